From an optimization exercise on the open Yosys and OpenROAD flow, aimed at small area and a short achievable clock period; shortcuts taken in it are not production practice.
Only simulation tests tie the RTL to the original design; equivalence was not proved.
Runs are listed by start time; runs that overlapped did not see each other's results, and the first one shown may already differ from the original design.
The series may have gaps, and a smaller design here may also do less where the tests do not look.

==> design.v <==
`default_nettype none
package lsq_pkg;
	parameter int XLEN = 32;
	parameter int ROB_ID_BITS = 5;
	parameter int PTR_BITS = 5;
	localparam logic [1:0] BYTE = 2'h0;
	localparam logic [1:0] HALF = 2'h1;
	localparam logic [1:0] WORD = 2'h2;
	localparam int LQ_ROW_W  = 2 + 1 + PTR_BITS;
	localparam int LQ_TAIL_L = 0;
	localparam int LQ_SIGN_B = PTR_BITS;
	localparam int LQ_SIZE_L = PTR_BITS + 1;
	localparam int SQ_ROW_W  = 2 + XLEN + XLEN;
	localparam int SQ_DATA_L = 0;
	localparam int SQ_ADDR_L = XLEN;
	localparam int SQ_SIZE_L = 2*XLEN;
endpackage
`default_nettype wire
`timescale 1ns/100ps
`default_nettype none
module queue_pointers #(
	parameter int DEPTH = 8
) (
	input  wire logic                          clock,
	input  wire logic                          reset,
	input  wire logic                          push,
	input  wire logic                          pop,
	output logic [lsq_pkg::PTR_BITS-1:0]       head,
	output logic [lsq_pkg::PTR_BITS-1:0]       tail,
	output logic [lsq_pkg::PTR_BITS-1:0]       free,
	output logic                               full,
	output logic                               empty
);
	localparam int PTR_BITS = lsq_pkg::PTR_BITS;
	localparam int IDX = $clog2(DEPTH);
	logic [IDX:0] head_q;
	logic [IDX:0] tail_q;
	logic [IDX:0] count;
	assign count = tail_q - head_q;
	assign full  = (count == (IDX+1)'(DEPTH));
	assign empty = (count == '0);
	assign free  = PTR_BITS'(DEPTH) - PTR_BITS'(count);
	assign head = PTR_BITS'(head_q);
	assign tail = PTR_BITS'(tail_q);
	always_ff @(posedge clock) begin
		if (reset) begin
			head_q <= '0;
			tail_q <= '0;
		end else begin
			if (push && !full) begin
				tail_q <= tail_q + 1'b1;
			end
			if (pop && !empty) begin
				head_q <= head_q + 1'b1;
			end
		end
	end
endmodule
`default_nettype wire
`timescale 1ns/100ps
`default_nettype none
module queue_rows #(
	parameter int             DEPTH     = 8,
	parameter int             WIDTH     = 8,
	parameter logic [WIDTH-1:0] KEEP_MASK = '0
) (
	input  wire logic                                         clock,
	input  wire logic                                         reset,
	input  wire logic                                         alloc,
	input  wire logic [lsq_pkg::ROB_ID_BITS-1:0]              alloc_rob_id,
	input  wire logic [WIDTH-1:0]                             alloc_row,
	input  wire logic [lsq_pkg::PTR_BITS-1:0]                 tail,
	input  wire logic [lsq_pkg::PTR_BITS-1:0]                 head,
	input  wire logic                                         done,
	input  wire logic [lsq_pkg::ROB_ID_BITS-1:0]              done_rob_id,
	input  wire logic [WIDTH-1:0]                             done_row,
	input  wire logic                                         retire,
	output logic [DEPTH-1:0][WIDTH-1:0]                       rows,
	output logic [DEPTH-1:0][lsq_pkg::ROB_ID_BITS-1:0]        row_rob_ids,
	output logic [DEPTH-1:0]                                  row_valid,
	output logic [DEPTH-1:0]                                  row_complete,
	output logic [WIDTH-1:0]                                  head_row
);
	localparam int ROB_ID_BITS = lsq_pkg::ROB_ID_BITS;
	localparam int IDX = $clog2(DEPTH);
	logic [DEPTH-1:0][WIDTH-1:0]       row_q;
	logic [DEPTH-1:0][ROB_ID_BITS-1:0] rob_q;
	logic [DEPTH-1:0]                  valid_q;
	logic [DEPTH-1:0]                  complete_q;
	logic [DEPTH-1:0]                  done_hit;
	logic [IDX-1:0]                    tail_idx;
	logic [IDX-1:0]                    head_idx;
	assign tail_idx = tail[IDX-1:0];
	assign head_idx = head[IDX-1:0];
	always_comb begin
		for (int i = 0; i < DEPTH; i++) begin
			done_hit[i] = done && valid_q[i] && (rob_q[i] == done_rob_id);
		end
	end
	always_ff @(posedge clock) begin
		for (int i = 0; i < DEPTH; i++) begin
			if (alloc && (tail_idx == IDX'(i))) begin
				row_q[i] <= alloc_row;
				rob_q[i] <= alloc_rob_id;
			end else if (done_hit[i]) begin
				row_q[i] <= (row_q[i] & KEEP_MASK) | (done_row & ~KEEP_MASK);
			end
		end
	end
	always_ff @(posedge clock) begin
		if (reset) begin
			valid_q    <= '0;
			complete_q <= '0;
		end else begin
			for (int i = 0; i < DEPTH; i++) begin
				if (alloc && (tail_idx == IDX'(i))) begin
					valid_q[i]    <= 1'b1;
					complete_q[i] <= 1'b0;
				end else if (retire && (head_idx == IDX'(i))) begin
					valid_q[i]    <= 1'b0;
					complete_q[i] <= 1'b0;
				end else if (done_hit[i]) begin
					complete_q[i] <= 1'b1;
				end
			end
		end
	end
	assign rows         = row_q;
	assign row_rob_ids  = rob_q;
	assign row_valid    = valid_q;
	assign row_complete = complete_q;
	assign head_row     = row_q[head_idx];
endmodule
`default_nettype wire
`timescale 1ns/100ps
`default_nettype none
module load_result #(
	parameter int LQ_DEPTH = 8,
	parameter int SQ_DEPTH = 4
) (
	input  wire logic                                           clock,
	input  wire logic                                           reset,
	input  wire logic                                           load_done_valid,
	input  wire logic [lsq_pkg::ROB_ID_BITS-1:0]                load_done_rob_id,
	input  wire logic [lsq_pkg::XLEN-1:0]                       load_done_addr,
	input  wire logic [lsq_pkg::XLEN-1:0]                       load_done_mem_data,
	input  wire logic [LQ_DEPTH-1:0][lsq_pkg::LQ_ROW_W-1:0]     load_rows,
	input  wire logic [LQ_DEPTH-1:0][lsq_pkg::ROB_ID_BITS-1:0]  lq_rob_ids,
	input  wire logic [LQ_DEPTH-1:0]                            lq_valid,
	input  wire logic [SQ_DEPTH-1:0][lsq_pkg::SQ_ROW_W-1:0]     store_rows,
	input  wire logic [SQ_DEPTH-1:0]                            sq_complete,
	input  wire logic [lsq_pkg::PTR_BITS-1:0]                   sq_head,
	output logic                                                result_valid,
	output logic [lsq_pkg::ROB_ID_BITS-1:0]                     result_rob_id,
	output logic [lsq_pkg::XLEN-1:0]                            result_data,
	output logic                                                result_forwarded
);
	localparam int XLEN = lsq_pkg::XLEN;
	localparam int ROB_ID_BITS = lsq_pkg::ROB_ID_BITS;
	localparam int PTR_BITS = lsq_pkg::PTR_BITS;
	localparam int LQ_ROW_W = lsq_pkg::LQ_ROW_W;
	localparam int LQ_TAIL_L = lsq_pkg::LQ_TAIL_L;
	localparam int LQ_SIGN_B = lsq_pkg::LQ_SIGN_B;
	localparam int LQ_SIZE_L = lsq_pkg::LQ_SIZE_L;
	localparam int SQ_ROW_W = lsq_pkg::SQ_ROW_W;
	localparam int SQ_DATA_L = lsq_pkg::SQ_DATA_L;
	localparam int SQ_ADDR_L = lsq_pkg::SQ_ADDR_L;
	localparam int SQ_SIZE_L = lsq_pkg::SQ_SIZE_L;
	localparam logic [1:0] BYTE = lsq_pkg::BYTE;
	localparam logic [1:0] HALF = lsq_pkg::HALF;
	localparam int SQ_IDX = $clog2(SQ_DEPTH);
	logic [LQ_ROW_W-1:0] ld_row;
	logic                ld_hit;
	logic [1:0]          ld_size;
	logic                ld_signed;
	logic [SQ_IDX:0]     ld_store_tail;
	logic [SQ_IDX:0]     older_cnt;
	logic [SQ_IDX:0]     ring_pos;
	logic [SQ_ROW_W-1:0] st_row;
	logic                fwd_hit;
	logic [XLEN-1:0]     fwd_data;
	logic [XLEN-1:0]     raw_data;
	logic [XLEN-1:0]     ext_data;
	logic                result_valid_q;
	logic [ROB_ID_BITS-1:0] result_rob_q;
	logic [XLEN-1:0]     result_data_q;
	logic                result_fwd_q;
	always_comb begin
		ld_row = load_rows[0];
		ld_hit = 1'b0;
		for (int i = 0; i < LQ_DEPTH; i++) begin
			if (lq_valid[i] && (lq_rob_ids[i] == load_done_rob_id)) begin
				ld_row = load_rows[i];
				ld_hit = 1'b1;
			end
		end
	end
	assign ld_size       = ld_row[LQ_SIZE_L +: 2];
	assign ld_signed     = ld_row[LQ_SIGN_B];
	assign ld_store_tail = ld_row[LQ_TAIL_L +: SQ_IDX+1];
	always_comb begin
		older_cnt = ld_store_tail - sq_head[SQ_IDX:0];
		ring_pos  = '0;
		st_row    = '0;
		fwd_hit   = 1'b0;
		fwd_data  = '0;
		for (int k = 0; k < SQ_DEPTH; k++) begin
			ring_pos = sq_head[SQ_IDX:0] + (SQ_IDX+1)'(k);
			st_row   = store_rows[ring_pos[SQ_IDX-1:0]];
			if (((SQ_IDX+1)'(k) < older_cnt)
					&& sq_complete[ring_pos[SQ_IDX-1:0]]
					&& (st_row[SQ_ADDR_L +: XLEN] == load_done_addr)
					&& (st_row[SQ_SIZE_L +: 2] == ld_size)) begin
				fwd_hit  = 1'b1;
				fwd_data = st_row[SQ_DATA_L +: XLEN];
			end
		end
	end
	always_comb begin
		raw_data = fwd_hit ? fwd_data : load_done_mem_data;
		case (ld_size)
			BYTE: ext_data = {{(XLEN-8){ld_signed & raw_data[7]}}, raw_data[7:0]};
			HALF: ext_data = {{(XLEN-16){ld_signed & raw_data[15]}}, raw_data[15:0]};
			default: ext_data = raw_data;
		endcase
	end
	always_ff @(posedge clock) begin
		if (reset) begin
			result_valid_q <= 1'b0;
		end else begin
			result_valid_q <= load_done_valid && ld_hit;
		end
	end
	always_ff @(posedge clock) begin
		result_rob_q  <= load_done_rob_id;
		result_data_q <= ext_data;
		result_fwd_q  <= fwd_hit;
	end
	assign result_valid     = result_valid_q;
	assign result_rob_id    = result_rob_q;
	assign result_data      = result_data_q;
	assign result_forwarded = result_fwd_q;
endmodule
`default_nettype wire
`timescale 1ns/100ps
`default_nettype none
module lsq_top #(
	parameter int LQ_DEPTH = 16,
	parameter int SQ_DEPTH = 8
) (
	input  wire logic        clock,
	input  wire logic        reset,
	input  wire logic        dispatch_valid,
	input  wire logic        dispatch_is_store,
	input  wire logic [4:0]  dispatch_rob_id,
	input  wire logic [1:0]  dispatch_size,
	input  wire logic        dispatch_is_signed,
	input  wire logic        load_done_valid,
	input  wire logic [4:0]  load_done_rob_id,
	input  wire logic [31:0] load_done_addr,
	input  wire logic [31:0] load_done_mem_data,
	input  wire logic        store_done_valid,
	input  wire logic [4:0]  store_done_rob_id,
	input  wire logic [31:0] store_done_addr,
	input  wire logic [31:0] store_done_data,
	input  wire logic        retire_load,
	input  wire logic        retire_store,
	output logic             load_result_valid,
	output logic [4:0]       load_result_rob_id,
	output logic [31:0]      load_result_data,
	output logic             load_result_forwarded,
	output logic             store_commit_valid,
	output logic [31:0]      store_commit_addr,
	output logic [31:0]      store_commit_data,
	output logic [1:0]       store_commit_size,
	output logic [4:0]       lq_free,
	output logic [4:0]       sq_free
);
	localparam int XLEN = lsq_pkg::XLEN;
	localparam int ROB_ID_BITS = lsq_pkg::ROB_ID_BITS;
	localparam int PTR_BITS = lsq_pkg::PTR_BITS;
	localparam int LQ_ROW_W = lsq_pkg::LQ_ROW_W;
	localparam int SQ_ROW_W = lsq_pkg::SQ_ROW_W;
	localparam int SQ_DATA_L = lsq_pkg::SQ_DATA_L;
	localparam int SQ_ADDR_L = lsq_pkg::SQ_ADDR_L;
	localparam int SQ_SIZE_L = lsq_pkg::SQ_SIZE_L;
	localparam logic [1:0] BYTE = lsq_pkg::BYTE;
	localparam logic [LQ_ROW_W-1:0] LQ_KEEP = '1;
	localparam logic [SQ_ROW_W-1:0] SQ_KEEP = {2'b11, {XLEN{1'b0}}, {XLEN{1'b0}}};
	logic                                lq_push;
	logic                                sq_push;
	logic [PTR_BITS-1:0]                 lq_head;
	logic [PTR_BITS-1:0]                 lq_tail;
	logic [PTR_BITS-1:0]                 sq_head;
	logic [PTR_BITS-1:0]                 sq_tail;
	logic                                lq_full;
	logic                                lq_empty;
	logic                                sq_full;
	logic                                sq_empty;
	logic                                lq_alloc;
	logic                                sq_alloc;
	logic                                lq_retire;
	logic                                sq_retire;
	logic [LQ_ROW_W-1:0]                 lq_alloc_row;
	logic [LQ_ROW_W-1:0]                 lq_done_row;
	logic [SQ_ROW_W-1:0]                 sq_alloc_row;
	logic [SQ_ROW_W-1:0]                 sq_done_row;
	logic [LQ_DEPTH-1:0][LQ_ROW_W-1:0]   lq_rows;
	logic [LQ_DEPTH-1:0][ROB_ID_BITS-1:0] lq_rob_ids;
	logic [LQ_DEPTH-1:0]                 lq_valid;
	logic [SQ_DEPTH-1:0][SQ_ROW_W-1:0]   sq_rows;
	logic [SQ_DEPTH-1:0]                 sq_complete;
	logic [SQ_ROW_W-1:0]                 sq_head_row;
	assign lq_push   = dispatch_valid && !dispatch_is_store;
	assign sq_push   = dispatch_valid && dispatch_is_store;
	assign lq_alloc  = lq_push && !lq_full;
	assign sq_alloc  = sq_push && !sq_full;
	assign lq_retire = retire_load && !lq_empty;
	assign sq_retire = retire_store && !sq_empty;
	assign lq_alloc_row = {dispatch_size, dispatch_is_signed, sq_tail};
	assign lq_done_row  = '0;
	assign sq_alloc_row = {dispatch_size, {XLEN{1'b0}}, {XLEN{1'b0}}};
	assign sq_done_row  = {BYTE, store_done_addr, store_done_data};
	queue_pointers #(
		.DEPTH (LQ_DEPTH)
	) lq_ptr_i (
		.clock (clock),
		.reset (reset),
		.push  (lq_push),
		.pop   (retire_load),
		.head  (lq_head),
		.tail  (lq_tail),
		.free  (lq_free),
		.full  (lq_full),
		.empty (lq_empty)
	);
	queue_rows #(
		.DEPTH     (LQ_DEPTH),
		.WIDTH     (LQ_ROW_W),
		.KEEP_MASK (LQ_KEEP)
	) lq_rows_i (
		.clock        (clock),
		.reset        (reset),
		.alloc        (lq_alloc),
		.alloc_rob_id (dispatch_rob_id),
		.alloc_row    (lq_alloc_row),
		.tail         (lq_tail),
		.head         (lq_head),
		.done         (load_done_valid),
		.done_rob_id  (load_done_rob_id),
		.done_row     (lq_done_row),
		.retire       (lq_retire),
		.rows         (lq_rows),
		.row_rob_ids  (lq_rob_ids),
		.row_valid    (lq_valid),
		.row_complete (),
		.head_row     ()
	);
	queue_pointers #(
		.DEPTH (SQ_DEPTH)
	) sq_ptr_i (
		.clock (clock),
		.reset (reset),
		.push  (sq_push),
		.pop   (retire_store),
		.head  (sq_head),
		.tail  (sq_tail),
		.free  (sq_free),
		.full  (sq_full),
		.empty (sq_empty)
	);
	queue_rows #(
		.DEPTH     (SQ_DEPTH),
		.WIDTH     (SQ_ROW_W),
		.KEEP_MASK (SQ_KEEP)
	) sq_rows_i (
		.clock        (clock),
		.reset        (reset),
		.alloc        (sq_alloc),
		.alloc_rob_id (dispatch_rob_id),
		.alloc_row    (sq_alloc_row),
		.tail         (sq_tail),
		.head         (sq_head),
		.done         (store_done_valid),
		.done_rob_id  (store_done_rob_id),
		.done_row     (sq_done_row),
		.retire       (sq_retire),
		.rows         (sq_rows),
		.row_rob_ids  (),
		.row_valid    (),
		.row_complete (sq_complete),
		.head_row     (sq_head_row)
	);
	assign store_commit_valid = sq_retire;
	assign store_commit_addr  = sq_head_row[SQ_ADDR_L +: XLEN];
	assign store_commit_data  = sq_head_row[SQ_DATA_L +: XLEN];
	assign store_commit_size  = sq_head_row[SQ_SIZE_L +: 2];
	load_result #(
		.LQ_DEPTH (LQ_DEPTH),
		.SQ_DEPTH (SQ_DEPTH)
	) load_result_i (
		.clock              (clock),
		.reset              (reset),
		.load_done_valid    (load_done_valid),
		.load_done_rob_id   (load_done_rob_id),
		.load_done_addr     (load_done_addr),
		.load_done_mem_data (load_done_mem_data),
		.load_rows          (lq_rows),
		.lq_rob_ids         (lq_rob_ids),
		.lq_valid           (lq_valid),
		.store_rows         (sq_rows),
		.sq_complete        (sq_complete),
		.sq_head            (sq_head),
		.result_valid       (load_result_valid),
		.result_rob_id      (load_result_rob_id),
		.result_data        (load_result_data),
		.result_forwarded   (load_result_forwarded)
	);
endmodule
`default_nettype wire
==> run.sh <==
#!/bin/bash
# synth_recipe.tcl (not shown) runs the flow's synth.tcl, then flattens the netlist and writes it again
# the make line also repeats each setting of config.mk as NAME=value (left out here)
make -C /OpenROAD-flow-scripts/flow DESIGN_CONFIG=/design/flow/config.mk WORK_HOME=/design/flow/orfs CLKGATE_MAP_FILE= SYNTH_SCRIPT=/design/flow/synth_recipe.tcl finish
==> config.mk <==
export PLATFORM = sky130hd
export DESIGN_NAME = lsq_top
export DESIGN_NICKNAME = lsq_top
export VERILOG_FILES = /design/flow/design.v
export SDC_FILE = /design/flow/constraint.sdc
export NUM_CORES = 4
export LEC_CHECK = 0
export CAP_MARGIN = 20
export CORE_MARGIN = 2
export CORE_UTILIZATION = 40
export SLEW_MARGIN = 20
==> constraint.sdc <==
create_clock -name core_clock -period 7.0 [get_ports {clock}]
set_input_delay 1.4000 -clock core_clock [delete_from_list [all_inputs] [get_ports {clock}]]
set_output_delay 1.4000 -clock core_clock [all_outputs]
set_load 0.01 [all_outputs]
==> results of run 1 <==
==> stage by stage <==
step	area, µm²	cells	setup slack, ns	util, %
2_1_floorplan	65200	6187	0.0154	-
3_3_place_gp	71000	8400	-0.882	43.8
3_5_place_dp	71000	8400	-0.913	43.7
4_1_cts	74200	8574	0.0328	45.8
5_1_grt	74600	8594	-0.0269	46.0
6_report	74600	8599	0.220	46.0
==> synthesized netlist by cell type, types with 29 or more instances <==
library cell / instances
inv_1: 71
a211oi_1: 49
and3_1: 29
a221oi_1: 48
o22ai_1: 59
xnor2_1: 294
a31oi_1: 33
buf_4: 64
mux2_2: 86
nor2b_1: 54
mux2i_1: 993
dfxtp_1: 601
mux4_2: 605
nor4_1: 52
o211ai_1: 70
a22oi_1: 30
and2_1: 36
clkbuf_1: 198
buf_2: 111
buf_1: 173
nand4_1: 67
o21ai_0: 93
buf_6: 42
ha_1: 36
nor2_1: 722
nand2b_1: 29
edfxtp_1: 248
nand2_1: 499
xor2_1: 113
nand3_1: 88
nor3_1: 56
a21oi_1: 119
==> kinds of logic after synthesis <==
logic type / count (synthesis) / share of synthesized area, %
AO/OA/AOI/OAI: 747 / 8.44
multiplexers: 1687 / 37.8
adder cells (fa/ha/maj): 39 / 0.783
flip-flops: 849 / 29.9
buffers and inverters: 666 / 4.98
AND/OR/NAND/NOR: 1791 / 12.7
XOR/XNOR: 408 / 5.49
==> registers in the layout, indices dropped and copies added (netlist names) <==
register                      cells
lq_rows_i.valid_q                16
sq_rows_i.rob_q                  40
sq_ptr_i.tail_q                   4
load_result_i.result_rob_q        5
lq_ptr_i.tail_q                   5
lq_ptr_i.head_q                   5
load_result_i.result_valid_q      1
lq_rows_i.row_q                 112
lq_rows_i.rob_q                  80
sq_ptr_i.head_q                   4
load_result_i.result_fwd_q        1
sq_rows_i.complete_q              8
sq_rows_i.row_q                 528
load_result_i.result_data_q      32
sq_rows_i.valid_q                 8
==> per-layer routing <==
layer / up-vias / GRT usage, % / routed length (µm)
li1: 23700 / - / -
met1: 28300 / 42.9 / 109000
met2: 3180 / 50.3 / 125000
met3: 595 / 5.25 / 24900
met4: 10 / 14.8 / 14200
met5: - / 0 / 66
==> critical path, delay by kind of cell <==
family	cells	cell delay (ns)
and+or+nand+nor	5	0.82
buffers and inverters	8	1.43
xor gates and xnor gates	2	0.27
adders and majority gates	1	0.17
AOI/OAI and AO/OA	15	3.32
==> layout make-up <==
class                      count  area (µm²)
clock buffer                 134        2750
timing repair buffer         639        5950
clock inverter                40         492
tap                         2175        2720
fill                       15200       87600
multi-input combinational   4672       42800
antenna                       17        42.5
sequential                   849       19500
inverter                      73         279
==> worst paths after layout <==
check	start	cells after the start	end
setup / recovery	load_done_rob_id[3]	31	load_result_i.result_data_q[17]$_DFF_P_
hold / removal	sq_rows_i.valid_q[2]$_SDFFE_PP0P_	2	sq_rows_i.valid_q[2]$_SDFFE_PP0P_
setup reg to reg	sq_ptr_i.head_q[1]$_SDFFE_PP0P_	21	load_result_i.result_data_q[17]$_DFF_P_
hold reg to reg	sq_rows_i.valid_q[2]$_SDFFE_PP0P_	2	sq_rows_i.valid_q[2]$_SDFFE_PP0P_
==> repair_timing <==
| action | 4_1_cts | 5_1_grt |
|---|---|---|
| endpoints found under the setup margin | 15 | 32 |
| resized for setup | 4 | 48 |
| gates cloned | 0 | 2 |
| pin swaps | 0 | 19 |
| setup buffers | 0 | 6 |
==> flow_metrics.py, run 1 <==
metrics = {
    "route": {
        "detail_route.vias_per_cell": 6.49,
        "drcViolationCount": 0,
        "initialDrtViolationCount": 6788,
        "route.vias.total": 55800,
        "wl_per_cell_um": 31.8,
        "wl_um": 273000,
        "ant_nets": 0,
        "drt-pass1-iter-count": 6,
    },
    "final_layout": {
        "final_net_count": 6527,
        "layout.cells.most_common_list": "mux2i_1 (993), nor2_1 (718), mux4_2 (605), dfxtp_1 (598), nand2_1 (499)",
        "syn_to_final_growth_pct": 14.4,
        "mostFrequentLayoutCell": "mux2i_1",
        "drive_gt1_share_pct": 21.1,
    },
    "critical_path": {
        "start_kind": "input pin",
        "cp_common_cell": "buf_4",
        "critical-path-max-stage-delay_ns": 0.47,
        "critical_path.endpoint_type": "register",
        "timing.critical_path.slowest_stage_cell": "o32a_2",
        "cp_data_arrival_time_ns": 7.45,
        "setup.reg_to_reg.worst_slack_ns": 0.30,
        "critPathRequiredTime_ns": 7.67,
        "critPathMaxFanout": 8,
        "cp_class": "in -> reg",
    },
    "placed_design": {
        "gp_congestion": 1.06,
        "detailed_place_hpwl_um": 193000,
        "port_buffers": 269,
    },
    "yosys": {
        "yosys.area.top_type": "mux4_2",
        "proportion_of_synthesized_flip_flops_having_asynchronous_set_or_reset_pct": 0,
        "ys_types": 110,
        "synthesized_nets": 6380,
        "synthTopCellsByArea": "mux4_2 (21%), dfxtp_1 (18%), mux2i_1 (15%), edfxtp_1 (11%), nor2_1 (4.2%)",
        "postSynth.topFlopCell": "dfxtp_1",
        "post-synth-top-area-fraction_pct": 20.9,
        "post_synth_instance_area_um2": 65200,
        "edff_count_synth": 248,
        "synth_seq_area_share_pct": 29.9,
        "ys_ff_latch": 849,
        "syn-mean-instance-area_um2": 10.5,
        "yosysWarningCount": 5,
        "postSynthCellCount": 6187,
    },
    "clocking": {
        "cts-htree-levels": 3,
        "tritoncts": "built",
        "cts-buffers-inserted": 99,
        "worstSkewPairLatency_ns": 0.77,
        "hold_buffers": 0,
        "clock_path_buffers": 3,
        "cts.clk_slew.worst_paths_ns": 0.06,
        "clk_root_buffer_cell": "clkbuf_16",
        "cts_sinks": 849,
    },
    "global_route": {
        "grt_max_degree": 122,
        "antenna_found_initial": 25,
        "grt_first_pass_wirelength_um": 391000,
        "grt_util_all_layers_pct": 31.9,
        "grt_pass1_vias": 53100,
        "grt_overflow_total": 0,
    },
    "die": {
        "die_area_um2": 166000,
        "floorplan.initialDensity_pct": 40.2,
        "die_height_um": 408,
        "die_w_um": 408,
        "rows": 148,
        "floorplan.io_pins": 270,
        "design.core.area_um2": 162000,
    },
    "status": {
        "outcome": "timing/DRC/antenna clean",
    },
    "timing": {
        "timing.final.max_slew_violations": 0,
        "final.hold.worst_slack_ns": 0.498,
        "max_freq_ghz": 0.147,
        "timing_hold_violations_final": 0,
        "rsz_0062_raised_after_global_routing": "yes",
        "final_min_period_over_clock_period_pct": 96.9,
        "slew-limit-headroom_pct": 19.9,
        "skew_ns": 0.0601,
        "worst-slew-pin-transition_ns": 1.19,
        "setup_viol_count_final": 0,
        "timing.final.crit_period_ns": 6.78,
        "tns_ns": 0,
    },
    "run": {
        "drv.max_cap_violation_count": 0,
    },
    "worst_hold_path": {
        "min-delay-path-class": "reg -> reg",
    },
}
Power of run 1 is not shown: the default activity estimate is doubtful for this run.
==> inputs of run 2 (changes only) <==
==> design.v (replaced) <==
`default_nettype none
package lsq_pkg;
	parameter int XLEN = 32;
	parameter int ROB_ID_BITS = 5;
	parameter int PTR_BITS = 5;
	localparam logic [1:0] BYTE = 2'h0;
	localparam logic [1:0] HALF = 2'h1;
	localparam logic [1:0] WORD = 2'h2;
	localparam int LQ_ROW_W  = 2 + 1 + PTR_BITS;
	localparam int LQ_TAIL_L = 0;
	localparam int LQ_SIGN_B = PTR_BITS;
	localparam int LQ_SIZE_L = PTR_BITS + 1;
	localparam int SQ_ROW_W  = 2 + XLEN + XLEN;
	localparam int SQ_DATA_L = 0;
	localparam int SQ_ADDR_L = XLEN;
	localparam int SQ_SIZE_L = 2*XLEN;
endpackage
`default_nettype wire
`timescale 1ns/100ps
`default_nettype none
module lsq_top (
	input  wire logic        clock,
	input  wire logic        reset,
	input  wire logic        dispatch_valid,
	input  wire logic        dispatch_is_store,
	input  wire logic [4:0]  dispatch_rob_id,
	input  wire logic [1:0]  dispatch_size,
	input  wire logic        dispatch_is_signed,
	input  wire logic        load_done_valid,
	input  wire logic [4:0]  load_done_rob_id,
	input  wire logic [31:0] load_done_addr,
	input  wire logic [31:0] load_done_mem_data,
	input  wire logic        store_done_valid,
	input  wire logic [4:0]  store_done_rob_id,
	input  wire logic [31:0] store_done_addr,
	input  wire logic [31:0] store_done_data,
	input  wire logic        retire_load,
	input  wire logic        retire_store,
	output logic             load_result_valid,
	output logic [4:0]       load_result_rob_id,
	output logic [31:0]      load_result_data,
	output logic             load_result_forwarded,
	output logic             store_commit_valid,
	output logic [31:0]      store_commit_addr,
	output logic [31:0]      store_commit_data,
	output logic [1:0]       store_commit_size,
	output logic [4:0]       lq_free,
	output logic [4:0]       sq_free
);
	localparam int LQ = 16;
	localparam int SQ = 8;
	logic [3:0]       sq_head, sq_tail;      
	logic [3:0]       sq_cnt;
	logic             sq_full, sq_empty, sq_alloc, sq_retire;
	logic [SQ-1:0][4:0]  sq_rob;
	logic [SQ-1:0][1:0]  sq_size;
	logic [SQ-1:0][31:0] sq_addr;
	logic [SQ-1:0][31:0] sq_data;
	logic [SQ-1:0]       sq_complete;
	logic [SQ-1:0]       sq_wr, sq_done_hit, sq_head_oh;
	assign sq_cnt    = sq_tail - sq_head;
	assign sq_full   = sq_cnt[3];
	assign sq_empty  = (sq_head == sq_tail);
	assign sq_free   = 5'd8 - {1'b0, sq_cnt};
	assign sq_alloc  = dispatch_valid && dispatch_is_store && !sq_full;
	assign sq_retire = retire_store && !sq_empty;
	always_ff @(posedge clock) begin
		if (reset) begin
			sq_head <= '0;
			sq_tail <= '0;
		end else begin
			if (sq_alloc)  sq_tail <= sq_tail + 4'd1;
			if (sq_retire) sq_head <= sq_head + 4'd1;
		end
	end
	always_comb begin
		for (int j = 0; j < SQ; j++) begin
			sq_wr[j]       = sq_alloc && (sq_tail[2:0] == 3'(j));
			sq_done_hit[j] = store_done_valid && (sq_rob[j] == store_done_rob_id);
			sq_head_oh[j]  = (sq_head[2:0] == 3'(j));
		end
	end
	always_ff @(posedge clock) begin
		for (int j = 0; j < SQ; j++) begin
			if (sq_wr[j]) begin
				sq_rob[j]  <= dispatch_rob_id;
				sq_size[j] <= dispatch_size;
			end
			if (sq_done_hit[j]) begin
				sq_addr[j] <= store_done_addr;
				sq_data[j] <= store_done_data;
			end
			if (sq_wr[j])
				sq_complete[j] <= 1'b0;
			else if (sq_done_hit[j])
				sq_complete[j] <= 1'b1;
		end
	end
	always_comb begin
		store_commit_valid = sq_retire;
		store_commit_addr  = '0;
		store_commit_data  = '0;
		store_commit_size  = '0;
		for (int j = 0; j < SQ; j++) begin
			store_commit_addr = store_commit_addr | ({32{sq_head_oh[j]}} & sq_addr[j]);
			store_commit_data = store_commit_data | ({32{sq_head_oh[j]}} & sq_data[j]);
			store_commit_size = store_commit_size | ({2{sq_head_oh[j]}} & sq_size[j]);
		end
	end
	logic [4:0]       lq_head, lq_tail;      
	logic [4:0]       lq_cnt;
	logic             lq_full, lq_empty, lq_alloc, lq_retire;
	logic [LQ-1:0][4:0] lq_rob;
	logic [LQ-1:0][1:0] lq_size;
	logic [LQ-1:0]      lq_sign;
	logic [LQ-1:0][3:0] lq_stail;              
	logic [LQ-1:0]      lq_valid;
	assign lq_cnt    = lq_tail - lq_head;
	assign lq_full   = lq_cnt[4];
	assign lq_empty  = (lq_head == lq_tail);
	assign lq_free   = 5'd16 - lq_cnt;
	assign lq_alloc  = dispatch_valid && !dispatch_is_store && !lq_full;
	assign lq_retire = retire_load && !lq_empty;
	always_ff @(posedge clock) begin
		if (reset) begin
			lq_head <= '0;
			lq_tail <= '0;
		end else begin
			if (lq_alloc)  lq_tail <= lq_tail + 5'd1;
			if (lq_retire) lq_head <= lq_head + 5'd1;
		end
	end
	always_ff @(posedge clock) begin
		for (int i = 0; i < LQ; i++) begin
			if (lq_alloc && (lq_tail[3:0] == 4'(i))) begin
				lq_rob[i]   <= dispatch_rob_id;
				lq_size[i]  <= dispatch_size;
				lq_sign[i]  <= dispatch_is_signed;
				lq_stail[i] <= sq_tail;
			end
		end
	end
	always_ff @(posedge clock) begin
		if (reset) begin
			lq_valid <= '0;
		end else begin
			for (int i = 0; i < LQ; i++) begin
				if (lq_alloc && (lq_tail[3:0] == 4'(i)))
					lq_valid[i] <= 1'b1;
				else if (lq_retire && (lq_head[3:0] == 4'(i)))
					lq_valid[i] <= 1'b0;
			end
		end
	end
	logic [LQ-1:0] ld_hit_v;
	logic          ld_hit;
	logic [3:0]    ld_t;
	logic [1:0]    ld_size;
	logic          ld_sign;
	always_comb begin
		ld_t    = '0;
		ld_size = '0;
		ld_sign = 1'b0;
		for (int i = 0; i < LQ; i++) begin
			ld_hit_v[i] = lq_valid[i] && (lq_rob[i] == load_done_rob_id);
			ld_t    = ld_t    | ({4{ld_hit_v[i]}} & lq_stail[i]);
			ld_size = ld_size | ({2{ld_hit_v[i]}} & lq_size[i]);
			ld_sign = ld_sign | (ld_hit_v[i] & lq_sign[i]);
		end
		ld_hit = |ld_hit_v;
	end
	logic [SQ-1:0] below_h;
	logic [SQ-1:0] older;
	logic [SQ-1:0] cand;
	logic [SQ-1:0] sel;
	logic [SQ-1:0][SQ-1:0] younger_than;    
	always_comb begin
		for (int j = 0; j < SQ; j++) begin
			below_h[j] = (3'(j) < sq_head[2:0]);
		end
		for (int j = 0; j < SQ; j++) begin
			for (int k = 0; k < SQ; k++) begin
				if (k == j)
					younger_than[j][k] = 1'b0;
				else if (below_h[k] != below_h[j])
					younger_than[j][k] = below_h[k];
				else
					younger_than[j][k] = (k > j);
			end
		end
		for (int j = 0; j < SQ; j++) begin
			older[j] = sq_head[3] ^ below_h[j] ^ ld_t[3] ^ (3'(j) < ld_t[2:0]);
			cand[j]  = older[j] && sq_complete[j]
				&& (sq_addr[j] == load_done_addr) && (sq_size[j] == ld_size);
		end
		for (int j = 0; j < SQ; j++) begin
			sel[j] = cand[j] && !(|(cand & younger_than[j]));
		end
	end
	logic          res_valid;
	logic [4:0]    res_rob;
	logic [31:0]   res_mem;
	logic [SQ-1:0] res_sel;
	logic          res_fwd;
	logic [1:0]    res_size;
	logic          res_sign;
	always_ff @(posedge clock) begin
		if (reset)
			res_valid <= 1'b0;
		else
			res_valid <= load_done_valid && ld_hit;
	end
	always_ff @(posedge clock) begin
		res_rob  <= load_done_rob_id;
		res_mem  <= load_done_mem_data;
		res_sel  <= sel;
		res_fwd  <= |cand;
		res_size <= ld_size;
		res_sign <= ld_sign;
	end
	logic [31:0] fwd_data;
	logic [31:0] raw;
	always_comb begin
		fwd_data = '0;
		for (int j = 0; j < SQ; j++)
			fwd_data = fwd_data | ({32{res_sel[j]}} & sq_data[j]);
		raw = res_fwd ? fwd_data : res_mem;
		case (res_size)
			2'd0:    load_result_data = {{24{res_sign & raw[7]}}, raw[7:0]};
			2'd1:    load_result_data = {{16{res_sign & raw[15]}}, raw[15:0]};
			default: load_result_data = raw;
		endcase
	end
	assign load_result_valid     = res_valid;
	assign load_result_rob_id    = res_rob;
	assign load_result_forwarded = res_fwd;
endmodule
`default_nettype wire
==> run 2 against run 1 <==
  * Critical path depth fell by 24
  * Utilization rose by 2.2 points
  * Register-to-register slack improved by 2.5 ns
  * Global-route usage fell by 6.2 points
  * Still clean
  * Final cell count fell by 51%
  * Sequential share of layout area rose by 29 points
  * First-iteration DRC count fell by 49%
  * Final area fell by 40%
  * Non-clock buffer count fell by 299
  * Synthesized area fell by 43%
==> flow_metrics.py, run 2 <==
metrics = {
    "placed_design": {
        "detailed_place_hpwl_um": 82500,
        "numPlacedInstances": 4077,
        "port_buffers": 269,
        "gp_congestion": 0.892,
    },
    "final_layout": {
        "largest_registers": "sq_addr x256, sq_data x256, lq_rob x80",
        "drive_gt1_share_pct": 11.0,
        "syn_to_final_growth_pct": 19.5,
        "final-instance-count-excl-fill": 4254,
        "layout.cells.most_common_list": "edfxtp_1 (760), clkdlybuf4s50_1 (265), xor2_1 (218), xnor2_1 (202), nand4_1 (178)",
        "mostFrequentLayoutCell": "edfxtp_1",
        "fillers": 8118,
        "final_net_count": 3108,
    },
    "yosys": {
        "synth_comb_area_leader": "XOR/XNOR gates",
        "postSynth.topFlopCell": "edfxtp_1",
        "syn-mean-instance-area_um2": 14.1,
        "synth_seq_area_share_pct": 65.8,
        "synthMostInstantiatedCell": "edfxtp_1",
        "synthXorXnorAreaFrac_pct": 10.2,
        "ys_ff_latch": 852,
        "post-synth-top-area-fraction_pct": 60.9,
        "ys_types": 68,
        "synth_fa_ha_area_share_pct": 1.24,
        "synth_mux_area_share_pct": 1.94,
        "proportion_of_synthesized_flip_flops_having_asynchronous_set_or_reset_pct": 0,
        "ys_top_cells_by_count": "edfxtp_1 (760), xor2_1 (218), xnor2_1 (202)",
        "synth_compound_area_share_pct": 9.19,
        "yosysWarningCount": 1,
        "postSynthCellCount": 2655,
        "synthTopCellsByArea": "edfxtp_1 (61%), xor2_1 (5.1%), dfxtp_1 (4.9%), xnor2_1 (4.7%), nand4_1 (3.0%)",
        "yosys.area.top_type": "edfxtp_1",
        "post_synth_instance_area_um2": 37500,
        "yosys.area_share.simple_pct": 9.14,
        "edff_count_synth": 760,
        "synthesized_nets": 2845,
    },
    "clocking": {
        "setup_buffers_after_cts": 0,
        "cts-buffers-inserted": 93,
        "cts_sinks": 852,
        "cts.clk_slew.worst_paths_ns": 0.06,
        "ctsResizeCount": 0,
        "cts-htree-levels": 3,
        "worstSkewPairLatency_ns": 0.69,
        "tritoncts": "built",
        "clk_root_buffer_cell": "clkbuf_16",
        "hold_buffers": 0,
        "clock_path_buffers": 3,
    },
    "worst_hold_path": {
        "worstHoldPathCells": 2,
        "min_to": "sq_complete[2]$_SDFFE_PP0P_",
        "min-delay-path-class": "reg -> reg",
        "worstHoldStart": "sq_complete[2]$_SDFFE_PP0P_",
    },
    "critical_path": {
        "setup.reg_to_reg.worst_slack_ns": 2.77,
        "rr_worst_depth": 11,
        "r2r-end": "res_sel[2]$_DFF_P_",
        "cp_class": "reg -> out",
        "critPathRequiredTime_ns": 5.60,
        "start_kind": "register",
        "cp_data_arrival_time_ns": 4.35,
        "critPathMaxFanout": 49,
        "timing.rr.start": "lq_rob[54]$_DFFE_PP_",
        "critical_path.endpoint_type": "output pin",
    },
    "global_route": {
        "antenna_found_initial": 11,
        "grt_max_degree": 50,
        "grt_overflow_total": 0,
        "grt_first_pass_wirelength_um": 179000,
        "met3_usage_pct": 5.76,
        "grt_use_met1_pct": 33.7,
        "global_route.usage.met2_pct": 42.5,
        "gr-max-usage-layer": "met2",
        "grt_util_all_layers_pct": 25.7,
        "grt_pass1_vias": 25300,
    },
    "timing": {
        "skew_ns": 0.0420,
        "max_freq_ghz": 0.174,
        "final_min_period_over_clock_period_pct": 82.2,
        "worst-slew-pin-transition_ns": 1.07,
        "rsz_0062_raised_after_global_routing": "no",
        "timing.final.crit_period_ns": 5.75,
        "timing.final.max_slew_violations": 0,
        "setup_viol_count_final": 0,
        "tns_ns": 0,
        "timing_hold_violations_final": 0,
        "slew-limit-headroom_pct": 28.4,
    },
    "die": {
        "floorplan.io_pins": 270,
        "floorplan.initialDensity_pct": 40.3,
        "die_w_um": 310,
        "die_area_um2": 96200,
        "design.core.area_um2": 93000,
        "rows": 112,
        "die_height_um": 310,
    },
    "route": {
        "initialDrtViolationCount": 3478,
        "ant_nets": 0,
        "route.vias.total": 25300,
        "wl_um": 125000,
        "drcViolationCount": 0,
        "drt-pass1-iter-count": 7,
        "detail_route.vias_per_cell": 5.96,
        "wl_per_cell_um": 29.4,
    },
    "run": {
        "drv.max_cap_violation_count": 0,
    },
    "status": {
        "outcome": "timing/DRC/antenna clean",
    },
}
## run 2: cell count changes after synthesis, moves of 84 or more
cell and change:
a21oi_1 -84, a222oi_1 +85, buf_1 -159, buf_2 -109
dfxtp_1 -509, edfxtp_1 +512, mux2i_1 -990, mux4_2 -605
nand2_1 -361, nand4_1 +111, nor2_1 -600, o21ai_0 -86
xnor2_1 -92, xor2_1 +105
## run 2: area by class of cell
class                           count  area [µm²]  area share (%)
Antenna cell                        2        5.00          0.0112
Clock buffer                      127        2550            5.71
Clock inverter                     48         579            1.29
Inverter                           43         161           0.360
Multi-Input combinational cell   1588       12000            26.9
Sequential cell                   852       24700            55.1
Tap cell                         1254        1570            3.50
Timing Repair Buffer              340        3220            7.19
## run 2: worst max path at each step
stage | from | slack, ns | end | cells past startpoint
after floorplan | load_done_rob_id[4] | 2.38 | res_sel[3]$_DFF_P_ | 14
after global placement | load_done_rob_id[3] | 1.05 | res_sel[2]$_DFF_P_ | 12
after detailed placement | load_done_rob_id[3] | 1.05 | res_sel[2]$_DFF_P_ | 12
after CTS | sq_head[2]$_SDFFE_PP0P_ | 1.22 | store_commit_data[9] | 7
after global routing | sq_head[2]$_SDFFE_PP0P_ | 1.14 | store_commit_data[10] | 7
final | sq_head[2]$_SDFFE_PP0P_ | 1.25 | store_commit_data[9] | 7
## run 2: cells by family after synthesis
| logic type | count (synthesis) |
|---|---|
| AOI/OAI and AO/OA | 418 |
| xor gates and xnor gates | 427 |
| adders and majority gates | 36 |
| buffers and inverters | 215 |
| DFF | 852 |
| muxes | 65 |
| and+or+nand+nor | 642 |
## run 2: metrics by stage
| step | hold slack, ns | instance area (µm²) | utilization (%) | setup WS [ns] |
|---|---|---|---|---|
| 2_1_floorplan | 0.434 | 37500 | - | 2.38 |
| 3_3_place_gp | 0.460 | 41700 | 44.8 | 1.05 |
| 3_5_place_dp | 0.465 | 41700 | 44.8 | 1.05 |
| 4_1_cts | 0.478 | 44800 | 48.1 | 1.22 |
| 5_1_grt | 0.520 | 44800 | 48.1 | 1.14 |
| 6_report | 0.473 | 44800 | 48.1 | 1.25 |
## run 2: per-layer routing
metal  share of wire [%]  routed length, µm  vias up
met2                  48              60500     1327
met3                 9.3              11700      190
met5               0.097                121        -
li1                    -                  -    11000
met1                  40              49800    12800
met4                 2.5               3100       18
## run 2: worst max-delay path, stage by stage, from the launching register on
cell	delay, ns
dfxtp_4	0.67
buf_4	0.60
ha_4	0.84
buf_4	0.45
a22o_1	0.19
a221oi_1	0.05
nand3_1	0.22
clkdlybuf4s50_1	0.58
Power of run 2 is not shown: the default activity estimate is doubtful for this run.
==> inputs of run 3 (changes only) <==
--- a/design.v
+++ b/design.v
@@ -50,34 +50,42 @@
 	localparam int LQ = 16;
 	localparam int SQ = 8;
 	logic [3:0]       sq_head, sq_tail;      
-	logic [3:0]       sq_cnt;
+	logic [3:0]       sq_free_q;             
+	logic [SQ-1:0]    sq_head_oh;            
 	logic             sq_full, sq_empty, sq_alloc, sq_retire;
 	logic [SQ-1:0][4:0]  sq_rob;
 	logic [SQ-1:0][1:0]  sq_size;
 	logic [SQ-1:0][31:0] sq_addr;
 	logic [SQ-1:0][31:0] sq_data;
 	logic [SQ-1:0]       sq_complete;
-	logic [SQ-1:0]       sq_wr, sq_done_hit, sq_head_oh;
-	assign sq_cnt    = sq_tail - sq_head;
-	assign sq_full   = sq_cnt[3];
-	assign sq_empty  = (sq_head == sq_tail);
-	assign sq_free   = 5'd8 - {1'b0, sq_cnt};
+	logic [SQ-1:0]       sq_wr, sq_done_hit;
+	assign sq_full   = (sq_free_q == 4'd0);
+	assign sq_empty  = sq_free_q[3];
+	assign sq_free   = {1'b0, sq_free_q};
 	assign sq_alloc  = dispatch_valid && dispatch_is_store && !sq_full;
 	assign sq_retire = retire_store && !sq_empty;
 	always_ff @(posedge clock) begin
 		if (reset) begin
-			sq_head <= '0;
-			sq_tail <= '0;
+			sq_head    <= '0;
+			sq_tail    <= '0;
+			sq_free_q  <= 4'd8;
+			sq_head_oh <= 8'd1;
 		end else begin
 			if (sq_alloc)  sq_tail <= sq_tail + 4'd1;
-			if (sq_retire) sq_head <= sq_head + 4'd1;
+			if (sq_retire) begin
+				sq_head    <= sq_head + 4'd1;
+				sq_head_oh <= {sq_head_oh[SQ-2:0], sq_head_oh[SQ-1]};
+			end
+			if (sq_alloc && !sq_retire)
+				sq_free_q <= sq_free_q - 4'd1;
+			else if (sq_retire && !sq_alloc)
+				sq_free_q <= sq_free_q + 4'd1;
 		end
 	end
 	always_comb begin
 		for (int j = 0; j < SQ; j++) begin
 			sq_wr[j]       = sq_alloc && (sq_tail[2:0] == 3'(j));
 			sq_done_hit[j] = store_done_valid && (sq_rob[j] == store_done_rob_id);
-			sq_head_oh[j]  = (sq_head[2:0] == 3'(j));
 		end
 	end
 	always_ff @(posedge clock) begin
@@ -107,27 +115,31 @@
 			store_commit_size = store_commit_size | ({2{sq_head_oh[j]}} & sq_size[j]);
 		end
 	end
-	logic [4:0]       lq_head, lq_tail;      
-	logic [4:0]       lq_cnt;
+	logic [3:0]       lq_head, lq_tail;
+	logic [4:0]       lq_free_q;             
 	logic             lq_full, lq_empty, lq_alloc, lq_retire;
 	logic [LQ-1:0][4:0] lq_rob;
 	logic [LQ-1:0][1:0] lq_size;
 	logic [LQ-1:0]      lq_sign;
 	logic [LQ-1:0][3:0] lq_stail;              
 	logic [LQ-1:0]      lq_valid;
-	assign lq_cnt    = lq_tail - lq_head;
-	assign lq_full   = lq_cnt[4];
-	assign lq_empty  = (lq_head == lq_tail);
-	assign lq_free   = 5'd16 - lq_cnt;
+	assign lq_full   = (lq_free_q == 5'd0);
+	assign lq_empty  = lq_free_q[4];
+	assign lq_free   = lq_free_q;
 	assign lq_alloc  = dispatch_valid && !dispatch_is_store && !lq_full;
 	assign lq_retire = retire_load && !lq_empty;
 	always_ff @(posedge clock) begin
 		if (reset) begin
-			lq_head <= '0;
-			lq_tail <= '0;
+			lq_head   <= '0;
+			lq_tail   <= '0;
+			lq_free_q <= 5'd16;
 		end else begin
-			if (lq_alloc)  lq_tail <= lq_tail + 5'd1;
-			if (lq_retire) lq_head <= lq_head + 5'd1;
+			if (lq_alloc)  lq_tail <= lq_tail + 4'd1;
+			if (lq_retire) lq_head <= lq_head + 4'd1;
+			if (lq_alloc && !lq_retire)
+				lq_free_q <= lq_free_q - 5'd1;
+			else if (lq_retire && !lq_alloc)
+				lq_free_q <= lq_free_q + 5'd1;
 		end
 	end
 	always_ff @(posedge clock) begin
@@ -176,7 +188,7 @@
 	logic [SQ-1:0][SQ-1:0] younger_than;    
 	always_comb begin
 		for (int j = 0; j < SQ; j++) begin
-			below_h[j] = (3'(j) < sq_head[2:0]);
+			below_h[j] = |(sq_head_oh >> (j + 1));
 		end
 		for (int j = 0; j < SQ; j++) begin
 			for (int k = 0; k < SQ; k++) begin
@@ -197,13 +209,22 @@
 			sel[j] = cand[j] && !(|(cand & younger_than[j]));
 		end
 	end
+	logic [SQ-1:0] fillv;
+	logic          mem_fill;
+	always_comb begin
+		for (int j = 0; j < SQ; j++)
+			fillv[j] = ld_sign && ((ld_size == 2'd0) ? sq_data[j][7] : sq_data[j][15]);
+		mem_fill = ld_sign && ((ld_size == 2'd0) ? load_done_mem_data[7] : load_done_mem_data[15]);
+	end
 	logic          res_valid;
 	logic [4:0]    res_rob;
 	logic [31:0]   res_mem;
 	logic [SQ-1:0] res_sel;
+	logic [SQ-1:0] res_fillv;
+	logic          res_mem_fill;
 	logic          res_fwd;
-	logic [1:0]    res_size;
-	logic          res_sign;
+	logic          res_byte;
+	logic          res_word;
 	always_ff @(posedge clock) begin
 		if (reset)
 			res_valid <= 1'b0;
@@ -211,25 +232,27 @@
 			res_valid <= load_done_valid && ld_hit;
 	end
 	always_ff @(posedge clock) begin
-		res_rob  <= load_done_rob_id;
-		res_mem  <= load_done_mem_data;
-		res_sel  <= sel;
-		res_fwd  <= |cand;
-		res_size <= ld_size;
-		res_sign <= ld_sign;
-	end
-	logic [31:0] fwd_data;
+		res_rob      <= load_done_rob_id;
+		res_mem      <= load_done_mem_data;
+		res_sel      <= sel;
+		res_fillv    <= fillv;
+		res_mem_fill <= mem_fill;
+		res_fwd      <= |cand;
+		res_byte     <= (ld_size == 2'd0);
+		res_word     <= ld_size[1];
+	end
 	logic [31:0] raw;
-	always_comb begin
-		fwd_data = '0;
-		for (int j = 0; j < SQ; j++)
-			fwd_data = fwd_data | ({32{res_sel[j]}} & sq_data[j]);
-		raw = res_fwd ? fwd_data : res_mem;
-		case (res_size)
-			2'd0:    load_result_data = {{24{res_sign & raw[7]}}, raw[7:0]};
-			2'd1:    load_result_data = {{16{res_sign & raw[15]}}, raw[15:0]};
-			default: load_result_data = raw;
-		endcase
+	logic        fill;
+	always_comb begin
+		raw  = {32{!res_fwd}} & res_mem;
+		fill = !res_fwd && res_mem_fill;
+		for (int j = 0; j < SQ; j++) begin
+			raw  = raw | ({32{res_sel[j]}} & sq_data[j]);
+			fill = fill | (res_sel[j] && res_fillv[j]);
+		end
+		load_result_data[7:0]   = raw[7:0];
+		load_result_data[15:8]  = res_byte ? {8{fill}} : raw[15:8];
+		load_result_data[31:16] = res_word ? raw[31:16] : {16{fill}};
 	end
 	assign load_result_valid     = res_valid;
 	assign load_result_rob_id    = res_rob;
--- a/config.mk
+++ b/config.mk
@@ -8,4 +8,5 @@
 export CAP_MARGIN = 20
 export CORE_MARGIN = 2
 export CORE_UTILIZATION = 40
+export SETUP_SLACK_MARGIN = 3.5
 export SLEW_MARGIN = 20
==> run 3 against run 2 <==
  * Die area rose by 0.25%
  * Final cell count rose by 3.4%
  * Final area rose by 7.7%
  * First-iteration DRC count rose by 4.1%
  * Routed wire length rose by 12%
  * Sequential share of layout area fell by 2.9 points
  * Largest cell class unchanged
  * Register-to-register slack improved by 0.82 ns
  * Maximum frequency rose by 44%
  * Worst setup slack improved by 1.7 ns
  * Worst hold slack improved by 0.031 ns
  * Critical path type is now in -> reg
  * Non-clock buffer count rose by 126
==> flow_metrics.py, run 3 <==
metrics = {
    "status": {
        "outcome": "timing/DRC/antenna clean",
    },
    "yosys": {
        "synthesized_nets": 2840,
        "edff_count_synth": 760,
        "post_synth_instance_area_um2": 37600,
        "synthMostInstantiatedCell": "edfxtp_1",
        "ys_ff_latch": 875,
        "postSynthCellCount": 2662,
        "syn-mean-instance-area_um2": 14.1,
        "synthTopCellsByArea": "edfxtp_1 (61%), dfxtp_1 (6.1%), a22oi_1 (5.8%), xnor2_1 (5.4%), xor2_1 (4.2%)",
        "postSynth.topFlopCell": "edfxtp_1",
        "ys_top_cells_by_count": "edfxtp_1 (760), a22oi_1 (292), xnor2_1 (231)",
        "synth_seq_area_share_pct": 66.9,
        "yosys.area.top_type": "edfxtp_1",
        "post-synth-top-area-fraction_pct": 60.7,
        "proportion_of_synthesized_flip_flops_having_asynchronous_set_or_reset_pct": 0,
        "yosysWarningCount": 1,
        "ys_types": 69,
    },
    "clocking": {
        "cts-buffers-inserted": 93,
        "clk_root_buffer_cell": "clkbuf_16",
        "cts.clk_slew.worst_paths_ns": 0.06,
        "clock_path_buffers": 3,
        "cts_sinks": 875,
        "hold_buffers": 0,
        "worstSkewPairLatency_ns": 0.68,
        "tritoncts": "built",
        "cts-htree-levels": 3,
    },
    "timing": {
        "slew-limit-headroom_pct": 26.1,
        "timing.final.max_slew_violations": 0,
        "skew_ns": 0.0322,
        "rsz_0062_raised_after_global_routing": "yes",
        "setup_viol_count_final": 0,
        "final.hold.worst_slack_ns": 0.504,
        "final_min_period_over_clock_period_pct": 57.3,
        "worst-slew-pin-transition_ns": 1.11,
        "timing_hold_violations_final": 0,
        "tns_ns": 0,
        "timing.final.crit_period_ns": 4.01,
        "max_freq_ghz": 0.249,
    },
    "placed_design": {
        "detailed_place_hpwl_um": 81600,
        "gp_congestion": 0.937,
        "port_buffers": 268,
    },
    "die": {
        "die_area_um2": 96400,
        "rows": 112,
        "floorplan.initialDensity_pct": 40.3,
        "die_height_um": 311,
        "die_w_um": 311,
        "design.core.area_um2": 93200,
        "floorplan.io_pins": 270,
    },
    "global_route": {
        "grt_first_pass_wirelength_um": 198000,
        "grt_max_degree": 44,
        "antenna_found_initial": 14,
        "grt_overflow_total": 0,
        "grt_pass1_vias": 26800,
        "grt_util_all_layers_pct": 28.4,
    },
    "critical_path": {
        "cpLargestDelayFamily": "simple AND/OR/NAND/NOR gates",
        "cp_data_arrival_time_ns": 4.58,
        "depth_of_the_critical_timing_path_with_buffers_and_inverters_included": 11,
        "crit_chain": "dlygate4sd2_1 -> xnor2_1 -> nand4_1 -> nor4_1 -> nand4_1 -> nor4_2 -> nand4_1 -> buf_4 -> buf_6 -> a221o_1 -> nor4_2",
        "rr_worst_depth": 13,
        "cp_class": "in -> reg",
        "critPathRequiredTime_ns": 7.57,
        "critical-path-max-stage-delay_ns": 0.59,
        "critPathMaxFanout": 8,
        "timing.critical_path.slowest_stage_cell": "dlygate4sd2_1",
        "start_kind": "input pin",
        "critical_path.endpoint_type": "register",
        "buffers_inverters_on_critical_path": 3,
        "cp_common_cell": "nand4_1",
    },
    "final_layout": {
        "mostFrequentLayoutCell": "edfxtp_1",
        "drive_gt1_share_pct": 22.5,
        "syn_to_final_growth_pct": 28.4,
        "layout.cells.most_common_list": "edfxtp_1 (760), a22oi_1 (257), nand4_1 (216), xnor2_1 (192), xor2_1 (155)",
        "fillers": 7769,
        "final_net_count": 3235,
        "largest_registers": "sq_addr x256, sq_data x256, lq_rob x80",
    },
    "route": {
        "drcViolationCount": 0,
        "detail_route.vias_per_cell": 6.18,
        "drt-pass1-iter-count": 6,
        "route.vias.total": 27200,
        "ant_nets": 0,
        "wl_per_cell_um": 32.0,
        "wl_um": 141000,
        "initialDrtViolationCount": 3621,
    },
    "worst_hold_path": {
        "min-delay-path-class": "reg -> reg",
        "worstHoldPathCells": 2,
    },
    "run": {
        "drv.max_cap_violation_count": 0,
    },
}
[run 3: changes by cell type after synthesis, sizes merged, moves of 30 or more]
| cell | before | now |
|---|---|---|
| xor2 | 218 | 182 |
| a22o | 79 | 46 |
| nor2 | 122 | 66 |
| nand4 | 179 | 216 |
| a31oi | 42 | 12 |
| mux2 | 62 | 1 |
| a22oi | 37 | 292 |
| a222oi | 86 | 9 |
| a21oi | 35 | 66 |
| nand2 | 138 | 89 |
[run 3: metal layers]
layer,GRT usage (%),routed length [µm]
met5,0,70
met2,46.0,66800
met1,36.7,53300
met3,5.51,13100
met4,13.5,7400
[run 3: through the flow]
step | instances | instance area (µm²) | worst slack (ns) | util (%)
global route | 4395 | 48200 | 2.93 | 51.8
global placement | 4074 | 41800 | 0.892 | 44.8
floorplan | 2662 | 37800 | 2.84 | -
finish | 4398 | 48200 | 2.99 | 51.8
CTS | 4379 | 48000 | 3.10 | 51.5
detailed placement | 4074 | 41800 | 0.735 | 44.8
[run 3: logic make-up (layout without fill, tap and decap cells)]
family	Yosys count	count (layout)	share of synthesized area, %
and+or+nand+nor	566	571	8.51
other	1	7	0.00998
buffers and inverters	220	691	2.49
adders and majority gates	24	24	0.839
DFF	875	875	66.9
muxes	3	3	0.0832
AOI/OAI and AO/OA	552	552	11.1
xor gates and xnor gates	421	421	10.1
[run 3: final timing paths]
path	start	endpoint	slack [ns]
worst max-delay path	load_done_addr[17]	res_sel[4]$_DFF_P_	2.99
worst min register to register	sq_complete[5]$_SDFFE_PP0P_	sq_complete[5]$_SDFFE_PP0P_	0.50
worst max register to register	lq_rob[33]$_DFFE_PP_	res_sel[5]$_DFF_P_	3.59
worst min-delay path	sq_complete[5]$_SDFFE_PP0P_	sq_complete[5]$_SDFFE_PP0P_	0.50
[run 3: cell type report]
cell class              count  area (µm²)  share of cell area (%)
flip-flops and latches    875       25200                    52.2
multi-input cells        1572       13400                    27.7
repair buffers            466        4870                    10.1
clock buffers             129        2580                    5.36
well taps                1254        1570                    3.25
clock inverters            47         495                    1.03
inverters                  49         190                   0.394
diodes                      6        15.0                  0.0311
[run 3: worst reg2reg max path, stage by stage, from the launching register on]
cell and delay [ns]:
edfxtp_1 0.43, xor2_2 0.19, nor4_4 0.30, buf_4 0.15
buf_4 0.11, nand4_1 0.17, nand4_1 0.25, a2111oi_4 0.08
buf_6 0.16, a211oi_4 0.26, xnor3_2 0.43, a221oi_4 0.34
o221ai_2 0.15, a2111oi_2 0.31
[run 3: what timing repair did]
item                       CTS  global route
setup buffers              112            10
cloned                      17             3
setup endpoints to repair  327           156
pin swaps                  107            46
gates resized for setup    706           100
Power of run 3 is not shown: the default activity estimate is doubtful for this run.
==> inputs of run 4 (changes only) <==
==> flow/run.sh (new file) <==
#!/bin/bash
# The standard layout (standard.sh, standard synthesis included), except that the
# port buffers are plain sky130_fd_sc_hd__buf_2 cells instead of the delay buffers that
# buffer_ports picks on its own. Every input and output port still gets its buffer.
set -euo pipefail
export BUFFER_PORTS_ARGS="-buffer_cell sky130_fd_sc_hd__buf_2"
bash standard.sh finish > standard_make.log 2>&1
==> standard.sh (new file) <==
#!/bin/bash
# synth_recipe.tcl (not shown) runs the flow's synth.tcl, then flattens the netlist and writes it again
# the make line also repeats each setting of config.mk as NAME=value (left out here)
make -C /OpenROAD-flow-scripts/flow DESIGN_CONFIG=/design/flow/config.mk WORK_HOME=/design/flow/orfs CLKGATE_MAP_FILE= SYNTH_SCRIPT=/design/flow/synth_recipe.tcl "${@:-finish}"
--- a/config.mk
+++ b/config.mk
@@ -8,5 +8,7 @@
 export CAP_MARGIN = 20
 export CORE_MARGIN = 2
 export CORE_UTILIZATION = 40
-export SETUP_SLACK_MARGIN = 3.5
+export CTS_CLUSTER_DIAMETER = 60
+export CTS_CLUSTER_SIZE = 20
+export SETUP_SLACK_MARGIN = 3.2
 export SLEW_MARGIN = 20
removed: run.sh
==> run 4 against run 3 <==
  * Via count decreased by 3.0%
  * Final area decreased by 6.2%
  * Non-clock buffer count decreased by 84
  * Global-route usage decreased by 1.6 points
  * First-iteration DRC count decreased by 6.5%
  * Flip-flop and latch count unchanged
  * Largest cell class unchanged
  * Die area unchanged
  * Utilization decreased by 3.2 points
  * Final cell count decreased by 2.5%
==> flow_metrics.py, run 4 <==
metrics = {
    "die": {
        "die_w_um": 311,
        "die_area_um2": 96400,
        "die_height_um": 311,
        "floorplan.io_pins": 270,
        "design.core.area_um2": 93200,
        "floorplan.initialDensity_pct": 40.3,
        "rows": 112,
    },
    "critical_path": {
        "critPathMaxFanout": 8,
        "start_kind": "input pin",
        "critPathRequiredTime_ns": 7.56,
        "cp_data_arrival_time_ns": 4.41,
        "critical_path.endpoint_type": "register",
        "cp_class": "in -> reg",
    },
    "yosys": {
        "post_synth_instance_area_um2": 37600,
        "synthTopCellsByArea": "edfxtp_1 (61%), dfxtp_1 (6.1%), a22oi_1 (5.8%), xnor2_1 (5.4%), xor2_1 (4.2%)",
        "postSynthCellCount": 2662,
        "syn-mean-instance-area_um2": 14.1,
        "synth_seq_area_share_pct": 66.9,
        "ys_top_cells_by_count": "edfxtp_1 (760), a22oi_1 (292), xnor2_1 (231)",
        "edff_count_synth": 760,
        "synthMostInstantiatedCell": "edfxtp_1",
        "proportion_of_synthesized_flip_flops_having_asynchronous_set_or_reset_pct": 0,
        "synthesized_nets": 2840,
        "post-synth-top-area-fraction_pct": 60.7,
        "postSynth.topFlopCell": "edfxtp_1",
        "ys_ff_latch": 875,
        "yosys.area.top_type": "edfxtp_1",
        "ys_types": 69,
        "yosysWarningCount": 1,
    },
    "timing": {
        "worst_slack_ns": 3.15,
        "timing_hold_violations_final": 0,
        "max_freq_ghz": 0.260,
        "setup_viol_count_final": 0,
        "skew_ns": 0.0447,
        "tns_ns": 0,
        "final_min_period_over_clock_period_pct": 55.0,
        "worst-slew-pin-transition_ns": 1.09,
        "slew-limit-headroom_pct": 26.8,
        "timing.final.max_slew_violations": 0,
        "timing.final.crit_period_ns": 3.85,
        "rsz_0062_raised_after_global_routing": "yes",
    },
    "route": {
        "ant_nets": 0,
        "route.vias.total": 26400,
        "initialDrtViolationCount": 3387,
        "wl_per_cell_um": 31.5,
        "wl_um": 135000,
        "drt-pass1-iter-count": 8,
        "detail_route.vias_per_cell": 6.15,
        "drcViolationCount": 0,
    },
    "global_route": {
        "grt_max_degree": 50,
        "grt_pass1_vias": 26100,
        "grt_overflow_total": 0,
        "grt_first_pass_wirelength_um": 188000,
        "grt_util_all_layers_pct": 26.8,
        "antenna_found_initial": 24,
    },
    "status": {
        "outcome": "timing/DRC/antenna clean",
    },
    "placed_design": {
        "gp_congestion": 0.933,
        "setup_slack_at_placement_ns": 1.48,
        "port_buffers": 268,
        "detailed_place_hpwl_um": 81500,
    },
    "run": {
        "drv.max_cap_violation_count": 0,
    },
    "clocking": {
        "tritoncts": "built",
        "clk_root_buffer_cell": "clkbuf_16",
        "cts-htree-levels": 3,
        "worstSkewPairLatency_ns": 0.70,
        "cts_sinks": 875,
        "clock_path_buffers": 3,
        "hold_buffers": 0,
        "cts-buffers-inserted": 80,
        "cts.clk_slew.worst_paths_ns": 0.07,
    },
    "final_layout": {
        "mostFrequentLayoutCell": "edfxtp_1",
        "layout.cells.most_common_list": "edfxtp_1 (760), a22oi_1 (291), buf_2 (259), xnor2_1 (225), nand4_1 (216)",
        "syn_to_final_growth_pct": 20.4,
        "largest_registers": "sq_addr x256, sq_data x256, lq_rob x80",
        "final_net_count": 3133,
        "drive_gt1_share_pct": 22.5,
    },
    "worst_hold_path": {
        "min-delay-path-class": "reg -> reg",
    },
}
[run 4: routing by layer]
metal | routed length [µm] | share of wire [%] | up-vias | track usage, %
met4 | 6370 | 4.7 | 30 | 11.8
met2 | 63700 | 47 | 1492 | 43.1
li1 | - | - | 11100 | -
met1 | 52300 | 39 | 13400 | 34.6
met3 | 12500 | 9.2 | 336 | 6.11
met5 | 178 | 0.13 | - | 0
[run 4: stage by stage]
step / utilization [%] / cell area, µm² / instances / hold slack [ns]
final: 48.5 / 45200 / 4286 / 0.497
after global routing: 48.5 / 45200 / 4284 / 0.533
after CTS: 47.6 / 44300 / 4246 / 0.503
after detailed placement: 43.2 / 40200 / 4051 / 0.480
after global placement: 43.2 / 40200 / 4051 / 0.461
after floorplan: - / 37700 / 2662 / 0.440
[run 4: timing repair]
item | 4_1_cts | 5_1_grt
resized for setup | 135 | 74
setup endpoints to repair | 89 | 28
pin swaps | 28 | 15
gates cloned | 6 | 8
setup buffers | 39 | 23
[run 4: area by class of cell]
type	count	area [µm²]
antenna	9	22.5
timing repair buffer	382	2990
inverter	49	184
fill	7945	48000
clock inverter	63	746
tap	1254	1570
clock buffer	87	2050
sequential	875	25200
multi-input combinational	1567	12500
[run 4: final timing paths]
| kind | from | endpoint | slack [ns] | cells past startpoint |
|---|---|---|---|---|
| max | load_done_addr[31] | res_sel[4]$_DFF_P_ | 3.15 | 9 |
| min | sq_complete[5]$_SDFFE_PP0P_ | sq_complete[5]$_SDFFE_PP0P_ | 0.50 | 2 |
| max reg2reg | lq_rob[11]$_DFFE_PP_ | res_sel[0]$_DFF_P_ | 3.63 | 13 |
| min reg2reg | sq_complete[5]$_SDFFE_PP0P_ | sq_complete[5]$_SDFFE_PP0P_ | 0.50 | 2 |
[run 4: worst max-delay path, stage by stage]
cell and delay [ns]:
buf_2 0.18, xnor2_1 0.32, nand4_1 0.25, nor4_1 0.40, nand4_1 0.19, nor4_1 0.79, nand4_1 0.29, a221o_1 0.32
nor4_1 0.26
[run 4: cell families (layout without fill, tap and decap cells)]
group / after synthesis / in the layout / share of synthesized area, %
flip-flops: 875 / 875 / 66.9
AND/OR/NAND/NOR: 566 / 566 / 8.51
AO/OA/AOI/OAI: 552 / 552 / 11.1
XOR/XNOR: 421 / 421 / 10.1
buffers and inverters: 220 / 581 / 2.49
adder cells (fa/ha/maj): 24 / 24 / 0.839
multiplexers: 3 / 3 / 0.0832
other: 1 / 10 / 0.00998
Power of run 4 is not shown: the default activity estimate is doubtful for this run.
==> inputs of run 5 (changes only) <==
--- a/config.mk
+++ b/config.mk
@@ -8,7 +8,7 @@
 export CAP_MARGIN = 20
 export CORE_MARGIN = 2
 export CORE_UTILIZATION = 40
-export CTS_CLUSTER_DIAMETER = 60
-export CTS_CLUSTER_SIZE = 20
+export CTS_CLUSTER_DIAMETER = 70
+export CTS_CLUSTER_SIZE = 25
 export SETUP_SLACK_MARGIN = 3.2
 export SLEW_MARGIN = 20
==> run 5 against run 4 <==
  * Critical path type is now reg -> out
  * First-iteration DRC count down 8.1%
  * Critical endpoint is now load_result_data[13]
  * Routed wire length is 0.74% lower
  * Sequential share of layout area up 1.3 points
  * Still clean
  * Via count is 0.58% lower
==> flow_metrics.py, run 5 <==
metrics = {
    "status": {
        "outcome": "timing/DRC/antenna clean",
    },
    "placed_design": {
        "setup_slack_at_placement_ns": 1.48,
        "detailed_place_hpwl_um": 81500,
        "gp_congestion": 0.933,
        "port_buffers": 268,
    },
    "die": {
        "rows": 112,
        "die_height_um": 311,
        "floorplan.io_pins": 270,
        "die_w_um": 311,
        "floorplan.initialDensity_pct": 40.3,
        "die_area_um2": 96400,
        "design.core.area_um2": 93200,
    },
    "critical_path": {
        "critPathMaxFanout": 33,
        "buffers_inverters_on_critical_path": 4,
        "cp_class": "reg -> out",
        "cp_data_arrival_time_ns": 2.46,
        "timing.critical_path.slowest_stage_cell": "buf_6",
        "critical-path-max-stage-delay_ns": 0.38,
        "cpLargestDelayFamily": "buffers and inverters",
        "critical_path.endpoint_type": "output pin",
        "critPathRequiredTime_ns": 5.60,
        "crit_chain": "buf_6 -> a221oi_2 -> nand3_2 -> buf_4 -> nor2_4 -> buf_12 -> a31oi_1 -> buf_2",
        "start_kind": "register",
    },
    "route": {
        "wl_per_cell_um": 31.8,
        "route.vias.total": 26200,
        "initialDrtViolationCount": 3113,
        "wl_um": 134000,
        "detail_route.vias_per_cell": 6.22,
        "drcViolationCount": 0,
        "ant_nets": 0,
        "drt-pass1-iter-count": 7,
    },
    "clocking": {
        "cts-htree-levels": 2,
        "worstSkewPairLatency_ns": 0.68,
        "cts_sinks": 875,
        "tritoncts": "built",
        "hold_buffers": 0,
        "cts.clk_slew.worst_paths_ns": 0.10,
        "clock_path_buffers": 3,
        "cts-buffers-inserted": 53,
        "clk_root_buffer_cell": "clkbuf_16",
    },
    "yosys": {
        "yosys.area_share.simple_pct": 8.51,
        "yosysWarningCount": 1,
        "yosys.area.top_type": "edfxtp_1",
        "synthXorXnorAreaFrac_pct": 10.1,
        "synth_seq_area_share_pct": 66.9,
        "ys_ff_latch": 875,
        "ys_top_cells_by_count": "edfxtp_1 (760), a22oi_1 (292), xnor2_1 (231)",
        "synthMostInstantiatedCell": "edfxtp_1",
        "syn-mean-instance-area_um2": 14.1,
        "postSynth.topFlopCell": "edfxtp_1",
        "proportion_of_synthesized_flip_flops_having_asynchronous_set_or_reset_pct": 0,
        "synth_mux_area_share_pct": 0.0832,
        "synth_compound_area_share_pct": 11.1,
        "ys_types": 69,
        "synth_fa_ha_area_share_pct": 0.839,
        "edff_count_synth": 760,
        "post-synth-top-area-fraction_pct": 60.7,
        "synth_comb_area_leader": "compound AO/OA/AOI/OAI gates",
        "postSynthCellCount": 2662,
        "synthTopCellsByArea": "edfxtp_1 (61%), dfxtp_1 (6.1%), a22oi_1 (5.8%), xnor2_1 (5.4%), xor2_1 (4.2%)",
        "synthesized_nets": 2840,
        "post_synth_instance_area_um2": 37600,
    },
    "final_layout": {
        "fillers": 8087,
        "final_net_count": 3093,
        "drive_gt1_share_pct": 21.1,
        "syn_to_final_growth_pct": 17.5,
        "mostFrequentLayoutCell": "edfxtp_1",
        "layout.cells.most_common_list": "edfxtp_1 (760), a22oi_1 (292), buf_2 (259), xnor2_1 (225), nand4_1 (216)",
        "largest_registers": "sq_addr x256, sq_data x256, lq_rob x80",
    },
    "timing": {
        "timing_hold_violations_final": 0,
        "max_freq_ghz": 0.259,
        "slew-limit-headroom_pct": 25.5,
        "worst-slew-pin-transition_ns": 1.12,
        "rsz_0062_raised_after_global_routing": "yes",
        "timing.final.crit_period_ns": 3.86,
        "worst_slack_ns": 3.14,
        "tns_ns": 0,
        "final_min_period_over_clock_period_pct": 55.1,
        "skew_ns": 0.0337,
        "setup_viol_count_final": 0,
        "timing.final.max_slew_violations": 0,
    },
    "global_route": {
        "grt_max_degree": 50,
        "antenna_found_initial": 24,
        "grt_overflow_total": 0,
        "grt_first_pass_wirelength_um": 187000,
        "grt_util_all_layers_pct": 26.6,
        "grt_pass1_vias": 25800,
    },
    "worst_hold_path": {
        "min-delay-path-class": "reg -> reg",
    },
    "run": {
        "drv.max_cap_violation_count": 0,
    },
}
## run 5: cell counts after synthesis
Identical to the previous run, type by type.
## run 5: area by class of cell
type / instances / area [µm²] / share of cell area [%]
repair buffers: 369 / 2820 / 6.39
inverters: 49 / 184 / 0.416
clock buffers: 61 / 1400 / 3.16
well taps: 1254 / 1570 / 3.55
diodes: 7 / 17.5 / 0.0397
flip-flops and latches: 875 / 25200 / 57.0
multi-input cells: 1567 / 12500 / 28.4
clock inverters: 36 / 479 / 1.08
## run 5: metal layers
layer | GRT usage, % | routed length, µm | vias up
li1 | - | - | 11000
met1 | 34.8 | 52200 | 13400
met2 | 43.3 | 62800 | 1509
met3 | 5.11 | 12600 | 331
met4 | 11.3 | 6060 | 26
met5 | 0 | 168 | -
## run 5: path summary, 6_finish.rpt
check / end / cells past startpoint / start / slack (ns)
worst min-delay path: sq_complete[5]$_SDFFE_PP0P_ / 2 / sq_complete[5]$_SDFFE_PP0P_ / 0.50
worst min register to register: sq_complete[5]$_SDFFE_PP0P_ / 2 / sq_complete[5]$_SDFFE_PP0P_ / 0.50
worst max register to register: res_fwd$_DFF_P_ / 11 / lq_rob[62]$_DFFE_PP_ / 3.61
worst max-delay path: load_result_data[13] / 8 / res_sel[5]$_DFF_P_ / 3.14
## run 5: tightest hold or removal path, delay by kind of cell (launching register included)
kind | cells | cell delay, ns
and+or+nand+nor | 2 | 0.12
DFF | 1 | 0.35
## run 5: stage by stage
stage               util (%)  area, µm²  hold WS [ns]  cells
floorplan                  -      37700         0.440   2662
global placement        43.2      40200         0.461   4051
detailed placement      43.2      40200         0.480   4051
CTS                     46.6      43400         0.507   4195
global route            47.4      44200         0.537   4217
finish                  47.4      44200         0.499   4218
## run 5: repair_timing
action,4_1_cts,5_1_grt
pin swaps,27,22
endpoints found under the setup margin,89,30
gates cloned,6,5
resized for setup,132,76
setup buffers,41,11
## run 5: logic make-up (layout without fill, tap and decap cells)
logic type / Yosys count / in the layout
buf+inv: 220 / 515
mux: 3 / 3
compound gates: 552 / 552
flops: 875 / 875
other cells: 1 / 8
fa+ha+maj: 24 / 24
xor+xnor: 421 / 421
simple gates: 566 / 566
Power of run 5 is not shown: the default activity estimate is doubtful for this run.
==> inputs of run 6 (changes only) <==
--- a/design.v
+++ b/design.v
@@ -49,7 +49,8 @@
 );
 	localparam int LQ = 16;
 	localparam int SQ = 8;
-	logic [3:0]       sq_head, sq_tail;      
+	logic [3:0]       sq_tail;               
+	logic             sq_head_wrap;          
 	logic [3:0]       sq_free_q;             
 	logic [SQ-1:0]    sq_head_oh;            
 	logic             sq_full, sq_empty, sq_alloc, sq_retire;
@@ -66,14 +67,14 @@
 	assign sq_retire = retire_store && !sq_empty;
 	always_ff @(posedge clock) begin
 		if (reset) begin
-			sq_head    <= '0;
+			sq_head_wrap <= 1'b0;
 			sq_tail    <= '0;
 			sq_free_q  <= 4'd8;
 			sq_head_oh <= 8'd1;
 		end else begin
 			if (sq_alloc)  sq_tail <= sq_tail + 4'd1;
 			if (sq_retire) begin
-				sq_head    <= sq_head + 4'd1;
+				sq_head_wrap <= sq_head_wrap ^ sq_head_oh[SQ-1];
 				sq_head_oh <= {sq_head_oh[SQ-2:0], sq_head_oh[SQ-1]};
 			end
 			if (sq_alloc && !sq_retire)
@@ -201,7 +202,7 @@
 			end
 		end
 		for (int j = 0; j < SQ; j++) begin
-			older[j] = sq_head[3] ^ below_h[j] ^ ld_t[3] ^ (3'(j) < ld_t[2:0]);
+			older[j] = sq_head_wrap ^ below_h[j] ^ ld_t[3] ^ (3'(j) < ld_t[2:0]);
 			cand[j]  = older[j] && sq_complete[j]
 				&& (sq_addr[j] == load_done_addr) && (sq_size[j] == ld_size);
 		end
==> run 6 against run 5 <==
  * Synthesized area is essentially flat
  * Utilization grew 0.19 points
  * Final cell count shrank 0.47%
  * Non-clock buffer count shrank 6
  * First-iteration DRC count grew 3.7%
  * Worst setup slack gained 0.014 ns
  * Synthesized cell count shrank 0.53%
  * Final area grew 0.39%
  * Via count shrank 1.6%
  * Clock-buffer cell count is the same
  * Flip-flop and latch count shrank 3
  * Sequential share of layout area shrank 0.37 points
  * Critical path type unchanged
==> flow_metrics.py, run 6 <==
metrics = {
    "clocking": {
        "cts.clk_slew.worst_paths_ns": 0.10,
        "cts-htree-levels": 2,
        "clock_path_buffers": 3,
        "cts_sinks": 872,
        "cts-buffers-inserted": 50,
        "worstSkewPairLatency_ns": 0.68,
        "clk_root_buffer_cell": "clkbuf_16",
        "hold_buffers": 0,
        "tritoncts": "built",
    },
    "global_route": {
        "grt_max_degree": 57,
        "grt_overflow_total": 0,
        "grt_first_pass_wirelength_um": 177000,
        "grt_pass1_vias": 25600,
        "grt_util_all_layers_pct": 25.2,
        "antenna_found_initial": 12,
    },
    "yosys": {
        "synthMostInstantiatedCell": "edfxtp_1",
        "proportion_of_synthesized_flip_flops_having_asynchronous_set_or_reset_pct": 0,
        "yosysWarningCount": 1,
        "yosys.area.top_type": "edfxtp_1",
        "synthTopCellsByArea": "edfxtp_1 (61%), a22oi_1 (6.0%), dfxtp_1 (6.0%), xor2_1 (4.9%), xnor2_1 (4.5%)",
        "syn-mean-instance-area_um2": 14.2,
        "postSynthCellCount": 2648,
        "post-synth-top-area-fraction_pct": 60.8,
        "synth_seq_area_share_pct": 66.8,
        "edff_count_synth": 760,
        "synthesized_nets": 2825,
        "postSynth.topFlopCell": "edfxtp_1",
        "ys_types": 78,
        "post_synth_instance_area_um2": 37500,
        "ys_top_cells_by_count": "edfxtp_1 (760), a22oi_1 (299), xor2_1 (211)",
        "ys_ff_latch": 872,
    },
    "final_layout": {
        "final_net_count": 3069,
        "drive_gt1_share_pct": 23.1,
        "syn_to_final_growth_pct": 18.1,
        "largest_registers": "sq_addr x256, sq_data x256, lq_rob x80",
        "layout.cells.most_common_list": "edfxtp_1 (760), a22oi_1 (298), buf_2 (256), nand4_1 (188), xnor2_1 (178)",
        "mostFrequentLayoutCell": "edfxtp_1",
        "multi_input_comb_area_um2": 13000,
        "fillers": 8064,
        "reg_area_um2": 25100,
    },
    "critical_path": {
        "timing.critical_path.slowest_stage_cell": "dfxtp_1",
        "cp_class": "reg -> out",
        "cpLargestDelayFamily": "buffers and inverters",
        "timing.rr.start": "sq_head_oh[4]$_SDFFE_PP0P_",
        "cp_common_cell": "buf_12",
        "start_kind": "register",
        "critical_path.endpoint_type": "output pin",
        "crit_end": "load_result_data[21]",
        "critPathRequiredTime_ns": 5.60,
        "cp_data_arrival_time_ns": 2.44,
        "r2r-end": "res_sel[1]$_DFF_P_",
        "critical-path-max-stage-delay_ns": 0.40,
        "buffers_inverters_on_critical_path": 4,
        "crit_chain": "buf_12 -> a222oi_1 -> nand3_1 -> buf_6 -> nor2_4 -> buf_12 -> a21oi_1 -> buf_2",
        "rr_worst_depth": 12,
        "critPathMaxFanout": 33,
        "setup.reg_to_reg.worst_slack_ns": 3.45,
        "depth_of_the_critical_timing_path_with_buffers_and_inverters_included": 8,
        "critPathLaunch": "res_sel[7]$_DFF_P_",
    },
    "route": {
        "route.vias.total": 25800,
        "drcViolationCount": 0,
        "wl_um": 127000,
        "drt-pass1-iter-count": 6,
        "wl_per_cell_um": 30.2,
        "ant_nets": 0,
        "initialDrtViolationCount": 3228,
        "detail_route.vias_per_cell": 6.15,
    },
    "die": {
        "die_area_um2": 96300,
        "rows": 112,
        "die_w_um": 310,
        "design.core.area_um2": 93200,
        "floorplan.io_pins": 270,
        "die_height_um": 310,
        "floorplan.initialDensity_pct": 40.3,
    },
    "timing": {
        "timing.final.crit_period_ns": 3.84,
        "worst-slew-pin-transition_ns": 1.05,
        "tns_ns": 0,
        "max_freq_ghz": 0.260,
        "final.hold.worst_slack_ns": 0.495,
        "setup_viol_count_final": 0,
        "rsz_0062_raised_after_global_routing": "yes",
        "timing.final.max_slew_violations": 0,
        "slew-limit-headroom_pct": 30.1,
        "skew_ns": 0.0493,
        "worst_slack_ns": 3.16,
        "timing_hold_violations_final": 0,
        "final_min_period_over_clock_period_pct": 54.9,
    },
    "placed_design": {
        "setup_slack_at_placement_ns": 1.65,
        "detailed_place_hpwl_um": 77300,
        "gp_congestion": 0.908,
        "port_buffers": 268,
    },
    "status": {
        "outcome": "timing/DRC/antenna clean",
    },
    "worst_hold_path": {
        "min-delay-path-class": "reg -> reg",
    },
    "run": {
        "drv.max_cap_violation_count": 0,
    },
}
==> run 6: cell types whose count changed after synthesis, sizes merged, moves of 8 or more <==
| cell | delta |
|---|---|
| xnor2 | -38 |
| nand2 | -26 |
| a21oi | +16 |
| xor2 | +39 |
| buf | -8 |
| clkbuf | +8 |
| nand4 | -25 |
| o21ai | +11 |
==> run 6: cell families (layout without fill, tap and decap cells) <==
logic type	count (synthesis)	count (layout)	share of synthesized area (%)
XOR/XNOR	416	416	9.94
multiplexers	3	3	0.0800
flip-flops	872	872	66.8
other	1	11	0.00999
buffers and inverters	226	512	2.66
adder cells (fa/ha/maj)	23	23	0.806
AND/OR/NAND/NOR	523	523	8.22
AO/OA/AOI/OAI	584	584	11.5
==> run 6: layer usage <==
layer / GRT usage, % / share of wire, %
met3: 3.75 / 8.5
met4: 8.98 / 3.5
met5: 0 / 0.023
met2: 42.6 / 49
met1: 33.1 / 39
==> run 6: worst min path at each step <==
stage                                 from                          end  slack [ns]  cells past startpoint
2_1_floorplan  sq_complete[0]$_SDFFE_PP0P_  sq_complete[0]$_SDFFE_PP0P_        0.44                      2
3_3_place_gp   sq_complete[1]$_SDFFE_PP0P_  sq_complete[1]$_SDFFE_PP0P_        0.47                      2
3_5_place_dp   sq_complete[1]$_SDFFE_PP0P_  sq_complete[1]$_SDFFE_PP0P_        0.48                      2
4_1_cts        sq_complete[1]$_SDFFE_PP0P_  sq_complete[1]$_SDFFE_PP0P_        0.50                      2
5_1_grt        sq_complete[1]$_SDFFE_PP0P_  sq_complete[1]$_SDFFE_PP0P_        0.52                      2
6_report       sq_complete[0]$_SDFFE_PP0P_  sq_complete[0]$_SDFFE_PP0P_        0.50                      2
==> run 6: stage by stage <==
stage	util (%)	instances	cell area, µm²
after floorplan	-	2648	37700
after global placement	43.1	4028	40100
after detailed placement	43.1	4028	40100
after CTS	46.2	4155	43100
after global routing	47.6	4193	44300
final	47.6	4198	44300
==> run 6: repair_timing <==
item                                    in CTS  in global routing
gates resized for setup                    146                130
hold endpoints to repair                     0                  0
pin swaps                                   21                 57
cloned                                       3                  8
setup buffers                               30                 25
endpoints found under the setup margin     110                 43
==> run 6: tightest hold or removal path, cell delays in order (launching register included) <==
cell and delay (ns):
dfxtp_1 0.35, nor2_1 0.05, nor2_1 0.07
==> run 6: cell type report <==
cell class | count | area share (%)
Tap cell | 1254 | 3.54
Inverter | 55 | 0.468
Timing Repair Buffer | 363 | 6.15
Sequential cell | 872 | 56.6
Clock buffer | 61 | 3.03
Multi-Input combinational cell | 1550 | 29.3
Clock inverter | 33 | 0.813
Antenna cell | 10 | 0.0564
Power of run 6 is not shown: the default activity estimate is doubtful for this run.
==> inputs of run 7 (changes only) <==
--- a/config.mk
+++ b/config.mk
@@ -8,7 +8,7 @@
 export CAP_MARGIN = 20
 export CORE_MARGIN = 2
 export CORE_UTILIZATION = 40
-export CTS_CLUSTER_DIAMETER = 70
-export CTS_CLUSTER_SIZE = 25
+export CTS_CLUSTER_DIAMETER = 80
+export CTS_CLUSTER_SIZE = 30
 export SETUP_SLACK_MARGIN = 3.2
 export SLEW_MARGIN = 20
==> run 7 against run 6 <==
  * Via count is 1.4% lower
  * Utilization shrank 0.58 points
  * Maximum frequency decreased by 0.39%
  * Largest cell class unchanged
  * First-iteration DRC count hardly changed
  * Flip-flop and latch count stayed put
==> flow_metrics.py, run 7 <==
metrics = {
    "status": {
        "outcome": "timing/DRC/antenna clean",
    },
    "critical_path": {
        "cp_class": "reg -> out",
        "r2r-end": "res_sel[1]$_DFF_P_",
        "critPathLaunch": "res_sel[3]$_DFF_P_",
        "critPathMaxFanout": 33,
        "cp_data_arrival_time_ns": 2.46,
        "crit_end": "load_result_data[22]",
        "critical-path-max-stage-delay_ns": 0.38,
        "critical_path.endpoint_type": "output pin",
        "timing.rr.start": "sq_head_oh[4]$_SDFFE_PP0P_",
        "timing.critical_path.slowest_stage_cell": "dfxtp_1",
        "critPathRequiredTime_ns": 5.60,
        "rr_worst_depth": 11,
        "crit_chain": "buf_8 -> a221oi_2 -> nand3_1 -> buf_6 -> nor2_4 -> buf_12 -> a21oi_1 -> buf_2",
        "start_kind": "register",
        "setup.reg_to_reg.worst_slack_ns": 3.51,
    },
    "route": {
        "drcViolationCount": 0,
        "detail_route.vias_per_cell": 6.10,
        "route.vias.total": 25400,
        "ant_nets": 0,
        "wl_um": 126000,
        "drt-pass1-iter-count": 7,
        "initialDrtViolationCount": 3225,
        "wl_per_cell_um": 30.1,
    },
    "timing": {
        "timing.final.crit_period_ns": 3.86,
        "setup_viol_count_final": 0,
        "worst_slack_ns": 3.14,
        "skew_ns": 0.0582,
        "timing_hold_violations_final": 0,
        "tns_ns": 0,
        "slew-limit-headroom_pct": 31.5,
        "timing.final.max_slew_violations": 0,
        "worst-slew-pin-transition_ns": 1.02,
        "final_min_period_over_clock_period_pct": 55.1,
        "rsz_0062_raised_after_global_routing": "yes",
        "max_freq_ghz": 0.259,
    },
    "yosys": {
        "postSynthCellCount": 2648,
        "ys_top_cells_by_count": "edfxtp_1 (760), a22oi_1 (299), xor2_1 (211)",
        "ys_types": 78,
        "post-synth-top-area-fraction_pct": 60.8,
        "synth_seq_area_share_pct": 66.8,
        "synthesized_nets": 2825,
        "syn-mean-instance-area_um2": 14.2,
        "postSynth.topFlopCell": "edfxtp_1",
        "proportion_of_synthesized_flip_flops_having_asynchronous_set_or_reset_pct": 0,
        "yosys.area.top_type": "edfxtp_1",
        "post_synth_instance_area_um2": 37500,
        "synthTopCellsByArea": "edfxtp_1 (61%), a22oi_1 (6.0%), dfxtp_1 (6.0%), xor2_1 (4.9%), xnor2_1 (4.5%)",
        "synthMostInstantiatedCell": "edfxtp_1",
        "yosysWarningCount": 1,
        "edff_count_synth": 760,
        "ys_ff_latch": 872,
    },
    "die": {
        "die_w_um": 310,
        "design.core.area_um2": 93200,
        "die_height_um": 310,
        "floorplan.io_pins": 270,
        "die_area_um2": 96300,
        "floorplan.initialDensity_pct": 40.3,
        "rows": 112,
    },
    "final_layout": {
        "fillers": 8083,
        "mostFrequentLayoutCell": "edfxtp_1",
        "syn_to_final_growth_pct": 16.7,
        "reg_area_um2": 25100,
        "largest_registers": "sq_addr x256, sq_data x256, lq_rob x80",
        "layout.cells.most_common_list": "edfxtp_1 (760), a22oi_1 (298), buf_2 (255), nand4_1 (188), xnor2_1 (183)",
        "multi_input_comb_area_um2": 12700,
        "drive_gt1_share_pct": 21.6,
        "final_net_count": 3050,
    },
    "placed_design": {
        "setup_slack_at_placement_ns": 1.65,
        "detailed_place_hpwl_um": 77300,
        "gp_congestion": 0.908,
        "port_buffers": 268,
    },
    "global_route": {
        "grt_first_pass_wirelength_um": 177000,
        "grt_overflow_total": 0,
        "grt_max_degree": 57,
        "antenna_found_initial": 12,
        "grt_util_all_layers_pct": 25.2,
        "grt_pass1_vias": 25200,
    },
    "clocking": {
        "tritoncts": "built",
        "cts.clk_slew.worst_paths_ns": 0.11,
        "cts_sinks": 872,
        "hold_buffers": 0,
        "clock_path_buffers": 3,
        "cts-buffers-inserted": 43,
        "worstSkewPairLatency_ns": 0.67,
        "cts-htree-levels": 2,
        "clk_root_buffer_cell": "clkbuf_16",
    },
    "worst_hold_path": {
        "min-delay-path-class": "reg -> reg",
    },
    "run": {
        "drv.max_cap_violation_count": 0,
    },
}
[run 7: cell counts after synthesis]
No cell type changed its count.
[run 7: through the flow]
step | hold slack [ns] | cells | area, µm² | utilization (%)
5_1_grt | 0.525 | 4167 | 43800 | 47.0
4_1_cts | 0.505 | 4141 | 42900 | 46.1
3_5_place_dp | 0.475 | 4028 | 40100 | 43.1
3_3_place_gp | 0.467 | 4028 | 40100 | 43.1
6_report | 0.494 | 4173 | 43800 | 47.0
2_1_floorplan | 0.440 | 2648 | 37700 | -
[run 7: worst min-delay path by stage]
stage                                      from                          end  slack, ns  cells past startpoint
floorplan           sq_complete[0]$_SDFFE_PP0P_  sq_complete[0]$_SDFFE_PP0P_       0.44                      2
global placement    sq_complete[1]$_SDFFE_PP0P_  sq_complete[1]$_SDFFE_PP0P_       0.47                      2
detailed placement  sq_complete[1]$_SDFFE_PP0P_  sq_complete[1]$_SDFFE_PP0P_       0.48                      2
CTS                 sq_complete[1]$_SDFFE_PP0P_  sq_complete[1]$_SDFFE_PP0P_       0.50                      2
global route        sq_complete[1]$_SDFFE_PP0P_  sq_complete[1]$_SDFFE_PP0P_       0.52                      2
finish              sq_complete[0]$_SDFFE_PP0P_  sq_complete[0]$_SDFFE_PP0P_       0.49                      2
[run 7: cell families (layout without fill, tap and decap cells)]
group,count (synthesis),after routing,synth area share [%]
multiplexers,3,3,0.0800
buffers and inverters,226,485,2.66
XOR/XNOR,416,416,9.94
AND/OR/NAND/NOR,523,523,8.22
adder cells (fa/ha/maj),23,23,0.806
flip-flops,872,872,66.8
other,1,13,0.00999
AO/OA/AOI/OAI,584,584,11.5
[run 7: area by class of cell]
| type | instances | area share [%] |
|---|---|---|
| timing repair buffer | 351 | 5.98 |
| sequential | 872 | 57.3 |
| antenna | 12 | 0.0686 |
| clock buffer | 49 | 2.56 |
| multi-input combinational | 1550 | 29.1 |
| clock inverter | 30 | 0.946 |
| inverter | 55 | 0.474 |
| tap | 1254 | 3.58 |
[run 7: critical path: cells and delay by family, from the launching register on]
kind | cells | cell delay, ns
buffers and inverters | 4 | 0.81
AOI/OAI and AO/OA | 2 | 0.42
DFF | 1 | 0.38
and+or+nand+nor | 2 | 0.17
[run 7: per-layer routing]
layer	global-route usage [%]	part of all wire [%]	vias to the layer above
li1	-	-	10800
met1	33.5	40	13000
met2	42.5	49	1334
met3	3.44	8.2	249
met4	8.26	3.3	6
met5	0	0.027	-
[run 7: what timing repair did]
| action | CTS | global route |
|---|---|---|
| gates cloned | 3 | 7 |
| gates resized for setup | 151 | 89 |
| setup buffers | 31 | 13 |
| endpoints found under the setup margin | 110 | 42 |
| pin swaps | 19 | 35 |
| hold endpoints to repair | 0 | 0 |
Power of run 7 is not shown: the default activity estimate is doubtful for this run.
==> inputs of run 8 (changes only) <==
--- a/config.mk
+++ b/config.mk
@@ -7,7 +7,7 @@
 export LEC_CHECK = 0
 export CAP_MARGIN = 20
 export CORE_MARGIN = 2
-export CORE_UTILIZATION = 40
+export CORE_UTILIZATION = 50
 export CTS_CLUSTER_DIAMETER = 80
 export CTS_CLUSTER_SIZE = 30
 export SETUP_SLACK_MARGIN = 3.2
==> run 8 against run 7 <==
  * Still clean on timing, DRC and antenna
  * Maximum frequency decreased by 2.1%
  * Sequential share of layout area about the same
  * Final area about the same
  * Worst setup slack got worse by 0.082 ns
  * Global-route usage increased by 5.7 points
  * Via count increased by 0.56%
  * First-iteration DRC count increased by 6.7%
  * Die area decreased by 20%
  * Synthesized area unchanged
==> flow_metrics.py, run 8 <==
metrics = {
    "route": {
        "initialDrtViolationCount": 3442,
        "route.vias.total": 25600,
        "drt-pass1-iter-count": 6,
        "ant_nets": 0,
        "wl_per_cell_um": 31.5,
        "drcViolationCount": 0,
        "detail_route.vias_per_cell": 6.56,
        "wl_um": 123000,
    },
    "yosys": {
        "synth_seq_area_share_pct": 66.8,
        "synthesized_nets": 2825,
        "syn-mean-instance-area_um2": 14.2,
        "ys_types": 78,
        "synthTopCellsByArea": "edfxtp_1 (61%), a22oi_1 (6.0%), dfxtp_1 (6.0%), xor2_1 (4.9%), xnor2_1 (4.5%)",
        "proportion_of_synthesized_flip_flops_having_asynchronous_set_or_reset_pct": 0,
        "yosysWarningCount": 1,
        "ys_ff_latch": 872,
        "edff_count_synth": 760,
        "ys_top_cells_by_count": "edfxtp_1 (760), a22oi_1 (299), xor2_1 (211)",
        "yosys.area.top_type": "edfxtp_1",
        "postSynthCellCount": 2648,
        "post-synth-top-area-fraction_pct": 60.8,
        "post_synth_instance_area_um2": 37500,
        "synthMostInstantiatedCell": "edfxtp_1",
        "postSynth.topFlopCell": "edfxtp_1",
    },
    "final_layout": {
        "drive_gt1_share_pct": 22.0,
        "layout.cells.most_common_list": "edfxtp_1 (760), a22oi_1 (298), buf_2 (263), nand4_1 (188), xnor2_1 (185)",
        "syn_to_final_growth_pct": 16.6,
        "fillers": 5848,
        "mostFrequentLayoutCell": "edfxtp_1",
        "final_net_count": 3068,
        "largest_registers": "sq_addr x256, sq_data x256, lq_rob x80",
    },
    "timing": {
        "rsz_0062_raised_after_global_routing": "yes",
        "timing.final.max_slew_violations": 0,
        "tns_ns": 0,
        "setup_viol_count_final": 0,
        "timing_hold_violations_final": 0,
        "skew_ns": 0.0244,
        "final_min_period_over_clock_period_pct": 56.3,
        "slew-limit-headroom_pct": 34.8,
        "timing.final.crit_period_ns": 3.94,
        "max_freq_ghz": 0.254,
        "worst-slew-pin-transition_ns": 0.970,
    },
    "global_route": {
        "antenna_found_initial": 11,
        "grt_util_all_layers_pct": 30.9,
        "met3_usage_pct": 5.07,
        "grt_use_met1_pct": 41.5,
        "global_route.usage.met2_pct": 51.1,
        "grt_first_pass_wirelength_um": 175000,
        "gr-max-usage-layer": "met2",
        "grt_overflow_total": 0,
        "grt_pass1_vias": 25400,
        "grt_max_degree": 59,
    },
    "die": {
        "die_w_um": 278,
        "rows": 100,
        "floorplan.io_pins": 270,
        "die_area_um2": 77300,
        "die_height_um": 278,
        "floorplan.initialDensity_pct": 50.4,
        "design.core.area_um2": 74400,
    },
    "status": {
        "outcome": "timing/DRC/antenna clean",
    },
    "critical_path": {
        "critPathMaxFanout": 8,
        "crit_chain": "buf_2 -> xnor2_1 -> nand4_1 -> nor4_2 -> nand4_1 -> nor4_2 -> nand3b_1 -> o21ba_2 -> o221ai_1 -> a2111oi_4",
        "critPathRequiredTime_ns": 7.54,
        "timing.critical_path.slowest_stage_cell": "nor4_2",
        "buffers_inverters_on_critical_path": 1,
        "start_kind": "input pin",
        "cp_data_arrival_time_ns": 4.48,
        "critical-path-max-stage-delay_ns": 0.52,
        "critical_path.endpoint_type": "register",
        "cpLargestDelayFamily": "simple AND/OR/NAND/NOR gates",
        "cp_class": "in -> reg",
    },
    "clocking": {
        "cts_sinks": 872,
        "cts-htree-levels": 2,
        "tritoncts": "built",
        "clock_path_buffers": 3,
        "worstSkewPairLatency_ns": 0.63,
        "cts.clk_slew.worst_paths_ns": 0.11,
        "clk_root_buffer_cell": "clkbuf_16",
        "cts-buffers-inserted": 43,
        "hold_buffers": 0,
    },
    "worst_hold_path": {
        "min-delay-path-class": "reg -> reg",
    },
    "placed_design": {
        "gp_congestion": 0.920,
        "port_buffers": 268,
        "detailed_place_hpwl_um": 75000,
    },
    "run": {
        "drv.max_cap_violation_count": 0,
    },
}
-- run 8: cell counts after synthesis --
No cell type changed its count.
-- run 8: logic make-up (layout without fill, tap and decap cells) --
logic type      Yosys count  in the layout  synth area share, %
flops                   872            872                 66.8
compound gates          584            584                 11.5
simple gates            523            523                 8.22
xor+xnor                416            416                 9.94
buf+inv                 226            502                 2.66
fa+ha+maj                23             23                0.806
mux                       3              3               0.0800
other cells               1             12              0.00999
-- run 8: through the flow --
stage	util, %	worst slack [ns]	instances	area (µm²)	hold slack (ns)
finish	58.8	3.06	3904	43800	0.495
global route	58.8	3.07	3900	43800	0.536
CTS	57.2	3.09	3861	42600	0.503
detailed placement	53.4	1.70	3743	39800	0.474
global placement	53.4	1.73	3743	39800	0.474
floorplan	-	2.87	2648	37700	0.440
-- run 8: cell type report --
type	count	area [µm²]	share of cell area, %
inverters	55	206	0.472
multi-input cells	1550	12900	29.5
repair buffers	369	2770	6.33
well taps	969	1210	2.77
flip-flops and latches	872	25100	57.4
clock inverters	31	422	0.963
diodes	11	27.5	0.0629
clock buffers	47	1090	2.49
-- run 8: worst paths after layout --
check	cells past startpoint	slack [ns]	startpoint	to
worst max-delay path	10	3.06	load_done_addr[13]	res_sel[0]$_DFF_P_
worst min-delay path	2	0.50	sq_complete[4]$_SDFFE_PP0P_	sq_complete[4]$_SDFFE_PP0P_
worst max register to register	11	3.30	sq_head_oh[3]$_SDFFE_PP0P_	res_sel[1]$_DFF_P_
worst min register to register	2	0.50	sq_complete[4]$_SDFFE_PP0P_	sq_complete[4]$_SDFFE_PP0P_
-- run 8: layer usage --
layer / wire [µm] / vias up
met4: 4680 / 6
met3: 10800 / 275
met2: 59200 / 1463
li1: - / 10900
met1: 48100 / 13000
met5: 39 / -
-- run 8: worst min-delay path, stage by stage, from the launching register on --
cell     delay (ns)
dfxtp_1        0.35
nor2_1         0.05
nor2_1         0.07
-- run 8: repair_timing --
item | in CTS | in global routing
cloned | 5 | 7
gates resized for setup | 140 | 112
endpoints found under the setup margin | 110 | 31
pin swaps | 27 | 80
setup buffers | 35 | 25
Power of run 8 is not shown: the default activity estimate is doubtful for this run.
==> inputs of run 9 (changes only) <==
--- a/config.mk
+++ b/config.mk
@@ -8,7 +8,7 @@
 export CAP_MARGIN = 20
 export CORE_MARGIN = 2
 export CORE_UTILIZATION = 50
-export CTS_CLUSTER_DIAMETER = 80
-export CTS_CLUSTER_SIZE = 30
+export CTS_CLUSTER_DIAMETER = 70
+export CTS_CLUSTER_SIZE = 25
 export SETUP_SLACK_MARGIN = 3.2
 export SLEW_MARGIN = 20
==> run 9 against run 8 <==
  * Synthesized area did not move
  * Synthesized cell count is the same
  * Critical endpoint is now res_sel[1]$_DFF_P_
  * Still clean
  * Global-route usage increased by 0.27 points
  * Largest cell class unchanged
  * Highest routed layer unchanged
==> flow_metrics.py, run 9 <==
metrics = {
    "status": {
        "outcome": "timing/DRC/antenna clean",
    },
    "die": {
        "die_area_um2": 77300,
        "floorplan.initialDensity_pct": 50.4,
        "die_height_um": 278,
        "design.core.area_um2": 74400,
        "die_w_um": 278,
        "floorplan.io_pins": 270,
        "rows": 100,
    },
    "yosys": {
        "yosysWarningCount": 1,
        "synth_seq_area_share_pct": 66.8,
        "ys_ff_latch": 872,
        "yosys.area.top_type": "edfxtp_1",
        "post-synth-top-area-fraction_pct": 60.8,
        "edff_count_synth": 760,
        "proportion_of_synthesized_flip_flops_having_asynchronous_set_or_reset_pct": 0,
        "postSynth.topFlopCell": "edfxtp_1",
        "ys_types": 78,
        "syn-mean-instance-area_um2": 14.2,
        "synthesized_nets": 2825,
        "synthMostInstantiatedCell": "edfxtp_1",
        "ys_top_cells_by_count": "edfxtp_1 (760), a22oi_1 (299), xor2_1 (211)",
        "synthTopCellsByArea": "edfxtp_1 (61%), a22oi_1 (6.0%), dfxtp_1 (6.0%), xor2_1 (4.9%), xnor2_1 (4.5%)",
        "post_synth_instance_area_um2": 37500,
        "postSynthCellCount": 2648,
    },
    "clocking": {
        "clock_path_buffers": 3,
        "cts-buffers-inserted": 49,
        "cts.clk_slew.worst_paths_ns": 0.10,
        "clk_root_buffer_cell": "clkbuf_16",
        "cts-htree-levels": 2,
        "hold_buffers": 0,
        "tritoncts": "built",
        "worstSkewPairLatency_ns": 0.65,
        "cts_sinks": 872,
    },
    "route": {
        "wl_um": 124000,
        "route.vias.total": 25600,
        "ant_nets": 0,
        "initialDrtViolationCount": 3274,
        "drcViolationCount": 0,
        "detail_route.vias_per_cell": 6.57,
        "drt-pass1-iter-count": 6,
        "wl_per_cell_um": 31.8,
    },
    "global_route": {
        "grt_util_all_layers_pct": 31.2,
        "grt_first_pass_wirelength_um": 176000,
        "antenna_found_initial": 7,
        "grt_overflow_total": 0,
        "grt_pass1_vias": 25400,
        "grt_max_degree": 59,
    },
    "run": {
        "drv.max_cap_violation_count": 0,
    },
    "worst_hold_path": {
        "min-delay-path-class": "reg -> reg",
        "min_to": "sq_complete[4]$_SDFFE_PP0P_",
        "worstHoldStart": "sq_complete[4]$_SDFFE_PP0P_",
        "worstHoldPathCells": 2,
    },
    "critical_path": {
        "cp_class": "in -> reg",
        "buffers_inverters_on_critical_path": 1,
        "critPathRequiredTime_ns": 7.50,
        "timing.critical_path.slowest_stage_cell": "or4_1",
        "cpLargestDelayFamily": "simple AND/OR/NAND/NOR gates",
        "cp_data_arrival_time_ns": 4.37,
        "critical_path.endpoint_type": "register",
        "timing.rr.start": "sq_head_oh[3]$_SDFFE_PP0P_",
        "cp_common_cell": "nand4_1",
        "critPathMaxFanout": 8,
        "rr_worst_depth": 11,
        "crit_chain": "buf_2 -> xnor2_1 -> nand4_1 -> nor4_2 -> nand4_1 -> or4_1 -> or4_4 -> o22ai_2 -> a2111oi_2",
        "r2r-end": "res_sel[1]$_DFF_P_",
        "start_kind": "input pin",
        "critical-path-max-stage-delay_ns": 0.69,
        "setup.reg_to_reg.worst_slack_ns": 3.32,
    },
    "timing": {
        "worst-slew-pin-transition_ns": 1.06,
        "timing.final.crit_period_ns": 3.87,
        "final_min_period_over_clock_period_pct": 55.2,
        "setup_viol_count_final": 0,
        "timing.final.max_slew_violations": 0,
        "max_freq_ghz": 0.259,
        "tns_ns": 0,
        "slew-limit-headroom_pct": 28.4,
        "skew_ns": 0.0441,
        "timing_hold_violations_final": 0,
        "rsz_0062_raised_after_global_routing": "yes",
    },
    "final_layout": {
        "final-instance-count-excl-fill": 3899,
        "fillers": 5783,
        "mostFrequentLayoutCell": "edfxtp_1",
        "final_net_count": 3063,
        "layout.cells.most_common_list": "edfxtp_1 (760), a22oi_1 (299), buf_2 (262), nand4_1 (188), xnor2_1 (183)",
        "largest_registers": "sq_addr x256, sq_data x256, lq_rob x80",
        "drive_gt1_share_pct": 21.7,
        "syn_to_final_growth_pct": 16.6,
    },
    "placed_design": {
        "port_buffers": 268,
        "numPlacedInstances": 3743,
        "gp_congestion": 0.920,
        "detailed_place_hpwl_um": 75000,
    },
}
## run 9: cell counts after synthesis
Identical to the previous run, type by type.
## run 9: cells by family (layout without fill, tap and decap cells)
group                      count (synthesis)  after routing  synth area share [%]
adders and majority gates                 23             23                 0.806
other                                      1              4               0.00999
xor gates and xnor gates                 416            416                  9.94
AOI/OAI and AO/OA                        584            584                  11.5
and+or+nand+nor                          523            523                  8.22
DFF                                      872            872                  66.8
buffers and inverters                    226            505                  2.66
muxes                                      3              3                0.0800
## run 9: layout make-up
type                       instances  area [µm²]  share of cell area, %
inverter                          55         206                  0.472
clock inverter                    29         384                  0.878
timing repair buffer             358        2650                   6.05
multi-input combinational       1550       12800                   29.3
clock buffer                      63        1360                   3.11
antenna                            3        7.51                 0.0172
sequential                       872       25100                   57.4
tap                              969        1210                   2.77
## run 9: what timing repair did
action	in CTS	in global routing
gates resized for setup	151	84
setup buffers	35	13
pin swaps	44	46
setup endpoints to repair	110	35
cloned	7	6
## run 9: worst register-to-register path, cell delays in order (launching register included)
cell	delay (ns)
dfxtp_4	0.51
buf_12	0.35
or2_2	0.41
nor3_1	0.47
and2_1	0.36
xnor2_1	0.11
or3_1	0.34
a21oi_1	0.15
nand3b_1	0.21
buf_4	0.17
o2111ai_1	0.12
a2111oi_2	0.39
## run 9: metal layers
layer / GRT usage (%) / vias to the layer above / part of all wire, %
li1: - / 10900 / -
met5: 0 / - / 0.036
met2: 51.7 / 1458 / 48
met4: 10.8 / 8 / 3.8
met3: 5.34 / 261 / 9.0
met1: 41.7 / 13000 / 39
## run 9: worst max-delay path by stage
stage,slack (ns),startpoint,endpoint,cells after the start
final,3.13,load_done_addr[4],res_sel[1]$_DFF_P_,9
after global routing,3.08,load_done_rob_id[3],res_sel[1]$_DFF_P_,14
after CTS,3.14,load_done_rob_id[2],res_sel[3]$_DFF_P_,13
after detailed placement,1.70,load_done_rob_id[4],res_sel[0]$_DFF_P_,13
after global placement,1.73,load_done_rob_id[4],res_sel[1]$_DFF_P_,12
after floorplan,2.87,load_done_rob_id[2],res_sel[1]$_DFF_P_,14
## run 9: per-stage QoR
stage / hold WS [ns] / worst slack [ns] / utilization (%) / instance area [µm²]
2_1_floorplan: 0.440 / 2.87 / - / 37700
3_3_place_gp: 0.474 / 1.73 / 53.4 / 39800
4_1_cts: 0.500 / 3.14 / 57.7 / 42900
6_report: 0.499 / 3.13 / 58.8 / 43800
5_1_grt: 0.532 / 3.08 / 58.8 / 43800
3_5_place_dp: 0.474 / 1.70 / 53.4 / 39800
Power of run 9 is not shown: the default activity estimate is doubtful for this run.
==> inputs of run 10 (changes only) <==
--- a/config.mk
+++ b/config.mk
@@ -7,8 +7,8 @@
 export LEC_CHECK = 0
 export CAP_MARGIN = 20
 export CORE_MARGIN = 2
-export CORE_UTILIZATION = 50
-export CTS_CLUSTER_DIAMETER = 70
-export CTS_CLUSTER_SIZE = 25
-export SETUP_SLACK_MARGIN = 3.2
+export CORE_UTILIZATION = 40
+export CTS_CLUSTER_DIAMETER = 80
+export CTS_CLUSTER_SIZE = 30
+export SETUP_SLACK_MARGIN = 3.1
 export SLEW_MARGIN = 20
==> run 10 against run 9 <==
  * Worst hold slack lost 0.0029 ns
  * Final cell count grew 6.6%
  * Non-clock buffer count shrank 23
  * Clock-buffer cell count shrank 14
==> flow_metrics.py, run 10 <==
metrics = {
    "critical_path": {
        "setup.reg_to_reg.worst_slack_ns": 3.55,
        "buffers_inverters_on_critical_path": 2,
        "timing.critical_path.slowest_stage_cell": "or4_4",
        "critical_path.endpoint_type": "register",
        "critPathMaxFanout": 9,
        "r2r-end": "res_sel[1]$_DFF_P_",
        "rr_worst_depth": 11,
        "cp_data_arrival_time_ns": 4.43,
        "start_kind": "input pin",
        "depth_of_the_critical_timing_path_with_buffers_and_inverters_included": 13,
        "critPathRequiredTime_ns": 7.56,
        "critical-path-max-stage-delay_ns": 0.62,
        "timing.rr.start": "sq_head_oh[4]$_SDFFE_PP0P_",
        "crit_chain": "buf_16 -> xor2_2 -> nor4_4 -> buf_4 -> nand4_1 -> nand4_1 -> or4_4 -> or3_1 -> a211o_1 -> nand3_4 -> or2b_2 -> a31oi_1 -> a2111oi_2",
        "cp_common_cell": "nand4_1",
        "cp_class": "in -> reg",
        "cpLargestDelayFamily": "simple AND/OR/NAND/NOR gates",
    },
    "route": {
        "route.vias.total": 25600,
        "wl_per_cell_um": 30.1,
        "initialDrtViolationCount": 3417,
        "ant_nets": 0,
        "detail_route.vias_per_cell": 6.16,
        "wl_um": 125000,
        "drcViolationCount": 0,
        "drt-pass1-iter-count": 6,
    },
    "timing": {
        "max_freq_ghz": 0.258,
        "worst-slew-pin-transition_ns": 1.02,
        "slew-limit-headroom_pct": 31.1,
        "timing.final.max_slew_violations": 0,
        "timing_hold_violations_final": 0,
        "rsz_0062_raised_after_global_routing": "yes",
        "timing.final.crit_period_ns": 3.88,
        "final.hold.worst_slack_ns": 0.496,
        "setup_viol_count_final": 0,
        "skew_ns": 0.0518,
        "final_min_period_over_clock_period_pct": 55.4,
        "tns_ns": 0,
    },
    "final_layout": {
        "mostFrequentLayoutCell": "edfxtp_1",
        "largest_registers": "sq_addr x256, sq_data x256, lq_rob x80",
        "drive_gt1_share_pct": 20.9,
        "final_net_count": 3034,
        "syn_to_final_growth_pct": 16.1,
        "layout.cells.most_common_list": "edfxtp_1 (760), a22oi_1 (299), buf_2 (255), nand4_1 (188), xnor2_1 (180)",
    },
    "clocking": {
        "cts.clk_slew.worst_paths_ns": 0.10,
        "tritoncts": "built",
        "clk_root_buffer_cell": "clkbuf_16",
        "cts-htree-levels": 2,
        "hold_buffers": 0,
        "cts_sinks": 872,
        "cts-buffers-inserted": 43,
        "clock_path_buffers": 3,
        "worstSkewPairLatency_ns": 0.67,
    },
    "yosys": {
        "yosysWarningCount": 1,
        "ys_types": 78,
        "post_synth_instance_area_um2": 37500,
        "postSynth.topFlopCell": "edfxtp_1",
        "synth_fa_ha_area_share_pct": 0.806,
        "syn-mean-instance-area_um2": 14.2,
        "ys_ff_latch": 872,
        "synth_seq_area_share_pct": 66.8,
        "synthMostInstantiatedCell": "edfxtp_1",
        "post-synth-top-area-fraction_pct": 60.8,
        "yosys.area_share.simple_pct": 8.22,
        "ys_top_cells_by_count": "edfxtp_1 (760), a22oi_1 (299), xor2_1 (211)",
        "synth_compound_area_share_pct": 11.5,
        "synthesized_nets": 2825,
        "proportion_of_synthesized_flip_flops_having_asynchronous_set_or_reset_pct": 0,
        "edff_count_synth": 760,
        "synth_mux_area_share_pct": 0.0800,
        "postSynthCellCount": 2648,
        "synthXorXnorAreaFrac_pct": 9.94,
        "yosys.area.top_type": "edfxtp_1",
        "synthTopCellsByArea": "edfxtp_1 (61%), a22oi_1 (6.0%), dfxtp_1 (6.0%), xor2_1 (4.9%), xnor2_1 (4.5%)",
        "synth_comb_area_leader": "compound AO/OA/AOI/OAI gates",
    },
    "die": {
        "die_area_um2": 96300,
        "floorplan.initialDensity_pct": 40.3,
        "design.core.area_um2": 93200,
        "floorplan.io_pins": 270,
        "rows": 112,
        "die_height_um": 310,
        "die_w_um": 310,
    },
    "global_route": {
        "grt_first_pass_wirelength_um": 176000,
        "grt_pass1_vias": 25100,
        "grt_overflow_total": 0,
        "grt_util_all_layers_pct": 25.1,
        "antenna_found_initial": 12,
        "grt_max_degree": 57,
    },
    "run": {
        "drv.max_cap_violation_count": 0,
    },
    "worst_hold_path": {
        "worstHoldPathCells": 2,
        "min_to": "sq_complete[0]$_SDFFE_PP0P_",
        "worstHoldStart": "sq_complete[0]$_SDFFE_PP0P_",
        "min-delay-path-class": "reg -> reg",
    },
    "placed_design": {
        "detailed_place_hpwl_um": 77300,
        "port_buffers": 268,
        "gp_congestion": 0.908,
    },
    "status": {
        "outcome": "timing/DRC/antenna clean",
    },
}
-- run 10: cell counts after synthesis --
No cell type changed its count.
-- run 10: routing by layer --
| layer | global-route usage, % | part of all wire (%) | wire (µm) | vias up |
|---|---|---|---|---|
| li1 | - | - | - | 10800 |
| met4 | 7.91 | 3.6 | 4490 | 6 |
| met5 | 0 | 0.027 | 34 | - |
| met3 | 3.65 | 8.5 | 10600 | 278 |
| met1 | 33.3 | 39 | 49100 | 13100 |
| met2 | 42.5 | 49 | 60900 | 1412 |
-- run 10: worst max-delay path by stage --
| stage | from | endpoint |
|---|---|---|
| CTS | res_sel[2]$_DFF_P_ | load_result_data[21] |
| global route | res_sel[2]$_DFF_P_ | load_result_data[17] |
| global placement | load_done_rob_id[3] | res_sel[1]$_DFF_P_ |
| finish | load_done_rob_id[4] | res_sel[4]$_DFF_P_ |
| floorplan | load_done_rob_id[2] | res_sel[1]$_DFF_P_ |
| detailed placement | load_done_rob_id[4] | res_sel[0]$_DFF_P_ |
-- run 10: repair_timing --
action | in CTS | in global routing
hold endpoints to repair | 0 | 0
endpoints found under the setup margin | 109 | 47
resized for setup | 129 | 106
pin swaps | 19 | 23
setup buffers | 21 | 9
gates cloned | 4 | 4
-- run 10: worst reg2reg max path, delay by kind of cell, from the launching register on --
| family | cells | cell delay (ns) |
|---|---|---|
| flip-flops | 1 | 0.49 |
| AND/OR/NAND/NOR | 5 | 1.72 |
| AO/OA/AOI/OAI | 3 | 0.61 |
| buffers and inverters | 2 | 0.40 |
| XOR/XNOR | 1 | 0.11 |
-- run 10: kinds of logic (layout without fill, tap and decap cells) --
kind of cell | after synthesis | count (layout)
flip-flops | 872 | 872
AO/OA/AOI/OAI | 584 | 584
AND/OR/NAND/NOR | 523 | 523
XOR/XNOR | 416 | 416
buffers and inverters | 226 | 469
adder cells (fa/ha/maj) | 23 | 23
multiplexers | 3 | 3
other | 1 | 11
-- run 10: per-stage QoR --
step | cells | util (%) | instance area (µm²) | setup slack, ns
floorplan | 2648 | - | 37700 | 2.87
global placement | 4028 | 43.1 | 40100 | 1.72
detailed placement | 4028 | 43.1 | 40100 | 1.65
CTS | 4132 | 45.8 | 42700 | 3.05
global route | 4151 | 46.8 | 43600 | 3.03
finish | 4155 | 46.8 | 43600 | 3.12
-- run 10: final cells by class --
class / instances / area, µm²
antenna: 10 / 25.0
clock buffer: 49 / 1120
clock inverter: 30 / 414
fill: 8095 / 49600
inverter: 55 / 208
multi-input combinational: 1550 / 12700
sequential: 872 / 25100
tap: 1254 / 1570
timing repair buffer: 335 / 2410
Power of run 10 is not shown: the default activity estimate is doubtful for this run.
==> inputs of run 11 (changes only) <==
--- a/config.mk
+++ b/config.mk
@@ -10,5 +10,5 @@
 export CORE_UTILIZATION = 40
 export CTS_CLUSTER_DIAMETER = 80
 export CTS_CLUSTER_SIZE = 30
-export SETUP_SLACK_MARGIN = 3.1
+export SETUP_SLACK_MARGIN = 3.3
 export SLEW_MARGIN = 20
==> run 11 against run 10 <==
  * Largest cell class unchanged
  * Clock-buffer cell count increased by 7
  * Still clean on timing, DRC and antenna
  * Critical path type unchanged
  * Register-to-register slack got worse by 0.40 ns
  * Synthesized cell count unchanged
==> flow_metrics.py, run 11 <==
metrics = {
    "critical_path": {
        "start_kind": "input pin",
        "critical_path.endpoint_type": "register",
        "setup.reg_to_reg.worst_slack_ns": 3.15,
        "rr_worst_depth": 10,
        "crit_end": "res_sel[3]$_DFF_P_",
        "critPathRequiredTime_ns": 7.55,
        "critPathMaxFanout": 6,
        "timing.rr.start": "sq_head_oh[6]$_SDFFE_PP0P_",
        "cp_class": "in -> reg",
        "r2r-end": "res_sel[3]$_DFF_P_",
        "cp_data_arrival_time_ns": 4.55,
        "critPathLaunch": "load_done_rob_id[1]",
    },
    "yosys": {
        "synthesized_nets": 2825,
        "post_synth_instance_area_um2": 37500,
        "synth_compound_area_share_pct": 11.5,
        "synthXorXnorAreaFrac_pct": 9.94,
        "synth_fa_ha_area_share_pct": 0.806,
        "edff_count_synth": 760,
        "ys_top_cells_by_count": "edfxtp_1 (760), a22oi_1 (299), xor2_1 (211)",
        "synth_comb_area_leader": "compound AO/OA/AOI/OAI gates",
        "synth_seq_area_share_pct": 66.8,
        "proportion_of_synthesized_flip_flops_having_asynchronous_set_or_reset_pct": 0,
        "yosysWarningCount": 1,
        "yosys.area.top_type": "edfxtp_1",
        "post-synth-top-area-fraction_pct": 60.8,
        "ys_ff_latch": 872,
        "yosys.area_share.simple_pct": 8.22,
        "postSynthCellCount": 2648,
        "syn-mean-instance-area_um2": 14.2,
        "postSynth.topFlopCell": "edfxtp_1",
        "ys_types": 78,
        "synthMostInstantiatedCell": "edfxtp_1",
        "synth_mux_area_share_pct": 0.0800,
        "synthTopCellsByArea": "edfxtp_1 (61%), a22oi_1 (6.0%), dfxtp_1 (6.0%), xor2_1 (4.9%), xnor2_1 (4.5%)",
    },
    "global_route": {
        "grt_max_degree": 48,
        "grt_first_pass_wirelength_um": 180000,
        "antenna_found_initial": 10,
        "grt_util_all_layers_pct": 25.7,
        "grt_pass1_vias": 25500,
        "grt_overflow_total": 0,
    },
    "final_layout": {
        "reg_area_um2": 25100,
        "final_net_count": 3111,
        "final_util_pct": 48.3,
        "mostFrequentLayoutCell": "edfxtp_1",
        "layout.cells.most_common_list": "edfxtp_1 (760), a22oi_1 (295), buf_2 (252), nand4_1 (188), xnor2_1 (182)",
        "largest_registers": "sq_addr x256, sq_data x256, lq_rob x80",
        "syn_to_final_growth_pct": 20.0,
        "drive_gt1_share_pct": 24.4,
        "multi_input_comb_area_um2": 13300,
        "fillers": 7935,
    },
    "timing": {
        "rsz_0062_raised_after_global_routing": "yes",
        "timing.final.max_slew_violations": 0,
        "setup_viol_count_final": 0,
        "worst-slew-pin-transition_ns": 1.03,
        "final_min_period_over_clock_period_pct": 57.2,
        "skew_ns": 0.0430,
        "max_freq_ghz": 0.250,
        "tns_ns": 0,
        "timing_hold_violations_final": 0,
        "slew-limit-headroom_pct": 31.1,
        "timing.final.crit_period_ns": 4.00,
        "worst_slack_ns": 3.00,
    },
    "placed_design": {
        "detailed_place_hpwl_um": 76600,
        "setup_slack_at_placement_ns": 1.66,
        "gp_congestion": 0.896,
        "port_buffers": 268,
    },
    "clocking": {
        "clock_path_buffers": 3,
        "hold_buffers": 0,
        "cts.clk_slew.worst_paths_ns": 0.11,
        "cts-htree-levels": 2,
        "tritoncts": "built",
        "cts_sinks": 872,
        "cts-buffers-inserted": 43,
        "clk_root_buffer_cell": "clkbuf_16",
        "worstSkewPairLatency_ns": 0.66,
    },
    "die": {
        "die_height_um": 310,
        "floorplan.initialDensity_pct": 40.3,
        "rows": 112,
        "floorplan.io_pins": 270,
        "die_w_um": 310,
        "design.core.area_um2": 93200,
        "die_area_um2": 96300,
    },
    "route": {
        "route.met3.wl_um": 12000,
        "detail_route.vias_per_cell": 6.13,
        "met1_length_um": 49800,
        "drcViolationCount": 0,
        "ant_nets": 0,
        "drt-pass1-iter-count": 8,
        "met2_wirelength_um": 62200,
        "wl_um": 128000,
        "wl_per_cell_um": 30.3,
        "route.vias.total": 25900,
        "top_signal_layer_used": "met4",
        "initialDrtViolationCount": 3354,
    },
    "worst_hold_path": {
        "min-delay-path-class": "reg -> reg",
    },
    "run": {
        "drv.max_cap_violation_count": 0,
    },
    "status": {
        "outcome": "timing/DRC/antenna clean",
    },
}
run 11: how the worst min path moves through the flow:
stage	startpoint	slack (ns)	endpoint	depth (start not counted)
finish	sq_complete[1]$_SDFFE_PP0P_	0.50	sq_complete[1]$_SDFFE_PP0P_	2
detailed placement	sq_complete[0]$_SDFFE_PP0P_	0.47	sq_complete[0]$_SDFFE_PP0P_	2
CTS	sq_complete[0]$_SDFFE_PP0P_	0.50	sq_complete[0]$_SDFFE_PP0P_	2
global route	sq_complete[0]$_SDFFE_PP0P_	0.52	sq_complete[0]$_SDFFE_PP0P_	2
floorplan	sq_complete[0]$_SDFFE_PP0P_	0.44	sq_complete[0]$_SDFFE_PP0P_	2
global placement	sq_complete[0]$_SDFFE_PP0P_	0.47	sq_complete[0]$_SDFFE_PP0P_	2
run 11: metrics by stage:
stage	hold slack, ns	std cells	cell area [µm²]
after floorplan	0.440	2648	37700
after global placement	0.468	4027	40100
after detailed placement	0.471	4027	40100
after CTS	0.500	4182	44100
after global routing	0.520	4230	45000
final	0.495	4236	45100
run 11: area by class of cell:
type / instances / area share, %
Antenna cell: 13 / 0.0722
Clock buffer: 56 / 2.59
Clock inverter: 24 / 0.694
Inverter: 55 / 0.478
Multi-Input combinational cell: 1550 / 29.6
Sequential cell: 872 / 55.7
Tap cell: 1254 / 3.48
Timing Repair Buffer: 412 / 7.39
run 11: worst max-delay path: stages:
cell and delay (ns):
buf_16 0.12, buf_6 0.11, xor2_2 0.21, nor4_4 0.06
buf_4 0.16, nand4_1 0.14, nand4_1 0.14, or4_4 0.63
or3_4 0.43, a211o_1 0.32, a41oi_1 0.32, o2111ai_1 0.20
a211oi_1 0.29
run 11: logic make-up after synthesis:
kind of cell | Yosys count
adder cells (fa/ha/maj) | 23
other | 1
multiplexers | 3
AO/OA/AOI/OAI | 584
buffers and inverters | 226
AND/OR/NAND/NOR | 523
flip-flops | 872
XOR/XNOR | 416
run 11: repair_timing:
action	in CTS	in global routing
setup buffers	63	41
pin swaps	73	61
gates resized for setup	256	103
setup endpoints to repair	112	44
cloned	12	0
run 11: per-layer routing:
| layer | global-route usage [%] | vias up |
|---|---|---|
| met3 | 3.94 | 250 |
| met2 | 43.3 | 1534 |
| met1 | 34.3 | 13200 |
| met5 | 0 | - |
| li1 | - | 11000 |
| met4 | 8.09 | 0 |
Power of run 11 is not shown: the default activity estimate is doubtful for this run.

## afterwards: timing with drivers on the ports
How much do the figures lean on ideal ports? The routed layouts below were timed once more, with nothing changed but the port constraints. Step 1 sets driving cells, clkbuf_16 on the clock port and buf_2 on the other inputs (assumed; they add their load-dependent delay and slew). Step 2 adds t to the input delays and takes it off the output delays; t is the mean of the earliest and latest rising clock arrival at the registers after step 1. Input paths then give back, and output paths get back, about the clock's delay inside the block. Three values: ideal ports, drivers, drivers and shift; two values: the first two.
| run | t (ns) | setup WS [ns] | latest minus earliest clock arrival (ns) | cell pins on the clock port's net |
|---|---|---|---|---|
| run 1 | 0.834 | 0.220 / 0.265 / -0.569 | 0.064 / 0.064 | 1 |
| run 2 | 0.740 | 1.246 / 1.173 / 1.049 | 0.049 / 0.049 | 1 |
| run 3 | 0.738 | 2.991 / 3.043 / 2.305 | 0.037 / 0.037 | 1 |
| run 4 | 0.744 | 3.149 / 3.088 / 2.344 | 0.052 / 0.052 | 1 |
| run 5 | 0.736 | 3.144 / 3.066 / 2.348 | 0.050 / 0.050 | 1 |
| run 6 | 0.718 | 3.158 / 3.030 / 2.312 | 0.059 / 0.058 | 1 |
| run 7 | 0.706 | 3.143 / 3.038 / 2.332 | 0.064 / 0.064 | 1 |
| run 8 | 0.688 | 3.062 / 3.006 / 2.318 | 0.030 / 0.030 | 1 |
| run 9 | 0.693 | 3.133 / 3.033 / 2.340 | 0.044 / 0.044 | 1 |
| run 10 | 0.704 | 3.123 / 2.999 / 2.295 | 0.057 / 0.058 | 1 |
| run 11 | 0.705 | 2.999 / 2.856 / 2.151 | 0.048 / 0.048 | 1 |
Met with ideal ports but missed after step 2: setup timing in run 1. For run 11, which loses most, drivers alone change the setup slack by -0.143 ns; drivers and shift together by -0.848 ns.
